This is an optimization exercise on Yosys and OpenROAD, whose aim is small area, a short achievable clock period and few clock cycles per item, not a production implementation. Function was checked by simulation only, so behaviour that the tests miss may differ from the original. Order is by start time. A run may have started before the one above it ended, and the first run may already hold edits. Some runs may be left out. An edit can pass the tests and still lose a function that they never use. Power figures rest on the tool's default switching activity, not on a simulated workload.

[design/flow/run.sh]
#!/bin/bash
# synth_recipe.tcl (not shown) runs the flow's synth.tcl, then flattens the netlist and writes it again
# the make line also repeats each setting of config.mk as NAME=value (left out here)
make -C /OpenROAD-flow-scripts/flow DESIGN_CONFIG=/design/flow/config.mk WORK_HOME=/design/flow/orfs CLKGATE_MAP_FILE= SYNTH_SCRIPT=/design/flow/synth_recipe.tcl finish
[design/flow/config.mk]
export PLATFORM = sky130hd
export DESIGN_NAME = maze_backtracker_step_core
export DESIGN_NICKNAME = maze_backtracker_step_core
export VERILOG_FILES = /design/flow/design.v
export SDC_FILE = /design/flow/constraint.sdc
export NUM_CORES = 4
export LEC_CHECK = 0
export CAP_MARGIN = 20
export CORE_MARGIN = 2
export CORE_UTILIZATION = 45
export PLACE_DENSITY = 0.6
export SLEW_MARGIN = 20
[design/flow/constraint.sdc]
create_clock -name core_clock -period 10.0 [get_ports {aclk}]
set_input_delay 2.0000 -clock core_clock [delete_from_list [all_inputs] [get_ports {aclk}]]
set_output_delay 2.0000 -clock core_clock [all_outputs]
set_load 0.01 [all_outputs]
[design/flow/design.v]
`timescale 1ns / 1ps
`default_nettype none
package maze_bt_pkg;
    localparam int CFG_W  = 5;
    localparam int IDX_W  = 1;
    localparam int OP_W   = 2;
    localparam int KIND_W = 3;
    localparam int DIR_W  = 2;
    localparam int WALL_W = 4;
    localparam int POS_W  = 4;
    localparam int RND_W  = 16;
    localparam int IN_W   = 24;
    localparam int OUT_W  = 32;
    localparam int DEPTH_W = 9;
    typedef logic [IDX_W-1:0]  cfg_idx_t;
    typedef logic [OP_W-1:0]   opcode_t;
    typedef logic [KIND_W-1:0] kind_t;
    typedef logic [DIR_W-1:0]  dir_t;
    typedef logic [WALL_W-1:0] wall_t;
    localparam cfg_idx_t REG_COLS = 1'd0;
    localparam cfg_idx_t REG_ROWS = 1'd1;
    localparam opcode_t OP_STEP    = 2'd0;
    localparam opcode_t OP_RESTART = 2'd1;
    localparam opcode_t OP_READ    = 2'd2;
    localparam kind_t EV_CARVED    = 3'd0;
    localparam kind_t EV_BACKTRACK = 3'd1;
    localparam kind_t EV_COMPLETE  = 3'd2;
    localparam kind_t EV_RESTARTED = 3'd3;
    localparam kind_t EV_READOUT   = 3'd4;
    localparam dir_t DIR_LEFT  = 2'd0;
    localparam dir_t DIR_RIGHT = 2'd1;
    localparam dir_t DIR_UP    = 2'd2;
    localparam dir_t DIR_DOWN  = 2'd3;
    localparam wall_t WALLS_ALL = 4'hF;
    typedef enum logic [3:0] {
        ST_CLEAR,
        ST_IDLE,
        ST_READ,
        ST_ROW_HERE,
        ST_ROW_UP,
        ST_ROW_DOWN,
        ST_WALL_FAR,
        ST_POP,
        ST_EMIT
    } state_t;
    function automatic wall_t own_wall(input dir_t d);
        wall_t m;
        case (d)
            DIR_LEFT:  m = 4'b1000;
            DIR_RIGHT: m = 4'b0100;
            DIR_UP:    m = 4'b0001;
            DIR_DOWN:  m = 4'b0010;
            default:   m = 4'b0000;
        endcase
        own_wall = m;
    endfunction
    function automatic wall_t far_wall(input dir_t d);
        wall_t m;
        case (d)
            DIR_LEFT:  m = 4'b0100;
            DIR_RIGHT: m = 4'b1000;
            DIR_UP:    m = 4'b0010;
            DIR_DOWN:  m = 4'b0001;
            default:   m = 4'b0000;
        endcase
        far_wall = m;
    endfunction
    function automatic logic [1:0] mod3_u16(input logic [RND_W-1:0] v);
        logic [4:0] s;
        logic [2:0] t;
        logic [1:0] r;
        s = '0;
        for (int i = 0; i < RND_W / 2; i++) begin
            s = s + 5'(v[2*i +: 2]);
        end
        t = 3'(s[1:0]) + 3'(s[3:2]) + 3'(s[4]);
        if (t >= 3'd6) begin
            r = 2'(t - 3'd6);
        end else if (t >= 3'd3) begin
            r = 2'(t - 3'd3);
        end else begin
            r = 2'(t);
        end
        mod3_u16 = r;
    endfunction
endpackage
`default_nettype wire
`timescale 1ns / 1ps
`default_nettype none
module maze_backtracker_step_core #(
    parameter int GRID_COLS = 16,
    parameter int GRID_ROWS = 16
) (
    input  wire logic                          aclk,
    input  wire logic                          aresetn,
    input  wire logic                          cfg_valid,
    output logic                               cfg_ready,
    input  wire logic [0:0]                    cfg_index,
    input  wire logic [4:0]                    cfg_data,
    input  wire logic                          s_tvalid,
    output logic                               s_tready,
    input  wire logic [23:0]                   s_tdata,
    input  wire logic [1:0]                    s_tuser,
    output logic                               m_tvalid,
    input  wire logic                          m_tready,
    output logic [31:0]                        m_tdata,
    output logic [2:0]                         m_tuser
);
    wire  [767:0] codes;                 
    logic [4:0]  cols_reg, rows_reg;
    logic        in_valid;
    logic [1:0]  in_op;
    logic [3:0]  in_rcol, in_rrow;
    logic [1:0]  in_rlo, in_rm3;
    logic [3:0]  cx, cy;                 
    logic [1:0]  cpar;                   
    logic        fresh;                  
    logic        pend;                   
    logic [8:0]  sp, vcnt;
    logic [34:0] f0, f1;                 
    logic        f0v, f1v;
    logic [4:0]  ec, er;
    logic [9:0]  area;
    logic        done_now, done_p1;
    always_comb begin
        ec = (cols_reg == 5'd0) ? 5'd1 : (cols_reg > 5'd16) ? 5'd16 : cols_reg;
        er = (rows_reg == 5'd0) ? 5'd1 : (rows_reg > 5'd16) ? 5'd16 : rows_reg;
    end
    assign area     = ec * er;
    assign done_now = ({1'b0, vcnt} >= area);
    assign done_p1  = ({1'b0, vcnt} + 10'd1 >= area);
    assign cfg_ready = 1'b1;
    assign s_tready  = !(in_valid && f0v && f1v);
    wire adv     = in_valid && !(f0v && f1v);
    wire is_rd   = in_op[1];
    wire is_rst  = (in_op == 2'd1);
    wire is_step = (in_op == 2'd0);
    logic [3:0]  ax, ay;
    assign ax = is_rd ? in_rcol : cx;
    assign ay = is_rd ? in_rrow : cy;
    logic [2:0]  rowc [0:15];            
    logic [2:0]  colc [0:15];            
    always_comb begin
        for (int i = 0; i < 16; i++) begin
            rowc[i] = codes[3 * {ay, 4'(i)} +: 3];
            colc[i] = codes[3 * {4'(i), ax} +: 3];
        end
    end
    logic [2:0]  sc, sl, sr, su, sd;     
    assign sc = rowc[ax];
    assign sl = rowc[ax - 4'd1];
    assign sr = rowc[ax + 4'd1];
    assign su = colc[ay - 4'd1];
    assign sd = colc[ay + 4'd1];
    wire vl = (ax != 4'd0);
    wire vr = (ax != 4'd15);
    wire vu = (ay != 4'd0);
    wire vd = (ay != 4'd15);
    wire [4:0] cx5 = {1'b0, cx};
    wire [4:0] cy5 = {1'b0, cy};
    logic [3:0] cand;
    logic [2:0] cand_n;
    logic [1:0] pick_k, pick_dir;
    always_comb begin
        cand[0] = vl && (cx5 <= ec) && (cy5 < er) && !sl[2];
        cand[1] = vr && (cx5 + 5'd1 < ec) && (cy5 < er) && !sr[2];
        cand[2] = vu && (cy5 <= er) && (cx5 < ec) && !su[2];
        cand[3] = vd && (cy5 + 5'd1 < er) && (cx5 < ec) && !sd[2];
        cand_n  = 3'(cand[0]) + 3'(cand[1]) + 3'(cand[2]) + 3'(cand[3]);
        case (cand_n)
            3'd2:    pick_k = {1'b0, in_rlo[0]};
            3'd3:    pick_k = in_rm3;
            3'd4:    pick_k = in_rlo;
            default: pick_k = 2'd0;
        endcase
    end
    always_comb begin
        logic [1:0] seen;
        logic       found;
        seen     = 2'd0;
        found    = 1'b0;
        pick_dir = 2'd0;
        for (int d = 0; d < 4; d++) begin
            if (cand[d]) begin
                if (!found && (seen == pick_k)) begin
                    pick_dir = 2'(d);
                    found    = 1'b1;
                end
                seen = seen + 2'd1;
            end
        end
    end
    wire carve = (cand != 4'd0);
    wire live  = adv && is_step && !done_now;
    wire pop   = !carve && (sp != 9'd0);
    logic [2:0] spar;
    always_comb begin
        case (cpar)
            2'd0:    spar = sl;
            2'd1:    spar = sr;
            2'd2:    spar = su;
            default: spar = sd;
        endcase
    end
    logic [1:0] mdir;
    assign mdir = carve ? pick_dir : cpar;
    logic [3:0] nx, ny;
    always_comb begin
        nx = cx;
        ny = cy;
        if (carve || pop) begin
            case (mdir)
                2'd0:    nx = cx - 4'd1;
                2'd1:    nx = cx + 4'd1;
                2'd2:    ny = cy - 4'd1;
                default: ny = cy + 4'd1;
            endcase
        end
    end
    wire [4:0] dx = {1'b0, in_rcol} - cx5;
    wire [4:0] dy = {1'b0, in_rrow} - cy5;
    wire same_x = (dx == 5'd0);
    wire same_y = (dy == 5'd0);
    wire [2:0] pcode = {1'b1, cpar};
    logic [2:0] bc, bl, br, bu, bd;
    always_comb begin
        bc = (pend && same_x && same_y)       ? pcode : sc;
        bl = (pend && same_y && dx == 5'd1)    ? pcode : sl;    
        br = (pend && same_y && dx == 5'h1f)   ? pcode : sr;    
        bu = (pend && same_x && dy == 5'd1)    ? pcode : su;    
        bd = (pend && same_x && dy == 5'h1f)   ? pcode : sd;    
    end
    logic [3:0] walls;
    always_comb begin
        walls[0] = !((bc == 3'b110 && vu) || (vu && bu == 3'b111));
        walls[1] = !((bc == 3'b111 && vd) || (vd && bd == 3'b110));
        walls[2] = !((bc == 3'b101 && vr) || (vr && br == 3'b100));
        walls[3] = !((bc == 3'b100 && vl) || (vl && bl == 3'b101));
    end
    logic [2:0]  r_kind;
    logic [31:0] r_data;
    always_comb begin
        logic [3:0] tcol, trow;
        logic [1:0] rdir;
        logic [8:0] rsp;
        logic       rdone;
        logic [3:0] rwalls;
        tcol   = cx;
        trow   = cy;
        rdir   = 2'd0;
        rsp    = sp;
        rdone  = done_now;
        rwalls = 4'd0;
        if (is_rd) begin
            r_kind = 3'd4;
            rwalls = walls;
        end else if (is_rst) begin
            r_kind = 3'd3;
            tcol   = 4'd0;
            trow   = 4'd0;
            rsp    = 9'd0;
            rdone  = 1'b0;
        end else if (done_now) begin
            r_kind = 3'd2;
        end else begin
            r_kind = carve ? 3'd0 : 3'd1;
            tcol   = nx;
            trow   = ny;
            rdir   = carve ? pick_dir : 2'd0;
            rsp    = carve ? sp + 9'd1 : pop ? sp - 9'd1 : sp;
            rdone  = fresh ? done_p1 : done_now;
        end
        r_data = {rdone, rsp, rwalls, rdir, trow, tcol, cy, cx};
    end
    function automatic logic [1:0] mod3_u16(input logic [15:0] v);
        logic [4:0] s;
        logic [2:0] t;
        s = '0;
        for (int i = 0; i < 8; i++) s = s + 5'(v[2*i +: 2]);
        t = 3'(s[1:0]) + 3'(s[3:2]) + 3'(s[4]);
        if (t >= 3'd6)      mod3_u16 = 2'(t - 3'd6);
        else if (t >= 3'd3) mod3_u16 = 2'(t - 3'd3);
        else                mod3_u16 = 2'(t);
    endfunction
    wire clr = !aresetn || (adv && is_rst);
    wire pop_out = f0v && m_tready;
    always_ff @(posedge aclk) begin
        if (!aresetn) begin
            cols_reg <= 5'd15;
            rows_reg <= 5'd15;
        end else if (cfg_valid) begin
            if (cfg_index == 1'b0) cols_reg <= cfg_data;
            else                   rows_reg <= cfg_data;
        end
    end
    always_ff @(posedge aclk) begin
        if (!aresetn) begin
            in_valid <= 1'b0;
        end else if (s_tvalid && s_tready) begin
            in_valid <= 1'b1;
        end else if (adv) begin
            in_valid <= 1'b0;
        end
    end
    always_ff @(posedge aclk) begin
        if (s_tready) begin
            in_op   <= s_tuser;
            in_rcol <= s_tdata[19:16];
            in_rrow <= s_tdata[23:20];
            in_rlo  <= s_tdata[1:0];
            in_rm3  <= mod3_u16(s_tdata[15:0]);
        end
    end
    always_ff @(posedge aclk) begin
        if (clr) begin
            cx    <= 4'd0;
            cy    <= 4'd0;
            sp    <= 9'd0;
            vcnt  <= 9'd0;
            fresh <= 1'b1;
            pend  <= 1'b0;
        end else begin
            pend <= 1'b0;
            if (live) begin
                cx    <= nx;
                cy    <= ny;
                fresh <= carve;
                pend  <= carve;
                if (fresh) vcnt <= vcnt + 9'd1;
                if (carve) begin
                    sp   <= sp + 9'd1;
                    cpar <= pick_dir ^ 2'd1;
                end else if (pop) begin
                    sp   <= sp - 9'd1;
                    cpar <= spar[1:0];
                end
            end
        end
    end
    assign codes[2:0] = 3'b110;
    for (genvar i = 1; i < 256; i++) begin : g_cell
        logic [2:0] q;
        always_ff @(posedge aclk) begin
            if (clr) begin
                q <= 3'b000;
            end else if (pend && ({cy, cx} == 8'(i))) begin
                q <= pcode;
            end
        end
        assign codes[3*i +: 3] = q;
    end
    always_ff @(posedge aclk) begin
        if (!aresetn) begin
            f0v <= 1'b0;
            f1v <= 1'b0;
        end else begin
            if (pop_out) begin
                f0v <= f1v || adv;
                f1v <= f1v && adv;
            end else begin
                f0v <= f0v || adv;
                f1v <= f1v || (f0v && adv);
            end
        end
    end
    always_ff @(posedge aclk) begin
        if (pop_out || !f0v) begin
            f0 <= f1v ? f1 : {r_kind, r_data};
        end
        if ((pop_out ? f1v : f0v) && adv) begin
            f1 <= {r_kind, r_data};
        end
    end
    assign m_tvalid = f0v;
    assign m_tuser  = f0[34:32];
    assign m_tdata  = f0[31:0];
endmodule
`default_nettype wire
==> reports/results.md, run 1 <==
| Quantity | Reported |
| --- | --- |
| Outcome | timing/DRC/antenna clean |
| Proportion of synthesized chip area in sequential cells | 36.1% |
| Register with the highest flop count | g_cell.q |
| Leakage power of the design | 0.0197 uW |
| Most instantiated flip-flop cell in the synthesis netlist | dfxtp_1 |
| Clk sinks | 892 |
| Fraction of the cycle the final worst path needs | 97.0% |
| Met2 capacity usage during global routing | 64.8% |
| Actual transition at the worst max-transition pin | 1.37 ns |
| Number of buffers and inverters on the critical path | 4 |
| Number of global-route vias before repair | 48872 |
| Unrepaired setup endpoints after global routing | no |
| H-tree Lvls | 3 |
| Average size of a mapped cell | 7.90 um2 |
| Crit Path Max Fanout | 22 |
| Fill count | 11135 |
| Wire length of the first global-routing pass | 384000 um |
| Number of resized instances in the post-cts repair step | 0 |
| Fraction of final layout cells sized beyond drive strength 1 | 10.5% |
| Effective utilization at floorplan | 45.4% |
| Number of distinct library cell variants in the gate-level netlist after synthesis | 94 |
| Number of buffers created by CTS | 98 |
| Sort of element at the start of the critical path | register |
| Max Transition Viols Final | 0 |
| Design internal power | 6850 uW |
| Placer congestion estimate | 1.12 |
| Clock latency on the worst-skew pair | 0.75 ns |
| CTS max path bufs | 3 |
| Count of routing violations after the opening detailed-route iteration | 7900 |
| Async set-or-reset flop fraction in the synthesized netlist | 0% |
| Chip Height | 344 um |
| Sum of negative setup slack | 0 ns |
| Maximum resistive drop on vdd | 0.182 mV |
| Most heavily used metal layer in global routing | met2 |
| Post-CTS Setup Inserts | 0 |
| Proportion of power drawn by combinational gates | 24.8% |
| Post-DP Area | 0.0542 mm2 |
| Sum of overflow across all layers after global routing | 0 |
| Endpoints failing setup | 0 |
| Worst setup path class | register to register |
| GRT met1 Usage | 58.8% |
| Min Clock Period, post-route | 9.70 ns |
| Number of synthesized flops with an enable pin | 86 |
| Ratio of total power to cell area | 176 mW/mm2 |
| Area share of the largest cell type after synthesis | 31.1% |
| Number of flip-flops in the largest register | 765 |
| Tot GR Track Use | 45.8% |
| Cell row count | 124 |
| Required @ worst endpoint | 10.57 ns |
| Drt wl/cell | 34.6 um |
| Post-Syn Nets | 6716 |
| Top Family by Delay on Critical Path | compound AO/OA/AOI/OAI gates |
| Antenna violations before repair | 23 |
| Clock Power Share | 38.9% |
| Count of boundary I/O pins | 75 |
| Largest registers | g_cell.q: 765 flops, f0: 35 flops, f1: 35 flops |
| Detail Placement HPWL | 203000 um |
| First-pass iteration count of the detailed router | 7 |
| Width of the die | 344 um |
| Type of the worst min-delay path | register to register |
| Non-Filler Cell Area, Final | 0.0578 mm2 |
| Sw Ratio | 32.8% |
| CTS tree | built |
| Critical path capture point type | register |
| Root Buffer | clkbuf_16 |
| Cts hold-fix bufs | 0 |
| Fmax | 0.103 GHz |
| Switching power summed over all nets | 3340 uW |
| Vias after detailed routing | 54129 |
| Placeable Area | 0.114 mm2 |
| Drt via density | 6.80 |
| Number of instances in the synthesized netlist | 6562 |
| Setup clock skew after layout | 0.0355 ns |
| Final hold violation count | 0 |
| Tightest slew margin relative to the limit | 8.56% |
| Number of input and output port buffers inserted | 73 |
| Most area-consuming cells after synthesis | dfxtp_1 31%, a21oi_1 7.6%, nand2_1 7.4% |
| Largest incremental delay on the critical path | 0.97 ns |
| Clock-pin slew on the worst setup and hold paths | 0.06 ns |
| Slowest library cell on the worst path | o2111ai_1 |
| Die area | 0.118 mm2 |
| Post-synthesis cell type with the largest combined area | dfxtp_1 |
| Max-cap check violation count | 0 |
| Remaining DRCs | 0 |
| Antenna viol nets, final | 0 |
| Met3 Usage GRT | 14.6% |
| Net count of the finished layout | 6511 |
| Layout-stage area growth over the synthesis result | 11.5% |
| Most prevalent standard cell on the critical path | ha_1 |
| Data arrival time at the worst-slack endpoint | 10.26 ns |
| Number of warnings reported in the yosys synthesis log | 3 |
| WL final | 275000 um |
| Largest net degree at the start of global routing | 205 |
| Cell area after synthesis | 0.0519 mm2 |
| Synthesized flop and latch total | 892 |
| Seq pwr share | 36.4% |
## cells in the mapped netlist, drive strengths merged, types with 15 or more instances
master / count
mux2: 50
clkbuf: 468
nand4: 22
and2: 30
nand2: 1025
buf: 124
ha: 90
a21o: 51
nor4: 32
dfxtp: 806
inv: 99
a31oi: 26
nor2b: 25
nand2b: 31
o211ai: 18
a211oi: 16
and3: 39
o41ai: 15
xnor2: 20
fa: 27
o21ai: 439
or3: 24
mux4: 155
nand3: 303
a22o: 27
a22oi: 96
o221ai: 36
mux2i: 203
xor2: 26
o21a: 39
a21oi: 790
o22ai: 169
nor3: 75
nor2: 796
edfxtp: 86
o22a: 21
## power groups by stage
stage / Sequential [uW] / Clock [uW] / Combinational (uW)
floorplan: 3780 / 0 / 1510
global placement: 3780 / 0 / 2380
detailed placement: 3780 / 0 / 2410
CTS: 3710 / 3990 / 2420
global route: 3710 / 4140 / 2670
finish: 3710 / 3960 / 2530
## metrics by stage
step	hold WS (ns)	util [%]	setup WS [ns]	power, uW	instances
floorplan	0.435	-	2.05	5290	6562
global placement	0.455	47.4	0.401	6170	7766
detailed placement	0.465	47.4	0.735	6190	7766
CTS	0.474	50.5	0.676	10100	7947
global route	0.493	50.6	0.0207	10500	7950
finish	0.475	50.6	0.303	10200	7960
## worst paths after layout
path	startpoint	endpoint	slack, ns	cells after the start
max	in_op[1]$_DFFE_PN_	f0[11]$_DFFE_PP_	0.30	28
min	g_cell[97].q[1]$_SDFFE_PP0P_	g_cell[97].q[1]$_SDFFE_PP0P_	0.48	2
max reg2reg	in_op[1]$_DFFE_PN_	f0[11]$_DFFE_PP_	0.30	28
min reg2reg	g_cell[97].q[1]$_SDFFE_PP0P_	g_cell[97].q[1]$_SDFFE_PP0P_	0.48	2
## cell usage in the layout (no fill, tap or decap), drive strengths merged, types with 73 or more instances in the layout
| cell | netlist | routed |
|---|---|---|
| a21oi | 790 | 790 |
| a22oi | 96 | 96 |
| buf | 124 | 214 |
| clkbuf | 468 | 133 |
| clkdlybuf4s50 | 0 | 73 |
| dfxtp | 806 | 806 |
| edfxtp | 86 | 86 |
| ha | 90 | 90 |
| inv | 99 | 108 |
| mux2i | 203 | 203 |
| mux4 | 155 | 155 |
| nand2 | 1025 | 1025 |
| nand3 | 303 | 303 |
| nor2 | 796 | 796 |
| nor3 | 75 | 75 |
| o21ai | 439 | 439 |
| o22ai | 169 | 169 |
## worst min-delay path, cell delays in order, from the launching register on
cell and delay, ns:
dfxtp_1 0.32, nand2_1 0.06, a21oi_1 0.05
## metal layers
layer	share of wire, %	vias to the layer above
met5	0.080	-
met4	8.9	14
met3	12	899
met2	41	3864
met1	38	26190
li1	-	23162
## cell families after synthesis
group,Yosys count,synth area share (%)
AO/OA/AOI/OAI,1931,22.4
XOR/XNOR,46,0.777
adder cells (fa/ha/maj),117,3.21
buffers and inverters,692,5.27
flip-flops,892,36.1
multiplexers,408,11.8
other,1,0.00723
AND/OR/NAND/NOR,2475,20.5
## area by class of cell
type	count	area, um2	share of cell area [%]
sequential	892	18700	32.4
timing repair buffer	287	2490	4.31
inverter	100	375	0.649
antenna	10	25.0	0.0433
multi-input combinational	4978	30800	53.3
clock inverter	48	706	1.22
clock buffer	133	2820	4.87
tap	1512	1890	3.27
Testbench counts, summed over its fixed seeds: cycles 13,557, items 13,477.
==> inputs of run 2 (changes only) <==
--- a/design/flow/design.v
+++ b/design/flow/design.v
@@ -106,12 +106,17 @@
     output logic [31:0]                        m_tdata,
     output logic [2:0]                         m_tuser
 );
-    wire  [767:0] codes;                 
-    logic [4:0]  cols_reg, rows_reg;
+    wire  [2:0]  code [0:15][0:15];      
+    logic [4:0]  ec, er;                 
+    logic [9:0]  area_reg;
     logic        in_valid;
     logic [1:0]  in_op;
     logic [3:0]  in_rcol, in_rrow;
-    logic [1:0]  in_rlo, in_rm3;
+    logic [1:0]  in_rlo;
+    logic [7:0]  in_rq;                  
+    logic [15:0] ar, ac;                 
+    logic [3:0]  win;                    
+    logic [3:0]  ok;                     
     logic [3:0]  cx, cy;                 
     logic [1:0]  cpar;                   
     logic        fresh;                  
@@ -119,104 +124,117 @@
     logic [8:0]  sp, vcnt;
     logic [34:0] f0, f1;                 
     logic        f0v, f1v;
-    logic [4:0]  ec, er;
-    logic [9:0]  area;
-    logic        done_now, done_p1;
-    always_comb begin
-        ec = (cols_reg == 5'd0) ? 5'd1 : (cols_reg > 5'd16) ? 5'd16 : cols_reg;
-        er = (rows_reg == 5'd0) ? 5'd1 : (rows_reg > 5'd16) ? 5'd16 : rows_reg;
-    end
-    assign area     = ec * er;
-    assign done_now = ({1'b0, vcnt} >= area);
-    assign done_p1  = ({1'b0, vcnt} + 10'd1 >= area);
+    logic done_now;                      
+    logic cfg_blk;                       
+    wire  done_p1  = ({1'b0, vcnt} + 10'd1 >= area_reg);
+    wire  done_ge  = ({1'b0, vcnt} >= area_reg);
     assign cfg_ready = 1'b1;
-    assign s_tready  = !(in_valid && f0v && f1v);
+    assign s_tready  = !(in_valid && f0v && f1v) && !cfg_blk;
     wire adv     = in_valid && !(f0v && f1v);
     wire is_rd   = in_op[1];
     wire is_rst  = (in_op == 2'd1);
     wire is_step = (in_op == 2'd0);
-    logic [3:0]  ax, ay;
-    assign ax = is_rd ? in_rcol : cx;
-    assign ay = is_rd ? in_rrow : cy;
-    logic [2:0]  rowc [0:15];            
-    logic [2:0]  colc [0:15];            
+    logic [2:0] rowc [0:15];             
+    logic [2:0] colc [0:15];             
     always_comb begin
         for (int i = 0; i < 16; i++) begin
-            rowc[i] = codes[3 * {ay, 4'(i)} +: 3];
-            colc[i] = codes[3 * {4'(i), ax} +: 3];
+            rowc[i] = 3'd0;
+            colc[i] = 3'd0;
+            for (int j = 0; j < 16; j++) begin
+                rowc[i] = rowc[i] | ({3{ar[j]}} & code[j][i]);
+                colc[i] = colc[i] | ({3{ac[j]}} & code[i][j]);
+            end
         end
     end
-    logic [2:0]  sc, sl, sr, su, sd;     
-    assign sc = rowc[ax];
-    assign sl = rowc[ax - 4'd1];
-    assign sr = rowc[ax + 4'd1];
-    assign su = colc[ay - 4'd1];
-    assign sd = colc[ay + 4'd1];
-    wire vl = (ax != 4'd0);
-    wire vr = (ax != 4'd15);
-    wire vu = (ay != 4'd0);
-    wire vd = (ay != 4'd15);
-    wire [4:0] cx5 = {1'b0, cx};
-    wire [4:0] cy5 = {1'b0, cy};
-    logic [3:0] cand;
-    logic [2:0] cand_n;
-    logic [1:0] pick_k, pick_dir;
+    logic [2:0] sc, sl, sr, su, sd;      
     always_comb begin
-        cand[0] = vl && (cx5 <= ec) && (cy5 < er) && !sl[2];
-        cand[1] = vr && (cx5 + 5'd1 < ec) && (cy5 < er) && !sr[2];
-        cand[2] = vu && (cy5 <= er) && (cx5 < ec) && !su[2];
-        cand[3] = vd && (cy5 + 5'd1 < er) && (cx5 < ec) && !sd[2];
-        cand_n  = 3'(cand[0]) + 3'(cand[1]) + 3'(cand[2]) + 3'(cand[3]);
-        case (cand_n)
-            3'd2:    pick_k = {1'b0, in_rlo[0]};
-            3'd3:    pick_k = in_rm3;
-            3'd4:    pick_k = in_rlo;
-            default: pick_k = 2'd0;
-        endcase
+        sc = 3'd0; sl = 3'd0; sr = 3'd0; su = 3'd0; sd = 3'd0;
+        for (int i = 0; i < 16; i++) begin
+            sc = sc | ({3{ac[i]}} & rowc[i]);
+            if (i > 0)  sl = sl | ({3{ac[i]}} & rowc[i-1]);
+            if (i < 15) sr = sr | ({3{ac[i]}} & rowc[i+1]);
+            if (i > 0)  su = su | ({3{ar[i]}} & colc[i-1]);
+            if (i < 15) sd = sd | ({3{ar[i]}} & colc[i+1]);
+        end
     end
+    logic [15:0] coll, colr;             
     always_comb begin
-        logic [1:0] seen;
-        logic       found;
-        seen     = 2'd0;
-        found    = 1'b0;
-        pick_dir = 2'd0;
-        for (int d = 0; d < 4; d++) begin
-            if (cand[d]) begin
-                if (!found && (seen == pick_k)) begin
-                    pick_dir = 2'(d);
-                    found    = 1'b1;
-                end
-                seen = seen + 2'd1;
+        for (int j = 0; j < 16; j++) begin
+            coll[j] = 1'b0;
+            colr[j] = 1'b0;
+            for (int i = 0; i < 16; i++) begin
+                if (i > 0)  coll[j] = coll[j] | (ac[i] & code[j][i-1][2]);
+                if (i < 15) colr[j] = colr[j] | (ac[i] & code[j][i+1][2]);
             end
         end
     end
+    logic fl2, fr2, fu2, fd2, ful, fur, fdl, fdr;
+    always_comb begin
+        fl2 = 1'b0; fr2 = 1'b0; fu2 = 1'b0; fd2 = 1'b0;
+        ful = 1'b0; fur = 1'b0; fdl = 1'b0; fdr = 1'b0;
+        for (int i = 0; i < 16; i++) begin
+            if (i > 1)  fl2 = fl2 | (ac[i] & rowc[i-2][2]);
+            if (i < 14) fr2 = fr2 | (ac[i] & rowc[i+2][2]);
+            if (i > 1)  fu2 = fu2 | (ar[i] & colc[i-2][2]);
+            if (i < 14) fd2 = fd2 | (ar[i] & colc[i+2][2]);
+            if (i > 0)  ful = ful | (ar[i] & coll[i-1]);
+            if (i > 0)  fur = fur | (ar[i] & colr[i-1]);
+            if (i < 15) fdl = fdl | (ar[i] & coll[i+1]);
+            if (i < 15) fdr = fdr | (ar[i] & colr[i+1]);
+        end
+    end
+    wire [4:0] cx5 = {1'b0, cx};
+    wire [4:0] cy5 = {1'b0, cy};
+    function automatic logic [3:0] okf(input logic [4:0] x, input logic [4:0] y,
+                                       input logic [4:0] ecv, input logic [4:0] erv);
+        okf[0] = (x != 5'd0) && (x <= ecv) && (y < erv);
+        okf[1] = (x + 5'd1 < ecv) && (y < erv) && (x != 5'd15);
+        okf[2] = (y != 5'd0) && (y <= erv) && (x < ecv);
+        okf[3] = (y + 5'd1 < erv) && (x < ecv) && (y != 5'd15);
+    endfunction
+    logic [3:0] cand;
+    assign cand = ok & ~win;
+    wire [1:0] in_rm3 = add3(add3(in_rq[1:0], in_rq[3:2]), add3(in_rq[5:4], in_rq[7:6]));
+    logic [1:0] pick_dir;
+    always_comb begin
+        case (cand)
+            4'b0011: pick_dir = in_rlo[0] ? 2'd1 : 2'd0;
+            4'b0101: pick_dir = in_rlo[0] ? 2'd2 : 2'd0;
+            4'b1001: pick_dir = in_rlo[0] ? 2'd3 : 2'd0;
+            4'b0110: pick_dir = in_rlo[0] ? 2'd2 : 2'd1;
+            4'b1010: pick_dir = in_rlo[0] ? 2'd3 : 2'd1;
+            4'b1100: pick_dir = in_rlo[0] ? 2'd3 : 2'd2;
+            4'b0111: pick_dir = (in_rm3 == 2'd0) ? 2'd0 : (in_rm3 == 2'd1) ? 2'd1 : 2'd2;
+            4'b1011: pick_dir = (in_rm3 == 2'd0) ? 2'd0 : (in_rm3 == 2'd1) ? 2'd1 : 2'd3;
+            4'b1101: pick_dir = (in_rm3 == 2'd0) ? 2'd0 : (in_rm3 == 2'd1) ? 2'd2 : 2'd3;
+            4'b1110: pick_dir = (in_rm3 == 2'd0) ? 2'd1 : (in_rm3 == 2'd1) ? 2'd2 : 2'd3;
+            4'b1111: pick_dir = in_rlo;
+            4'b0010: pick_dir = 2'd1;
+            4'b0100: pick_dir = 2'd2;
+            4'b1000: pick_dir = 2'd3;
+            default: pick_dir = 2'd0;
+        endcase
+    end
     wire carve = (cand != 4'd0);
     wire live  = adv && is_step && !done_now;
     wire pop   = !carve && (sp != 9'd0);
-    logic [2:0] spar;
+    wire move  = live && (carve || pop);
+    wire [1:0] mdir = carve ? pick_dir : cpar;
+    wire mv_l = move && (mdir == 2'd0);
+    wire mv_r = move && (mdir == 2'd1);
+    wire mv_u = move && (mdir == 2'd2);
+    wire mv_d = move && (mdir == 2'd3);
+    wire [3:0] nx = mv_l ? cx - 4'd1 : mv_r ? cx + 4'd1 : cx;
+    wire [3:0] ny = mv_u ? cy - 4'd1 : mv_d ? cy + 4'd1 : cy;
+    logic [1:0] ppar;
     always_comb begin
         case (cpar)
-            2'd0:    spar = sl;
-            2'd1:    spar = sr;
-            2'd2:    spar = su;
-            default: spar = sd;
+            2'd0:    ppar = sl[1:0];
+            2'd1:    ppar = sr[1:0];
+            2'd2:    ppar = su[1:0];
+            default: ppar = sd[1:0];
         endcase
     end
-    logic [1:0] mdir;
-    assign mdir = carve ? pick_dir : cpar;
-    logic [3:0] nx, ny;
-    always_comb begin
-        nx = cx;
-        ny = cy;
-        if (carve || pop) begin
-            case (mdir)
-                2'd0:    nx = cx - 4'd1;
-                2'd1:    nx = cx + 4'd1;
-                2'd2:    ny = cy - 4'd1;
-                default: ny = cy + 4'd1;
-            endcase
-        end
-    end
     wire [4:0] dx = {1'b0, in_rcol} - cx5;
     wire [4:0] dy = {1'b0, in_rrow} - cy5;
     wire same_x = (dx == 5'd0);
@@ -224,18 +242,18 @@
     wire [2:0] pcode = {1'b1, cpar};
     logic [2:0] bc, bl, br, bu, bd;
     always_comb begin
-        bc = (pend && same_x && same_y)       ? pcode : sc;
-        bl = (pend && same_y && dx == 5'd1)    ? pcode : sl;    
-        br = (pend && same_y && dx == 5'h1f)   ? pcode : sr;    
-        bu = (pend && same_x && dy == 5'd1)    ? pcode : su;    
-        bd = (pend && same_x && dy == 5'h1f)   ? pcode : sd;    
+        bc = (pend && same_x && same_y)     ? pcode : sc;
+        bl = (pend && same_y && dx == 5'd1)  ? pcode : sl;    
+        br = (pend && same_y && dx == 5'h1f) ? pcode : sr;    
+        bu = (pend && same_x && dy == 5'd1)  ? pcode : su;    
+        bd = (pend && same_x && dy == 5'h1f) ? pcode : sd;    
     end
     logic [3:0] walls;
     always_comb begin
-        walls[0] = !((bc == 3'b110 && vu) || (vu && bu == 3'b111));
-        walls[1] = !((bc == 3'b111 && vd) || (vd && bd == 3'b110));
-        walls[2] = !((bc == 3'b101 && vr) || (vr && br == 3'b100));
-        walls[3] = !((bc == 3'b100 && vl) || (vl && bl == 3'b101));
+        walls[0] = !((bc == 3'b110 && !ar[0]) || bu == 3'b111);
+        walls[1] = !(bc == 3'b111 || bd == 3'b110);
+        walls[2] = !(bc == 3'b101 || br == 3'b100);
+        walls[3] = !(bc == 3'b100 || bl == 3'b101);
     end
     logic [2:0]  r_kind;
     logic [31:0] r_data;
@@ -272,31 +290,82 @@
         end
         r_data = {rdone, rsp, rwalls, rdir, trow, tcol, cy, cx};
     end
-    function automatic logic [1:0] mod3_u16(input logic [15:0] v);
-        logic [4:0] s;
-        logic [2:0] t;
-        s = '0;
-        for (int i = 0; i < 8; i++) s = s + 5'(v[2*i +: 2]);
-        t = 3'(s[1:0]) + 3'(s[3:2]) + 3'(s[4]);
-        if (t >= 3'd6)      mod3_u16 = 2'(t - 3'd6);
-        else if (t >= 3'd3) mod3_u16 = 2'(t - 3'd3);
-        else                mod3_u16 = 2'(t);
+    function automatic logic [15:0] dec16(input logic [3:0] v);
+        dec16 = 16'd1 << v;
+    endfunction
+    wire       acc       = s_tvalid && s_tready;
+    wire       next_rd   = acc ? s_tuser[1] : (in_valid && !adv && in_op[1]);
+    wire [3:0] next_rcol = acc ? s_tdata[19:16] : in_rcol;
+    wire [3:0] next_rrow = acc ? s_tdata[23:20] : in_rrow;
+    logic [3:0] win_n, ok_n;
+    always_comb begin
+        if (adv && is_rst) begin
+            win_n = 4'd0;
+            ok_n  = okf(5'd0, 5'd0, ec, er);
+        end else if (mv_l) begin
+            win_n = {fdl, ful, 1'b1, fl2};
+            ok_n  = okf(cx5 - 5'd1, cy5, ec, er);
+        end else if (mv_r) begin
+            win_n = {fdr, fur, fr2, 1'b1};
+            ok_n  = okf(cx5 + 5'd1, cy5, ec, er);
+        end else if (mv_u) begin
+            win_n = {1'b1, fu2, fur, ful};
+            ok_n  = okf(cx5, cy5 - 5'd1, ec, er);
+        end else if (mv_d) begin
+            win_n = {fd2, 1'b1, fdr, fdl};
+            ok_n  = okf(cx5, cy5 + 5'd1, ec, er);
+        end else begin
+            win_n = win;
+            ok_n  = okf(cx5, cy5, ec, er);
+        end
+    end
+    logic [15:0] cur_ac, cur_ar;         
+    always_comb begin
+        if (adv && is_rst) begin
+            cur_ac = 16'd1;
+            cur_ar = 16'd1;
+        end else if (live) begin
+            cur_ac = mv_l ? {1'b0, ac[15:1]} : mv_r ? {ac[14:0], 1'b0} : ac;
+            cur_ar = mv_u ? {1'b0, ar[15:1]} : mv_d ? {ar[14:0], 1'b0} : ar;
+        end else begin
+            cur_ac = dec16(cx);
+            cur_ar = dec16(cy);
+        end
+    end
+    function automatic logic [1:0] mod3_4(input logic [3:0] v);
+        case (v)
+            4'd0, 4'd3, 4'd6, 4'd9, 4'd12, 4'd15: mod3_4 = 2'd0;
+            4'd1, 4'd4, 4'd7, 4'd10, 4'd13:        mod3_4 = 2'd1;
+            default:                               mod3_4 = 2'd2;
+        endcase
+    endfunction
+    function automatic logic [1:0] add3(input logic [1:0] a, input logic [1:0] b);
+        case ({a, b})
+            4'b0000, 4'b0110, 4'b1001: add3 = 2'd0;
+            4'b0001, 4'b0100, 4'b1010: add3 = 2'd1;
+            default:                   add3 = 2'd2;
+        endcase
+    endfunction
+    function automatic logic [4:0] eff(input logic [4:0] v);
+        eff = (v == 5'd0) ? 5'd1 : (v > 5'd16) ? 5'd16 : v;
     endfunction
-    wire clr = !aresetn || (adv && is_rst);
+    wire clr     = !aresetn || (adv && is_rst);
     wire pop_out = f0v && m_tready;
     always_ff @(posedge aclk) begin
         if (!aresetn) begin
-            cols_reg <= 5'd15;
-            rows_reg <= 5'd15;
+            ec <= 5'd15;
+            er <= 5'd15;
         end else if (cfg_valid) begin
-            if (cfg_index == 1'b0) cols_reg <= cfg_data;
-            else                   rows_reg <= cfg_data;
+            if (cfg_index == 1'b0) ec <= eff(cfg_data);
+            else                   er <= eff(cfg_data);
         end
+        area_reg <= 10'(ec * er);
+        cfg_blk  <= aresetn && cfg_valid;
     end
     always_ff @(posedge aclk) begin
         if (!aresetn) begin
             in_valid <= 1'b0;
-        end else if (s_tvalid && s_tready) begin
+        end else if (acc) begin
             in_valid <= 1'b1;
         end else if (adv) begin
             in_valid <= 1'b0;
@@ -308,7 +377,25 @@
             in_rcol <= s_tdata[19:16];
             in_rrow <= s_tdata[23:20];
             in_rlo  <= s_tdata[1:0];
-            in_rm3  <= mod3_u16(s_tdata[15:0]);
+            for (int i = 0; i < 4; i++) in_rq[2*i +: 2] <= mod3_4(s_tdata[4*i +: 4]);
+        end
+    end
+    always_ff @(posedge aclk) begin
+        if (!aresetn) begin
+            win <= 4'd0;
+            ok  <= 4'd0;
+        end else begin
+            win <= win_n;
+            ok  <= ok_n;
+        end
+    end
+    always_ff @(posedge aclk) begin
+        if (!aresetn) begin
+            ac <= 16'd1;
+            ar <= 16'd1;
+        end else begin
+            ac <= next_rd ? dec16(next_rcol) : cur_ac;
+            ar <= next_rd ? dec16(next_rrow) : cur_ar;
         end
     end
     always_ff @(posedge aclk) begin
@@ -319,8 +406,10 @@
             vcnt  <= 9'd0;
             fresh <= 1'b1;
             pend  <= 1'b0;
+            done_now <= 1'b0;
         end else begin
             pend <= 1'b0;
+            done_now <= (live && fresh) ? done_p1 : done_ge;
             if (live) begin
                 cx    <= nx;
                 cy    <= ny;
@@ -332,22 +421,30 @@
                     cpar <= pick_dir ^ 2'd1;
                 end else if (pop) begin
                     sp   <= sp - 9'd1;
-                    cpar <= spar[1:0];
+                    cpar <= ppar;
                 end
             end
         end
     end
-    assign codes[2:0] = 3'b110;
-    for (genvar i = 1; i < 256; i++) begin : g_cell
-        logic [2:0] q;
-        always_ff @(posedge aclk) begin
-            if (clr) begin
-                q <= 3'b000;
-            end else if (pend && ({cy, cx} == 8'(i))) begin
-                q <= pcode;
+    logic [15:0] wr_row, wr_col;
+    assign wr_row = pend ? dec16(cy) : 16'd0;
+    assign wr_col = dec16(cx);
+    for (genvar r = 0; r < 16; r++) begin : g_row
+        for (genvar c = 0; c < 16; c++) begin : g_col
+            if (r == 0 && c == 0) begin : g_root
+                assign code[r][c] = 3'b110;
+            end else begin : g_cell
+                logic       u;
+                logic [1:0] p;
+                always_ff @(posedge aclk) begin
+                    u <= clr || (u && !(wr_row[r] && wr_col[c]));
+                end
+                always_ff @(posedge aclk) begin
+                    if (u) p <= cpar;
+                end
+                assign code[r][c] = {!u, p};
             end
         end
-        assign codes[3*i +: 3] = q;
     end
     always_ff @(posedge aclk) begin
         if (!aresetn) begin
==> design/flow/flow/run.sh (new file) <==
#!/bin/bash
set -euo pipefail
cd "$(dirname "$0")/.."
bash standard.sh SETUP_SLACK_MARGIN=6.5 finish > flow_standard.log 2>&1
==> design/flow/standard.sh (new file) <==
#!/bin/bash
# synth_recipe.tcl (not shown) runs the flow's synth.tcl, then flattens the netlist and writes it again
# the make line also repeats each setting of config.mk as NAME=value (left out here)
make -C /OpenROAD-flow-scripts/flow DESIGN_CONFIG=/design/flow/config.mk WORK_HOME=/design/flow/orfs CLKGATE_MAP_FILE= SYNTH_SCRIPT=/design/flow/synth_recipe.tcl "${@:-finish}"
--- a/design/flow/config.mk
+++ b/design/flow/config.mk
@@ -7,6 +7,6 @@
 export LEC_CHECK = 0
 export CAP_MARGIN = 20
 export CORE_MARGIN = 2
-export CORE_UTILIZATION = 45
-export PLACE_DENSITY = 0.6
+export CORE_UTILIZATION = 60
+export PLACE_DENSITY = 0.7
 export SLEW_MARGIN = 20
removed: design/flow/run.sh
==> run 2 against run 1 <==
The flow now stops in global routing (5_1_grt). Area after synthesis is 4.2% lower. Synthesized cell count is 26% lower.
==> reports/results.md, run 2 <==
| Quantity | Reported | vs previous |
| --- | --- | --- |
| Largest net degree at the start of global routing | 110 |  |
| Root Buffer | clkbuf_16 | unchanged |
| Placer congestion estimate | 1.30 | was 1.12 |
| Most instantiated flip-flop cell in the synthesis netlist | edfxtp_1 | was dfxtp_1 |
| Sum of overflow across all layers after global routing | 11 |  |
| Clk sinks | 950 | was 892 |
| Tot GR Track Use | 75.5% |  |
| Cell area after synthesis | 0.0497 mm2 | was 0.0519 mm2 |
| Count of boundary I/O pins | 75 | unchanged |
| Chip Height | 292 um | was 344 um |
| Post-synthesis cell type with the largest combined area | edfxtp_1 | was dfxtp_1 |
| Async set-or-reset flop fraction in the synthesized netlist | 0% | unchanged |
| Number of instances in the synthesized netlist | 4844 | was 6562 |
| Number of distinct library cell variants in the gate-level netlist after synthesis | 85 | was 94 |
| Last step reached | global routing (5_1_grt) |  |
| Synthesized flop and latch total | 950 | was 892 |
| Post-Syn Nets | 5012 | was 6716 |
| Most area-consuming cells after synthesis | edfxtp_1 36%, dfxtp_1 14%, a22o_1 4.3% | was dfxtp_1 31%, a21oi_1 7.6%, nand2_1 7.4% |
| Average size of a mapped cell | 10.3 um2 | was 7.90 um2 |
| Number of buffers created by CTS | 98 | unchanged |
| Effective utilization at floorplan | 60.6% | was 45.4% |
| Proportion of synthesized chip area in sequential cells | 50.4% | was 36.1% |
| Most used standard cell by instance count after synthesis | edfxtp_1 | was nand2_1 |
| Commonest cells post-synth | 602 x edfxtp_1, 460 x nand2_1, 349 x o21ai_0, 348 x dfxtp_1, 287 x clkbuf_1 | was 1025 x nand2_1, 806 x dfxtp_1, 796 x nor2_1, 789 x a21oi_1, 468 x clkbuf_1 |
| First error message | [ERROR GRT-0232] Routing congestion too high. Check the congestion heatmap in the GUI. |  |
| Cts hold-fix bufs | 0 | unchanged |
| Number of cells in the design after placement | 5752 | was 7766 |
| Area share of the largest cell type after synthesis | 36.4% | was 31.1% |
| Number of warnings reported in the yosys synthesis log | 3 | unchanged |
| Number of input and output port buffers inserted | 73 | unchanged |
| Number of synthesized flops with an enable pin | 602 | was 86 |
| H-tree Lvls | 3 | unchanged |
| CTS max path bufs | 3 | unchanged |
| Detail Placement HPWL | 203000 um | about the same |
| Outcome | stopped before the end | was timing/DRC/antenna clean |
| Width of the die | 292 um | was 344 um |
| Cell row count | 105 | was 124 |
-- run 2: metal layers --
metal,track usage (%),overflow
met1,79.8,0
met2,86.8,0
met3,64.4,0
met5,52.0,11
met4,64.0,0
-- run 2: worst max-delay path by stage --
stage                     slack (ns)                from  depth (start not counted)                            endpoint
after CTS                       6.38  ac[6]$_SDFFE_PN0P_                         12                    f0[18]$_DFFE_PP_
after detailed placement        4.57             aresetn                          7  g_row[0].g_col[2].g_cell.u$_DFF_P_
after global placement          4.69  cx[2]$_SDFFE_PP0P_                         11                    f0[18]$_DFFE_PP_
after floorplan                 4.94   cpar[0]$_DFFE_PP_                          5                    f0[15]$_DFFE_PP_
-- run 2: per-stage QoR --
stage | setup WS (ns) | total power, uW | area [um2] | utilization [%]
after floorplan | 4.94 | 4800 | 49900 | -
after global placement | 4.69 | 5110 | 51600 | 62.9
after detailed placement | 4.57 | 5130 | 51600 | 63.0
after CTS | 6.38 | 9150 | 59900 | 73.1
-- run 2: cells by family after synthesis --
kind of cell	after synthesis	share of synthesized area, %
other cells	1	0.00755
simple gates	1438	15.2
buf+inv	541	4.20
mux	32	0.743
compound gates	1704	25.1
flops	950	50.4
xor+xnor	47	0.829
fa+ha+maj	131	3.47
-- run 2: timing repair --
action                     in CTS
setup buffers                 145
pin swaps                      73
gates cloned                   34
setup endpoints to repair     363
gates resized for setup       575
-- run 2: power by group through the flow --
stage | clock (uW) | sequential [uW] | combinational (uW)
floorplan | 0 | 4320 | 479
global placement | 0 | 4350 | 759
detailed placement | 0 | 4350 | 781
CTS | 3940 | 4270 | 937
Testbench counts for the RTL of run 2, summed over its fixed seeds: cycles 13,581, items 13,477.
==> inputs of run 3 (changes only) <==
--- a/design/flow/design.v
+++ b/design/flow/design.v
@@ -113,7 +113,11 @@
     logic [1:0]  in_op;
     logic [3:0]  in_rcol, in_rrow;
     logic [1:0]  in_rlo;
-    logic [7:0]  in_rq;                  
+    logic [1:0]  in_rm3;                 
+    logic        k_valid;                
+    logic [1:0]  k_op;
+    logic [3:0]  k_rcol, k_rrow;
+    logic [1:0]  k_rlo, k_rm3;
     logic [15:0] ar, ac;                 
     logic [3:0]  win;                    
     logic [3:0]  ok;                     
@@ -121,16 +125,20 @@
     logic [1:0]  cpar;                   
     logic        fresh;                  
     logic        pend;                   
-    logic [8:0]  sp, vcnt;
-    logic [34:0] f0, f1;                 
-    logic        f0v, f1v;
+    logic [7:0]  sp;                     
+    logic [8:0]  vcnt;
+    logic [34:0] f0;                     
+    logic        f0v;
+    function automatic logic [15:0] dec16(input logic [3:0] v);
+        dec16 = 16'd1 << v;
+    endfunction
     logic done_now;                      
-    logic cfg_blk;                       
     wire  done_p1  = ({1'b0, vcnt} + 10'd1 >= area_reg);
     wire  done_ge  = ({1'b0, vcnt} >= area_reg);
     assign cfg_ready = 1'b1;
-    assign s_tready  = !(in_valid && f0v && f1v) && !cfg_blk;
-    wire adv     = in_valid && !(f0v && f1v);
+    logic s_rdy;                         
+    assign s_tready  = s_rdy;
+    wire adv     = in_valid && (!f0v || m_tready);
     wire is_rd   = in_op[1];
     wire is_rst  = (in_op == 2'd1);
     wire is_step = (in_op == 2'd0);
@@ -185,16 +193,25 @@
     end
     wire [4:0] cx5 = {1'b0, cx};
     wire [4:0] cy5 = {1'b0, cy};
-    function automatic logic [3:0] okf(input logic [4:0] x, input logic [4:0] y,
-                                       input logic [4:0] ecv, input logic [4:0] erv);
-        okf[0] = (x != 5'd0) && (x <= ecv) && (y < erv);
-        okf[1] = (x + 5'd1 < ecv) && (y < erv) && (x != 5'd15);
-        okf[2] = (y != 5'd0) && (y <= erv) && (x < ecv);
-        okf[3] = (y + 5'd1 < erv) && (x < ecv) && (y != 5'd15);
+    function automatic logic [19:0] therm(input logic [4:0] e);
+        therm = 20'd0;
+        for (int i = 0; i < 20; i++) therm[i] = (e == 5'd16) ? (i < 18) : (5'(i) < e + 5'd2);
     endfunction
+    wire [19:0] tx = therm(ec);
+    wire [19:0] ty = therm(er);
+    logic [4:0] gx, gy;
+    for (genvar k = 0; k < 5; k++) begin : g_ok
+        wire [15:0] txk = tx[k +: 16];
+        wire [15:0] tyk = ty[k +: 16];
+        assign gx[k] = txk[cx];
+        assign gy[k] = tyk[cy];
+    end
+    wire x0 = (cx == 4'd0);
+    wire y0 = (cy == 4'd0);
+    wire x1 = (cx == 4'd1);
+    wire y1 = (cy == 4'd1);
     logic [3:0] cand;
     assign cand = ok & ~win;
-    wire [1:0] in_rm3 = add3(add3(in_rq[1:0], in_rq[3:2]), add3(in_rq[5:4], in_rq[7:6]));
     logic [1:0] pick_dir;
     always_comb begin
         case (cand)
@@ -217,7 +234,7 @@
     end
     wire carve = (cand != 4'd0);
     wire live  = adv && is_step && !done_now;
-    wire pop   = !carve && (sp != 9'd0);
+    wire pop   = !carve && (sp != 8'd0);
     wire move  = live && (carve || pop);
     wire [1:0] mdir = carve ? pick_dir : cpar;
     wire mv_l = move && (mdir == 2'd0);
@@ -235,18 +252,22 @@
             default: ppar = sd[1:0];
         endcase
     end
-    wire [4:0] dx = {1'b0, in_rcol} - cx5;
-    wire [4:0] dy = {1'b0, in_rrow} - cy5;
-    wire same_x = (dx == 5'd0);
-    wire same_y = (dy == 5'd0);
+    wire [15:0] cxo = dec16(cx);
+    wire [15:0] cyo = dec16(cy);
+    wire same_x = |(ac & cxo);
+    wire same_y = |(ar & cyo);
+    wire x_m1   = |(ac & {cxo[14:0], 1'b0});      
+    wire x_p1   = |(ac & {1'b0, cxo[15:1]});      
+    wire y_m1   = |(ar & {cyo[14:0], 1'b0});
+    wire y_p1   = |(ar & {1'b0, cyo[15:1]});
     wire [2:0] pcode = {1'b1, cpar};
     logic [2:0] bc, bl, br, bu, bd;
     always_comb begin
         bc = (pend && same_x && same_y)     ? pcode : sc;
-        bl = (pend && same_y && dx == 5'd1)  ? pcode : sl;    
-        br = (pend && same_y && dx == 5'h1f) ? pcode : sr;    
-        bu = (pend && same_x && dy == 5'd1)  ? pcode : su;    
-        bd = (pend && same_x && dy == 5'h1f) ? pcode : sd;    
+        bl = (pend && same_y && x_m1) ? pcode : sl;    
+        br = (pend && same_y && x_p1) ? pcode : sr;    
+        bu = (pend && same_x && y_m1) ? pcode : su;    
+        bd = (pend && same_x && y_p1) ? pcode : sd;    
     end
     logic [3:0] walls;
     always_comb begin
@@ -260,7 +281,7 @@
     always_comb begin
         logic [3:0] tcol, trow;
         logic [1:0] rdir;
-        logic [8:0] rsp;
+        logic [7:0] rsp;
         logic       rdone;
         logic [3:0] rwalls;
         tcol   = cx;
@@ -276,7 +297,7 @@
             r_kind = 3'd3;
             tcol   = 4'd0;
             trow   = 4'd0;
-            rsp    = 9'd0;
+            rsp    = 8'd0;
             rdone  = 1'b0;
         end else if (done_now) begin
             r_kind = 3'd2;
@@ -285,38 +306,36 @@
             tcol   = nx;
             trow   = ny;
             rdir   = carve ? pick_dir : 2'd0;
-            rsp    = carve ? sp + 9'd1 : pop ? sp - 9'd1 : sp;
+            rsp    = carve ? sp + 8'd1 : pop ? sp - 8'd1 : sp;
             rdone  = fresh ? done_p1 : done_now;
         end
-        r_data = {rdone, rsp, rwalls, rdir, trow, tcol, cy, cx};
+        r_data = {rdone, 1'b0, rsp, rwalls, rdir, trow, tcol, cy, cx};
     end
-    function automatic logic [15:0] dec16(input logic [3:0] v);
-        dec16 = 16'd1 << v;
-    endfunction
     wire       acc       = s_tvalid && s_tready;
-    wire       next_rd   = acc ? s_tuser[1] : (in_valid && !adv && in_op[1]);
-    wire [3:0] next_rcol = acc ? s_tdata[19:16] : in_rcol;
-    wire [3:0] next_rrow = acc ? s_tdata[23:20] : in_rrow;
+    wire       in_free   = !in_valid || adv;      
+    wire       next_rd   = in_free ? (k_valid ? k_op[1] : acc && s_tuser[1]) : in_op[1];
+    wire [3:0] next_rcol = in_free ? (k_valid ? k_rcol : s_tdata[19:16]) : in_rcol;
+    wire [3:0] next_rrow = in_free ? (k_valid ? k_rrow : s_tdata[23:20]) : in_rrow;
     logic [3:0] win_n, ok_n;
     always_comb begin
         if (adv && is_rst) begin
             win_n = 4'd0;
-            ok_n  = okf(5'd0, 5'd0, ec, er);
+            ok_n  = {er > 5'd1, 1'b0, ec > 5'd1, 1'b0};
         end else if (mv_l) begin
             win_n = {fdl, ful, 1'b1, fl2};
-            ok_n  = okf(cx5 - 5'd1, cy5, ec, er);
+            ok_n  = {gy[3] && gx[1], !y0 && gy[1] && gx[1], gx[2] && gy[2], !x1 && gx[0] && gy[2]};
         end else if (mv_r) begin
             win_n = {fdr, fur, fr2, 1'b1};
-            ok_n  = okf(cx5 + 5'd1, cy5, ec, er);
+            ok_n  = {gy[3] && gx[3], !y0 && gy[1] && gx[3], gx[4] && gy[2], gx[2] && gy[2]};
         end else if (mv_u) begin
             win_n = {1'b1, fu2, fur, ful};
-            ok_n  = okf(cx5, cy5 - 5'd1, ec, er);
+            ok_n  = {gy[2] && gx[2], !y1 && gy[0] && gx[2], gx[3] && gy[1], !x0 && gx[1] && gy[1]};
         end else if (mv_d) begin
             win_n = {fd2, 1'b1, fdr, fdl};
-            ok_n  = okf(cx5, cy5 + 5'd1, ec, er);
+            ok_n  = {gy[4] && gx[2], gy[2] && gx[2], gx[3] && gy[3], !x0 && gx[1] && gy[3]};
         end else begin
             win_n = win;
-            ok_n  = okf(cx5, cy5, ec, er);
+            ok_n  = {gy[3] && gx[2], !y0 && gy[1] && gx[2], gx[3] && gy[2], !x0 && gx[1] && gy[2]};
         end
     end
     logic [15:0] cur_ac, cur_ar;         
@@ -350,7 +369,7 @@
         eff = (v == 5'd0) ? 5'd1 : (v > 5'd16) ? 5'd16 : v;
     endfunction
     wire clr     = !aresetn || (adv && is_rst);
-    wire pop_out = f0v && m_tready;
+    wire clr_map = !aresetn || (in_valid && is_rst);
     always_ff @(posedge aclk) begin
         if (!aresetn) begin
             ec <= 5'd15;
@@ -360,24 +379,45 @@
             else                   er <= eff(cfg_data);
         end
         area_reg <= 10'(ec * er);
-        cfg_blk  <= aresetn && cfg_valid;
     end
+    wire [1:0] new_rm3 = add3(add3(mod3_4(s_tdata[3:0]), mod3_4(s_tdata[7:4])),
+                              add3(mod3_4(s_tdata[11:8]), mod3_4(s_tdata[15:12])));
+    wire       k_valid_n = in_free ? (k_valid && acc) : (k_valid || acc);
     always_ff @(posedge aclk) begin
         if (!aresetn) begin
             in_valid <= 1'b0;
-        end else if (acc) begin
-            in_valid <= 1'b1;
-        end else if (adv) begin
-            in_valid <= 1'b0;
+            k_valid  <= 1'b0;
+            f0v      <= 1'b0;
+            s_rdy    <= 1'b1;
+        end else begin
+            in_valid <= !in_free || k_valid || acc;
+            k_valid  <= k_valid_n;
+            f0v      <= adv || (f0v && !m_tready);
+            s_rdy    <= !k_valid_n && !cfg_valid;
         end
     end
     always_ff @(posedge aclk) begin
+        if (in_free) begin
+            if (k_valid) begin
+                in_op   <= k_op;
+                in_rcol <= k_rcol;
+                in_rrow <= k_rrow;
+                in_rlo  <= k_rlo;
+                in_rm3  <= k_rm3;
+            end else begin
+                in_op   <= s_tuser;
+                in_rcol <= s_tdata[19:16];
+                in_rrow <= s_tdata[23:20];
+                in_rlo  <= s_tdata[1:0];
+                in_rm3  <= new_rm3;
+            end
+        end
         if (s_tready) begin
-            in_op   <= s_tuser;
-            in_rcol <= s_tdata[19:16];
-            in_rrow <= s_tdata[23:20];
-            in_rlo  <= s_tdata[1:0];
-            for (int i = 0; i < 4; i++) in_rq[2*i +: 2] <= mod3_4(s_tdata[4*i +: 4]);
+            k_op   <= s_tuser;
+            k_rcol <= s_tdata[19:16];
+            k_rrow <= s_tdata[23:20];
+            k_rlo  <= s_tdata[1:0];
+            k_rm3  <= new_rm3;
         end
     end
     always_ff @(posedge aclk) begin
@@ -402,7 +442,7 @@
         if (clr) begin
             cx    <= 4'd0;
             cy    <= 4'd0;
-            sp    <= 9'd0;
+            sp    <= 8'd0;
             vcnt  <= 9'd0;
             fresh <= 1'b1;
             pend  <= 1'b0;
@@ -417,10 +457,10 @@
                 pend  <= carve;
                 if (fresh) vcnt <= vcnt + 9'd1;
                 if (carve) begin
-                    sp   <= sp + 9'd1;
+                    sp   <= sp + 8'd1;
                     cpar <= pick_dir ^ 2'd1;
                 end else if (pop) begin
-                    sp   <= sp - 9'd1;
+                    sp   <= sp - 8'd1;
                     cpar <= ppar;
                 end
             end
@@ -437,7 +477,7 @@
                 logic       u;
                 logic [1:0] p;
                 always_ff @(posedge aclk) begin
-                    u <= clr || (u && !(wr_row[r] && wr_col[c]));
+                    u <= clr_map || (u && !(wr_row[r] && wr_col[c]));
                 end
                 always_ff @(posedge aclk) begin
                     if (u) p <= cpar;
@@ -447,25 +487,8 @@
         end
     end
     always_ff @(posedge aclk) begin
-        if (!aresetn) begin
-            f0v <= 1'b0;
-            f1v <= 1'b0;
-        end else begin
-            if (pop_out) begin
-                f0v <= f1v || adv;
-                f1v <= f1v && adv;
-            end else begin
-                f0v <= f0v || adv;
-                f1v <= f1v || (f0v && adv);
-            end
-        end
-    end
-    always_ff @(posedge aclk) begin
-        if (pop_out || !f0v) begin
-            f0 <= f1v ? f1 : {r_kind, r_data};
-        end
-        if ((pop_out ? f1v : f0v) && adv) begin
-            f1 <= {r_kind, r_data};
+        if (adv) begin
+            f0 <= {r_kind, r_data};
         end
     end
     assign m_tvalid = f0v;
--- a/design/flow/config.mk
+++ b/design/flow/config.mk
@@ -7,6 +7,7 @@
 export LEC_CHECK = 0
 export CAP_MARGIN = 20
 export CORE_MARGIN = 2
-export CORE_UTILIZATION = 60
-export PLACE_DENSITY = 0.7
+export CORE_UTILIZATION = 40
+export CTS_BUF_LIST = sky130_fd_sc_hd__clkbuf_8
+export PLACE_DENSITY = 0.55
 export SLEW_MARGIN = 20
==> run 3 against run 2 <==
Now clean on timing, DRC and antenna. Area after synthesis decreased by 1.5%. Synthesized cell count grew 1.4%.
==> reports/results.md, run 3 <==
| Quantity | Reported | vs previous |
| --- | --- | --- |
| WL final | 325000 um |  |
| Worst r2r src | g_row[0].g_col[4].g_cell.p[0]$_DFFE_PP_ |  |
| Cell row count | 128 | was 105 |
| Met2 capacity usage during global routing | 63.0% |  |
| Number of buffers and inverters on the critical path | 0 |  |
| Vias after detailed routing | 52920 |  |
| Chip Height | 354 um | was 292 um |
| Simple-gate share of the synthesized area | 15.8% | was 15.2% |
| Area fraction in compound gates after synthesis | 25.8% | was 25.1% |
| Fraction of final layout cells sized beyond drive strength 1 | 18.8% |  |
| Leakage power of the design | 0.0214 uW |  |
| Most common library cell in the layout ignoring fill and taps | edfxtp_1 |  |
| Register with the highest flop count | g_row.g_col.g_cell.p |  |
| Max Transition Viols Final | 0 |  |
| Remaining DRCs | 0 |  |
| Adder-Cell Fraction of Synth Area | 2.39% | was 3.47% |
| Xor-xnor portion of the synthesized cell area | 0.698% | was 0.829% |
| Most heavily used metal layer in global routing | met2 |  |
| Mux contribution to synthesized area | 1.37% | was 0.743% |
| Number of warnings reported in the yosys synthesis log | 3 | unchanged |
| Root Buffer | clkbuf_8 | was clkbuf_16 |
| Cell area after synthesis | 0.0489 mm2 | was 0.0497 mm2 |
| Setup crit end | cpar[0]$_DFFE_PP_ |  |
| Largest registers | g_row.g_col.g_cell.p: 510 flops, g_row.g_col.g_cell.u: 255 flops, f0: 34 flops |  |
| Max-cap check violation count | 0 |  |
| CTS tree | built |  |
| Commonest cells after routing, fill and taps aside | 566 x edfxtp_1, 447 x nand2_1, 401 x o21ai_0 |  |
| Setup clock skew after layout | 0.0788 ns |  |
| Most instantiated flip-flop cell in the synthesis netlist | edfxtp_1 | unchanged |
| Layout-stage area growth over the synthesis result | 22.1% |  |
| Worst setup path class | register to register |  |
| Sum of negative setup slack | 0 ns |  |
| Fmax | 0.268 GHz |  |
| Number of instances in the synthesized netlist | 4911 | was 4844 |
| Commonest cells post-synth | 566 x edfxtp_1, 466 x nand2_1, 435 x o21ai_0, 355 x dfxtp_1, 314 x clkbuf_1 | was 602 x edfxtp_1, 460 x nand2_1, 349 x o21ai_0, 348 x dfxtp_1, 287 x clkbuf_1 |
| Number of flip-flops in the largest register | 510 |  |
| Clk sinks | 921 | was 950 |
| Largest incremental delay on the critical path | 0.73 ns |  |
| Sort of element at the start of the critical path | register |  |
| Data arrival time at the worst-slack endpoint | 4.43 ns |  |
| Number of synthesized flops with an enable pin | 566 | was 602 |
| Post-layout util | 49.1% |  |
| Wire length of the first global-routing pass | 420000 um |  |
| Effective utilization at floorplan | 40.2% | was 60.6% |
| GRT met1 Usage | 60.2% |  |
| Sum of overflow across all layers after global routing | 0 |  |
| Width of the die | 354 um | was 292 um |
| Reg2Reg Depth | 8 |  |
| Required @ worst endpoint | 10.70 ns |  |
| Critical path capture point type | register |  |
| Most area-consuming cells after synthesis | edfxtp_1 35%, dfxtp_1 15%, o21ai_0 4.5% | was edfxtp_1 36%, dfxtp_1 14%, a22o_1 4.3% |
| Area share of the largest cell type after synthesis | 34.7% | was 36.4% |
| Top Family by Delay on Critical Path | simple AND/OR/NAND/NOR gates |  |
| Tightest slew margin relative to the limit | 13.1% |  |
| Number of global-route vias before repair | 45798 |  |
| Unrepaired setup endpoints after global routing | yes |  |
| Startpoint of the worst setup timing path | g_row[0].g_col[4].g_cell.p[0]$_DFFE_PP_ |  |
| Average size of a mapped cell | 9.96 um2 | was 10.3 um2 |
| Most used standard cell by instance count after synthesis | edfxtp_1 | unchanged |
| Met3 Usage GRT | 30.9% |  |
| Reg2Reg Capture Point | cpar[0]$_DFFE_PP_ |  |
| Post-Syn Nets | 5036 | was 5012 |
| Crit Path Max Fanout | 3 |  |
| Net count of the finished layout | 5175 |  |
| Placeable Area | 0.122 mm2 |  |
| Clock latency on the worst-skew pair | 1.01 ns |  |
| Type of the worst min-delay path | register to register |  |
| Number of buffers created by CTS | 164 | was 98 |
| Fin cells | 6860 |  |
| Number of cells in the design after placement | 6336 | was 5752 |
| Endpoints failing setup | 0 |  |
| Min Clock Period, post-route | 3.73 ns |  |
| CTS max path bufs | 3 | unchanged |
| Slowest library cell on the worst path | edfxtp_1 |  |
| Antenna violations before repair | 36 |  |
| Setup slack, reg-to-reg | 6.27 ns |  |
| Setup slack after placement | 4.67 ns | was 4.57 ns |
| Detail Placement HPWL | 217000 um | was 203000 um |
| Combinational family with the most area after synthesis | compound AO/OA/AOI/OAI gates | unchanged |
| Actual transition at the worst max-transition pin | 1.30 ns |  |
| Cell breakdown of the critical path | a22o_1, a221oi_1, and4_1, o22ai_1, nor4_2, nand2_2, mux4_2, mux2_2 |  |
| Ratio of total power to cell area | 160 mW/mm2 |  |
| Final WS setup | 6.27 ns |  |
| Count of boundary I/O pins | 75 | unchanged |
| Maximum resistive drop on vdd | 0.145 mV |  |
| Tot GR Track Use | 49.3% |  |
| Async set-or-reset flop fraction in the synthesized netlist | 0% | unchanged |
| Final hold violation count | 0 |  |
| Post-synthesis cell type with the largest combined area | edfxtp_1 | unchanged |
| Clock-pin slew on the worst setup and hold paths | 0.06 ns |  |
| Die area | 0.125 mm2 |  |
| Number of distinct library cell variants in the gate-level netlist after synthesis | 88 | was 85 |
| Antenna viol nets, final | 0 |  |
| First-pass iteration count of the detailed router | 15 |  |
| Largest net degree at the start of global routing | 189 |  |
| Count of routing violations after the opening detailed-route iteration | 12377 |  |
| H-tree Lvls | 4 | was 3 |
| Drt wl/cell | 47.3 um |  |
| Drt via density | 7.71 |  |
| Proportion of synthesized chip area in sequential cells | 49.3% | was 50.4% |
| Placer congestion estimate | 1.24 | was 1.30 |
| Fraction of the cycle the final worst path needs | 37.3% |  |
| Stages on worst setup path | 8 |  |
| Outcome | timing/DRC/antenna clean | was stopped before the end |
| Synthesized flop and latch total | 921 | was 950 |
| Number of input and output port buffers inserted | 72 | was 73 |
==> run 3: cell count changes after synthesis, moves of 26 or more <==
cell      delta
edfxtp_1    -36
a31oi_1     +27
o21ai_0     +86
nand2b_1    -41
mux2i_1     +31
clkbuf_1    +27
buf_2       +26
nor2b_1     +61
ha_1        -41
==> run 3: worst reg2reg max path: cells and delay by family (launching register included) <==
kind	cells	cell delay (ns)
muxes	2	0.84
and+or+nand+nor	3	1.05
DFF	1	0.73
AOI/OAI and AO/OA	3	0.82
==> run 3: worst min-delay path by stage <==
stage	end	depth (start not counted)	start	slack [ns]
global route	g_row[1].g_col[7].g_cell.p[0]$_DFFE_PP_	0	g_row[1].g_col[7].g_cell.u$_DFF_P_	0.55
CTS	in_rcol[0]$_DFF_P_	2	in_rcol[0]$_DFF_P_	0.51
floorplan	f0[7]$_DFFE_PP_	0	cy[3]$_SDFFE_PP0P_	0.41
detailed placement	in_rcol[0]$_DFF_P_	2	in_rcol[0]$_DFF_P_	0.50
finish	in_rcol[0]$_DFF_P_	2	in_rcol[0]$_DFF_P_	0.51
global placement	win[3]$_SDFFE_PP0P_	2	win[3]$_SDFFE_PP0P_	0.48
==> run 3: final cells by class <==
class                      count  area, um2
inverter                     162        634
clock inverter               115        987
sequential                   921      24200
timing repair buffer         387       4440
tap                         1625       2030
clock buffer                 192       2640
multi-input combinational   3414      24700
fill                       11212      61800
antenna                       44        110
==> run 3: where the power goes <==
part	total, uW	switching, uW	internal, uW
sequential	4180	103	4080
combinational	1350	870	482
clock	4000	1880	2130
==> run 3: metal layers <==
metal	share of wire [%]	wire length, um	vias up
li1	-	-	19469
met1	35	114000	25634
met2	36	118000	6030
met3	19	61600	1743
met4	9.4	30500	44
met5	0.42	1360	-
==> run 3: what timing repair did <==
action                     CTS  global route
resized for setup          616           180
setup endpoints to repair  181           108
hold buffers                 0             0
setup buffers               80            62
pin swaps                   48            42
gates cloned                18            12
==> run 3: through the flow <==
step	total power (uW)	area (um2)	hold slack [ns]
6_report	9530	59700	0.513
5_1_grt	9680	59700	0.546
4_1_cts	9330	58100	0.510
3_5_place_dp	5300	51400	0.497
3_3_place_gp	5300	51400	0.484
2_1_floorplan	4850	49100	0.406
==> run 3: cell families after synthesis <==
logic type | after synthesis
mux | 60
compound gates | 1761
simple gates | 1460
fa+ha+maj | 88
other cells | 2
buf+inv | 580
xor+xnor | 39
flops | 921
Testbench counts for the RTL of run 3, summed over its fixed seeds: cycles 13,581, items 13,477.
==> inputs of run 4 (changes only) <==
--- a/design/flow/design.v
+++ b/design/flow/design.v
@@ -134,7 +134,7 @@
     endfunction
     logic done_now;                      
     wire  done_p1  = ({1'b0, vcnt} + 10'd1 >= area_reg);
-    wire  done_ge  = ({1'b0, vcnt} >= area_reg);
+    wire  done_ge  = (vcnt != 9'd0) && ({1'b0, vcnt} >= area_reg);    
     assign cfg_ready = 1'b1;
     logic s_rdy;                         
     assign s_tready  = s_rdy;
@@ -199,13 +199,10 @@
     endfunction
     wire [19:0] tx = therm(ec);
     wire [19:0] ty = therm(er);
-    logic [4:0] gx, gy;
-    for (genvar k = 0; k < 5; k++) begin : g_ok
-        wire [15:0] txk = tx[k +: 16];
-        wire [15:0] tyk = ty[k +: 16];
-        assign gx[k] = txk[cx];
-        assign gy[k] = tyk[cy];
-    end
+    wire [15:0] tx0 = tx[15:0], tx1 = tx[16:1], tx2 = tx[17:2], tx3 = tx[18:3], tx4 = tx[19:4];
+    wire [15:0] ty0 = ty[15:0], ty1 = ty[16:1], ty2 = ty[17:2], ty3 = ty[18:3], ty4 = ty[19:4];
+    wire [4:0]  gx = {tx4[cx], tx3[cx], tx2[cx], tx1[cx], tx0[cx]};
+    wire [4:0]  gy = {ty4[cy], ty3[cy], ty2[cy], ty1[cy], ty0[cy]};
     wire x0 = (cx == 4'd0);
     wire y0 = (cy == 4'd0);
     wire x1 = (cx == 4'd1);
--- a/design/flow/config.mk
+++ b/design/flow/config.mk
@@ -6,6 +6,8 @@
 export NUM_CORES = 4
 export LEC_CHECK = 0
 export CAP_MARGIN = 20
+export CELL_PAD_IN_SITES_DETAIL_PLACEMENT = 1
+export CELL_PAD_IN_SITES_GLOBAL_PLACEMENT = 1
 export CORE_MARGIN = 2
 export CORE_UTILIZATION = 40
 export CTS_BUF_LIST = sky130_fd_sc_hd__clkbuf_8
==> run 4 against run 3 <==
The layout now fails its checks (max-capacitance violations, max-slew violations). Cell area decreased by 0.95%. Area after synthesis increased by 0.53%. First-iteration DRC count decreased by 7.4%. Non-clock buffer count decreased by 16. Sequential share of layout area increased by 0.42 points. Clock power decreased by 2%. Synthesized cell count increased by 1.9%. Cell count increased by 1.0%. Register-to-register slack got worse by 0.06 ns. Via count increased by 2.0%. Global-route usage increased by 2.6 points. Critical endpoint is now win[0]$_SDFFE_PP0P_. Largest cell class unchanged.
==> reports/results.md, run 4 <==
| Quantity | Reported | vs previous |
| --- | --- | --- |
| Outcome | failed layout checks | was timing/DRC/antenna clean |
| Causes of the layout check failure | max-capacitance violations, max-slew violations |  |
| Number of distinct library cell variants in the gate-level netlist after synthesis | 90 | was 88 |
| Cell row count | 128 | unchanged |
| Tot GR Track Use | 51.9% | was 49.3% |
| Tightest slew margin relative to the limit | -0.890% | was 13.1% |
| Commonest cells post-synth | 566 x edfxtp_1, 464 x o21ai_0, 448 x nand2_1, 355 x dfxtp_1, 319 x clkbuf_1 | was 566 x edfxtp_1, 466 x nand2_1, 435 x o21ai_0, 355 x dfxtp_1, 314 x clkbuf_1 |
| Most instantiated flip-flop cell in the synthesis netlist | edfxtp_1 | unchanged |
| Effective utilization at floorplan | 40.3% | was 40.2% |
| Endpoints failing setup | 0 | unchanged |
| Antenna violations before repair | 55 | was 36 |
| Number of buffers created by CTS | 166 | was 164 |
| Most used standard cell by instance count after synthesis | edfxtp_1 | unchanged |
| Max Transition Viols Final | 12 | was 0 |
| First-pass iteration count of the detailed router | 12 | was 15 |
| Count of boundary I/O pins | 75 | unchanged |
| Setup clock skew after layout | 0.0445 ns | was 0.0788 ns |
| Chip Height | 355 um | was 354 um |
| Count of routing violations after the opening detailed-route iteration | 11457 | was 12377 |
| Critical path capture point type | register | unchanged |
| Synthesized flop and latch total | 921 | unchanged |
| Sum of negative setup slack | 0 ns | unchanged |
| Most area-consuming cells after synthesis | edfxtp_1 35%, dfxtp_1 14%, o21ai_0 4.7% | was edfxtp_1 35%, dfxtp_1 15%, o21ai_0 4.5% |
| Number of synthesized flops with an enable pin | 566 | unchanged |
| Area share of the largest cell type after synthesis | 34.6% | was 34.7% |
| Crit Path Max Fanout | 20 | was 3 |
| Largest incremental delay on the critical path | 0.75 ns | was 0.73 ns |
| H-tree Lvls | 4 | unchanged |
| Switching power summed over all nets | 2870 uW | was 2850 uW |
| Actual transition at the worst max-transition pin | 1.51 ns | was 1.30 ns |
| Remaining DRCs | 0 | unchanged |
| Final hold violation count | 0 | unchanged |
| Clock-pin slew on the worst setup and hold paths | 0.06 ns | about the same |
| Sum of overflow across all layers after global routing | 0 | unchanged |
| Post-synthesis cell type with the largest combined area | edfxtp_1 | unchanged |
| Slowest library cell on the worst path | nor3_1 | was edfxtp_1 |
| Fmax | 0.264 GHz | was 0.268 GHz |
| Drt wl/cell | 49.3 um | was 47.3 um |
| Leakage power of the design | 0.0210 uW | was 0.0214 uW |
| Root Buffer | clkbuf_8 | unchanged |
| Net count of the finished layout | 5253 | was 5175 |
| Sort of element at the start of the critical path | register | unchanged |
| Most prevalent standard cell on the critical path | buf_6 |  |
| Placeable Area | 0.122 mm2 | about the same |
| Largest net degree at the start of global routing | 184 | was 189 |
| Maximum resistive drop on vdd | 0.139 mV | was 0.145 mV |
| Unrepaired setup endpoints after global routing | yes | unchanged |
| Proportion of synthesized chip area in sequential cells | 49.0% | was 49.3% |
| Number of flip-flops in the largest register | 510 | unchanged |
| Commonest cells after routing, fill and taps aside | 566 x edfxtp_1, 435 x nand2_1, 399 x o21ai_0 | was 566 x edfxtp_1, 447 x nand2_1, 401 x o21ai_0 |
| CTS max path bufs | 3 | unchanged |
| Min Clock Period, post-route | 3.79 ns | was 3.73 ns |
| Fraction of final layout cells sized beyond drive strength 1 | 18.1% | was 18.8% |
| Average size of a mapped cell | 9.83 um2 | was 9.96 um2 |
| Antenna viol nets, final | 0 | unchanged |
| Number of instances in the synthesized netlist | 5002 | was 4911 |
| Met3 Usage GRT | 27.8% | was 30.9% |
| Proportion of power drawn by combinational gates | 14.6% | was 14.2% |
| Width of the die | 355 um | was 354 um |
| Data arrival time at the worst-slack endpoint | 4.64 ns | was 4.43 ns |
| Max-cap check violation count | 1 | was 0 |
| Wire length of the first global-routing pass | 444000 um | was 420000 um |
| Post-Syn Nets | 5128 | was 5036 |
| GRT met1 Usage | 65.3% | was 60.2% |
| Largest registers | g_row.g_col.g_cell.p: 510 flops, g_row.g_col.g_cell.u: 255 flops, f0: 34 flops | unchanged |
| Async set-or-reset flop fraction in the synthesized netlist | 0% | unchanged |
| Register with the highest flop count | g_row.g_col.g_cell.p | unchanged |
| Die area | 0.126 mm2 | was 0.125 mm2 |
| Worst setup path class | register to register | unchanged |
| WL final | 342000 um | was 325000 um |
| Clock Power Share | 41.2% | was 42.0% |
| Number of global-route vias before repair | 48651 | was 45798 |
| Design internal power | 6620 uW | was 6680 uW |
| Seq pwr share | 44.2% | was 43.8% |
| Number of buffers and inverters on the critical path | 4 | was 0 |
| Vias after detailed routing | 53972 | was 52920 |
| Fraction of the cycle the final worst path needs | 37.9% | was 37.3% |
| Number of warnings reported in the yosys synthesis log | 3 | unchanged |
| Ratio of total power to cell area | 160 mW/mm2 | about the same |
| Clock latency on the worst-skew pair | 0.96 ns | was 1.01 ns |
| CTS tree | built | unchanged |
| Placer congestion estimate | 1.19 | was 1.24 |
| Detail Placement HPWL | 236000 um | was 217000 um |
| Layout-stage area growth over the synthesis result | 20.3% | was 22.1% |
| Clk sinks | 921 | unchanged |
| Worst hold slack | 0.465 ns | was 0.513 ns |
| Cell area after synthesis | 0.0492 mm2 | was 0.0489 mm2 |
| Setup slack, reg-to-reg | 6.21 ns | was 6.27 ns |
| Drt via density | 7.79 | was 7.71 |
| Type of the worst min-delay path | register to register | unchanged |
| Met2 capacity usage during global routing | 68.3% | was 63.0% |
| Required @ worst endpoint | 10.84 ns | was 10.70 ns |
| Most heavily used metal layer in global routing | met2 | unchanged |
| Number of input and output port buffers inserted | 72 | unchanged |
| Cell breakdown of the critical path | inv_2, buf_6, buf_6, o22a_1, o221ai_1, nor3_1, o2111ai_1, nor4_1, buf_4, nand2_1, a21oi_1, o21ai_1 | was a22o_1, a221oi_1, and4_1, o22ai_1, nor4_2, nand2_2, mux4_2, mux2_2 |
| Sw Ratio | 30.2% | was 29.9% |
| Most common library cell in the layout ignoring fill and taps | edfxtp_1 | unchanged |
| Top Family by Delay on Critical Path | buffers and inverters | was simple AND/OR/NAND/NOR gates |
==> run 4: path summary, 6_finish.rpt <==
check,cells after the start,endpoint,from
max,12,win[0]$_SDFFE_PP0P_,ac[4]$_SDFFE_PN0P_
min,2,g_row[1].g_col[8].g_cell.u$_DFF_P_,g_row[1].g_col[8].g_cell.u$_DFF_P_
max reg2reg,12,win[0]$_SDFFE_PP0P_,ac[4]$_SDFFE_PN0P_
min reg2reg,2,g_row[1].g_col[8].g_cell.u$_DFF_P_,g_row[1].g_col[8].g_cell.u$_DFF_P_
==> run 4: per-stage QoR <==
step | total power [uW] | util, % | setup WS (ns) | std cells | cell area, um2
after floorplan | 4900 | - | 5.12 | 5002 | 49500
after global placement | 5380 | 42.6 | 3.55 | 6441 | 51900
after detailed placement | 5400 | 42.6 | 3.46 | 6443 | 51900
after CTS | 9300 | 47.3 | 6.42 | 6828 | 57700
after global routing | 9650 | 48.5 | 6.38 | 6903 | 59100
final | 9490 | 48.6 | 6.21 | 6929 | 59200
==> run 4: power by group through the flow <==
stage                     Combinational, uW  Sequential, uW  Clock [uW]
after floorplan                         698            4200           0
after global placement                 1120            4270           0
after detailed placement               1130            4270           0
after CTS                              1230            4180        3890
after global routing                   1410            4190        4050
final                                  1380            4190        3910
==> run 4: repair_timing <==
action / CTS / global route
pin swaps: 43 / 44
gates resized for setup: 562 / 174
setup buffers: 66 / 56
endpoints found under the setup margin: 132 / 151
gates cloned: 7 / 12
hold buffers: 0 / 0
==> run 4: cell type report <==
| cell class | instances | area (um2) |
|---|---|---|
| Tap cell | 1625 | 2030 |
| Inverter | 157 | 658 |
| Multi-Input combinational cell | 3509 | 25000 |
| Clock inverter | 112 | 790 |
| Timing Repair inverter | 1 | 5.00 |
| Fill cell | 13224 | 62700 |
| Clock buffer | 200 | 2750 |
| Timing Repair Buffer | 371 | 3620 |
| Antenna cell | 33 | 82.6 |
| Sequential cell | 921 | 24200 |
==> run 4: kinds of logic (layout without fill, tap and decap cells) <==
| group | after synthesis | after routing | synth area share (%) |
|---|---|---|---|
| compound gates | 1825 | 1825 | 26.3 |
| buf+inv | 579 | 841 | 4.60 |
| simple gates | 1500 | 1507 | 15.9 |
| xor+xnor | 42 | 42 | 0.763 |
| other cells | 2 | 35 | 0.0153 |
| mux | 43 | 43 | 0.934 |
| flops | 921 | 921 | 49.0 |
| fa+ha+maj | 90 | 90 | 2.42 |
==> run 4: per-layer routing <==
layer  wire length (um)  up-vias
met5                516        -
met4              30200       54
met3              59800     1594
met2             128000     5754
met1             123000    26878
li1                   -    19692
==> run 4: tightest hold or removal path, stage by stage (launching register included) <==
cell and delay, ns:
dfxtp_1 0.30, o21ai_0 0.07, nand2_1 0.05
Testbench counts for the RTL of run 4, summed over its fixed seeds: cycles 13,581, items 13,477.
==> inputs of run 5 (changes only) <==
--- a/design/flow/config.mk
+++ b/design/flow/config.mk
@@ -5,11 +5,11 @@
 export SDC_FILE = /design/flow/constraint.sdc
 export NUM_CORES = 4
 export LEC_CHECK = 0
-export CAP_MARGIN = 20
+export CAP_MARGIN = 30
 export CELL_PAD_IN_SITES_DETAIL_PLACEMENT = 1
 export CELL_PAD_IN_SITES_GLOBAL_PLACEMENT = 1
 export CORE_MARGIN = 2
 export CORE_UTILIZATION = 40
 export CTS_BUF_LIST = sky130_fd_sc_hd__clkbuf_8
 export PLACE_DENSITY = 0.55
-export SLEW_MARGIN = 20
+export SLEW_MARGIN = 30
==> run 5 against run 4 <==
The run now finishes clean. Area after synthesis did not move. Synthesized cell count unchanged. Clock power up 1%. Fmax decreased by 0.14%. Count of clock-buffer cells in the layout shrank 11. Critical path depth down 1. Cell count about the same. Die area unchanged. Total power rose by 0.32%. Hold slack better by 0.0031 ns. Flip-flop and latch count did not move.
==> reports/results.md, run 5 <==
| Quantity | Reported | vs previous |
| --- | --- | --- |
| Outcome | timing/DRC/antenna clean | was failed layout checks |
| Min Clock Period, post-route | 3.80 ns | was 3.79 ns |
| Cell breakdown of the critical path | buf_12, buf_12, a22oi_2, nand4_1, nor3_2, o22a_1, o221ai_1, nor4_4, o21ai_2, nor3b_2, a211oi_2 | was inv_2, buf_6, buf_6, o22a_1, o221ai_1, nor3_1, o2111ai_1, nor4_1, buf_4, nand2_1, a21oi_1, o21ai_1 |
| Critical path capture point type | register | unchanged |
| Worst hold slack | 0.468 ns | was 0.465 ns |
| Unrepaired setup endpoints after global routing | yes | unchanged |
| Commonest cells after routing, fill and taps aside | 566 x edfxtp_1, 437 x nand2_1, 404 x o21ai_0 | was 566 x edfxtp_1, 435 x nand2_1, 399 x o21ai_0 |
| Data arrival time at the worst-slack endpoint | 4.53 ns | was 4.64 ns |
| Leakage power of the design | 0.0209 uW | was 0.0210 uW |
| Post-synthesis cell type with the largest combined area | edfxtp_1 | unchanged |
| Number of global-route vias before repair | 48659 | was 48651 |
| Wire length of the first global-routing pass | 445000 um | was 444000 um |
| Placeable Area | 0.122 mm2 | unchanged |
| Required @ worst endpoint | 10.74 ns | was 10.84 ns |
| Fill count | 13276 | was 13224 |
| Setup clock skew after layout | 0.0420 ns | was 0.0445 ns |
| Max Transition Viols Final | 0 | was 12 |
| Proportion of synthesized chip area in sequential cells | 49.0% | unchanged |
| Remaining DRCs | 0 | unchanged |
| Detail Placement HPWL | 236000 um | about the same |
| Ratio of total power to cell area | 161 mW/mm2 | was 160 mW/mm2 |
| Cell row count | 128 | unchanged |
| Register with the highest flop count | g_row.g_col.g_cell.p | unchanged |
| Drt wl/cell | 49.1 um | was 49.3 um |
| Worst setup path class | register to register | unchanged |
| Layout-stage area growth over the synthesis result | 19.9% | was 20.3% |
| CTS tree | built | unchanged |
| Most common library cell in the layout ignoring fill and taps | edfxtp_1 | unchanged |
| Most instantiated flip-flop cell in the synthesis netlist | edfxtp_1 | unchanged |
| Tot GR Track Use | 51.9% | about the same |
| Count of routing violations after the opening detailed-route iteration | 11147 | was 11457 |
| Clk sinks | 921 | unchanged |
| Async set-or-reset flop fraction in the synthesized netlist | 0% | unchanged |
| Number of warnings reported in the yosys synthesis log | 3 | unchanged |
| Cell area after synthesis | 0.0492 mm2 | unchanged |
| Largest incremental delay on the critical path | 0.69 ns | was 0.75 ns |
| Crit Path Max Fanout | 34 | was 20 |
| Post-DP Area | 0.0520 mm2 | was 0.0519 mm2 |
| Antenna violations before repair | 64 | was 55 |
| WL final | 340000 um | was 342000 um |
| Clock latency on the worst-skew pair | 0.96 ns | about the same |
| Worst r2r src | ar[5]$_SDFFE_PN0P_ | was ac[4]$_SDFFE_PN0P_ |
| Count of boundary I/O pins | 75 | unchanged |
| Fraction of the cycle the final worst path needs | 38.0% | was 37.9% |
| Number of synthesized flops with an enable pin | 566 | unchanged |
| Sum of overflow across all layers after global routing | 0 | unchanged |
| Slowest library cell on the worst path | nor4_4 | was nor3_1 |
| Final WS setup | 6.20 ns | was 6.21 ns |
| Actual transition at the worst max-transition pin | 1.08 ns | was 1.51 ns |
| Setup crit end | f0[18]$_SDFFCE_PN0P_ | was win[0]$_SDFFE_PP0P_ |
| Most used standard cell by instance count after synthesis | edfxtp_1 | unchanged |
| Drt via density | 7.74 | was 7.79 |
| Endpoints failing setup | 0 | unchanged |
| Fraction of final layout cells sized beyond drive strength 1 | 18.0% | was 18.1% |
| Number of buffers created by CTS | 169 | was 166 |
| Area share of the largest cell type after synthesis | 34.6% | unchanged |
| Maximum resistive drop on vdd | 0.145 mV | was 0.139 mV |
| Most area-consuming cells after synthesis | edfxtp_1 35%, dfxtp_1 14%, o21ai_0 4.7% | unchanged |
| Number of input and output port buffers inserted | 72 | unchanged |
| Net count of the finished layout | 5250 | was 5253 |
| Chip Height | 355 um | unchanged |
| Most prevalent standard cell on the critical path | buf_12 | was buf_6 |
| H-tree Lvls | 4 | unchanged |
| Number of flip-flops in the largest register | 510 | unchanged |
| Setup slack, reg-to-reg | 6.20 ns | was 6.21 ns |
| Tightest slew margin relative to the limit | 28.1% | was -0.890% |
| Fmax | 0.263 GHz | was 0.264 GHz |
| Reg2Reg Depth | 11 | was 12 |
| Effective utilization at floorplan | 40.3% | unchanged |
| Startpoint of the worst setup timing path | ar[5]$_SDFFE_PN0P_ | was ac[4]$_SDFFE_PN0P_ |
| Largest net degree at the start of global routing | 184 | unchanged |
| Root Buffer | clkbuf_8 | unchanged |
| Final hold violation count | 0 | unchanged |
| Number of distinct library cell variants in the gate-level netlist after synthesis | 90 | unchanged |
| CTS max path bufs | 3 | unchanged |
| Vias after detailed routing | 53589 | was 53972 |
| Post-Syn Nets | 5128 | unchanged |
| Width of the die | 355 um | unchanged |
| Sort of element at the start of the critical path | register | unchanged |
| Type of the worst min-delay path | register to register | unchanged |
| Reg2Reg Capture Point | f0[18]$_SDFFCE_PN0P_ | was win[0]$_SDFFE_PP0P_ |
| Antenna viol nets, final | 0 | unchanged |
| Placer congestion estimate | 1.19 | unchanged |
| Max-cap check violation count | 0 | was 1 |
| First-pass iteration count of the detailed router | 10 | was 12 |
| Setup slack after placement | 3.46 ns | about the same |
| Largest registers | g_row.g_col.g_cell.p: 510 flops, g_row.g_col.g_cell.u: 255 flops, f0: 34 flops | unchanged |
| Clock-pin slew on the worst setup and hold paths | 0.06 ns | about the same |
| Number of instances in the synthesized netlist | 5002 | unchanged |
| Die area | 0.126 mm2 | unchanged |
| Sum of negative setup slack | 0 ns | unchanged |
| Average size of a mapped cell | 9.83 um2 | unchanged |
| Commonest cells post-synth | 566 x edfxtp_1, 464 x o21ai_0, 448 x nand2_1, 355 x dfxtp_1, 319 x clkbuf_1 | unchanged |
| Non-Filler Cell Area, Final | 0.0589 mm2 | was 0.0592 mm2 |
| Synthesized flop and latch total | 921 | unchanged |
==> run 5: cell count changes in the layout (fill, tap and decap cells not counted), moves of 5 or more <==
cell | before | now
buf_6 | 27 | 34
clkbuf_8 | 200 | 190
and4_1 | 22 | 17
inv_1 | 191 | 180
buf_4 | 221 | 205
buf_2 | 41 | 49
a221oi_1 | 121 | 126
buf_12 | 20 | 26
clkinv_1 | 11 | 26
nor2_4 | 16 | 11
clkinv_2 | 26 | 34
o21ai_0 | 399 | 404
==> run 5: critical path: cells and delay by family (launching register included) <==
family	cells	cell delay, ns
simple gates	4	1.43
buf+inv	2	0.43
flops	1	0.41
compound gates	5	1.23
==> run 5: area by class of cell <==
cell class | instances | area [um2] | share of cell area, %
Clock inverter | 129 | 953 | 1.62
Antenna cell | 29 | 72.6 | 0.123
Inverter | 157 | 658 | 1.12
Tap cell | 1625 | 2030 | 3.45
Timing Repair Buffer | 366 | 3520 | 5.97
Timing Repair inverter | 1 | 5.00 | 0.00849
Sequential cell | 921 | 24200 | 41.1
Clock buffer | 189 | 2600 | 4.41
Multi-Input combinational cell | 3508 | 24900 | 42.2
==> run 5: worst min path at each step <==
stage | startpoint | to | cells past startpoint
floorplan | cy[3]$_SDFFE_PP0P_ | f0[7]$_DFFE_PP_ | 0
global placement | g_row[1].g_col[8].g_cell.u$_DFF_P_ | g_row[1].g_col[8].g_cell.u$_DFF_P_ | 2
global route | g_row[15].g_col[15].g_cell.u$_DFF_P_ | g_row[15].g_col[15].g_cell.u$_DFF_P_ | 2
finish | g_row[1].g_col[8].g_cell.u$_DFF_P_ | g_row[1].g_col[8].g_cell.u$_DFF_P_ | 2
CTS | g_row[15].g_col[15].g_cell.u$_DFF_P_ | g_row[15].g_col[15].g_cell.u$_DFF_P_ | 2
detailed placement | g_row[15].g_col[15].g_cell.u$_DFF_P_ | g_row[15].g_col[15].g_cell.u$_DFF_P_ | 2
==> run 5: cells by family (layout without fill, tap and decap cells) <==
| logic type | after synthesis | count (layout) | synth area share (%) |
|---|---|---|---|
| buffers and inverters | 579 | 842 | 4.60 |
| adders and majority gates | 90 | 90 | 2.42 |
| muxes | 43 | 43 | 0.934 |
| AOI/OAI and AO/OA | 1825 | 1825 | 26.3 |
| other | 2 | 31 | 0.0153 |
| DFF | 921 | 921 | 49.0 |
| xor gates and xnor gates | 42 | 42 | 0.763 |
| and+or+nand+nor | 1500 | 1506 | 15.9 |
==> run 5: through the flow <==
stage	instances	utilization, %	total power, uW
floorplan	5002	-	4900
global placement	6441	42.6	5380
detailed placement	6452	42.7	5400
CTS	6839	47.4	9330
global route	6902	48.3	9670
finish	6925	48.4	9520
==> run 5: repair_timing <==
action / 4_1_cts / 5_1_grt
cloned: 7 / 8
pin swaps: 42 / 41
resized for setup: 561 / 131
setup buffers: 62 / 48
endpoints found under the hold margin: 0 / 0
setup endpoints to repair: 124 / 142
hold buffers: 0 / 0
==> run 5: routing by layer <==
layer	wire, um	GRT usage [%]	vias up	share of wire [%]
met3	59700	28.1	1541	18
met4	29000	33.0	62	8.5
li1	-	-	19679	-
met5	761	0.415	-	0.22
met1	122000	65.3	26812	36
met2	128000	68.2	5495	38
==> run 5: power by group <==
part / internal [uW] / switching, uW / total (uW) / leakage, uW
registers: 4080 / 112 / 4190 / 0.00885
logic: 452 / 924 / 1380 / 0.0100
clock network: 2070 / 1880 / 3950 / 0.00200
==> inputs of run 6 (changes only) <==
--- a/design/flow/config.mk
+++ b/design/flow/config.mk
@@ -6,8 +6,6 @@
 export NUM_CORES = 4
 export LEC_CHECK = 0
 export CAP_MARGIN = 30
-export CELL_PAD_IN_SITES_DETAIL_PLACEMENT = 1
-export CELL_PAD_IN_SITES_GLOBAL_PLACEMENT = 1
 export CORE_MARGIN = 2
 export CORE_UTILIZATION = 40
 export CTS_BUF_LIST = sky130_fd_sc_hd__clkbuf_8
==> run 6 against run 5 <==
The layout now fails its checks (max-capacitance violations, max-slew violations). Setup slack worse by 0.018 ns. Cell count is 1.0% higher. Via count is 2.1% higher. Flip-flop and latch count stayed put. Global-route usage is 1.0 points higher. Clock power is 5.6% lower. Area after synthesis stayed put.
==> reports/results.md, run 6 <==
| Quantity | Reported | vs previous |
| --- | --- | --- |
| Average size of a mapped cell | 9.83 um2 | unchanged |
| CTS max path bufs | 3 | unchanged |
| CTS tree | built | unchanged |
| Largest incremental delay on the critical path | 0.76 ns | was 0.69 ns |
| Clock-pin slew on the worst setup and hold paths | 0.06 ns | about the same |
| Leakage power of the design | 0.0211 uW | was 0.0209 uW |
| Actual transition at the worst max-transition pin | 1.52 ns | was 1.08 ns |
| Worst setup path class | register to register | unchanged |
| Reg2Reg Capture Point | win[0]$_SDFFE_PP0P_ | was f0[18]$_SDFFCE_PN0P_ |
| Simple-gate share of the synthesized area | 15.9% | unchanged |
| Largest registers | g_row.g_col.g_cell.p: 510 flops, g_row.g_col.g_cell.u: 255 flops, f0: 34 flops | unchanged |
| Effective utilization at floorplan | 40.3% | unchanged |
| Number of buffers created by CTS | 165 | was 169 |
| Number of instances in the synthesized netlist | 5002 | unchanged |
| Ratio of total power to cell area | 157 mW/mm2 | was 161 mW/mm2 |
| Adder-Cell Fraction of Synth Area | 2.42% | unchanged |
| Number of global-route vias before repair | 46766 | was 48659 |
| Commonest cells post-synth | 566 x edfxtp_1, 464 x o21ai_0, 448 x nand2_1, 355 x dfxtp_1, 319 x clkbuf_1 | unchanged |
| Area fraction in compound gates after synthesis | 26.3% | unchanged |
| Setup slack, reg-to-reg | 6.19 ns | was 6.20 ns |
| Async set-or-reset flop fraction in the synthesized netlist | 0% | unchanged |
| Register with the highest flop count | g_row.g_col.g_cell.p | unchanged |
| Sum of negative setup slack | 0 ns | unchanged |
| Detail Placement HPWL | 239000 um | was 236000 um |
| Xor-xnor portion of the synthesized cell area | 0.763% | unchanged |
| Causes of the layout check failure | max-capacitance violations, max-slew violations |  |
| Drt wl/cell | 50.1 um | was 49.1 um |
| Required @ worst endpoint | 10.84 ns | was 10.74 ns |
| Slowest library cell on the worst path | o21ai_1 | was nor4_4 |
| Most instantiated flip-flop cell in the synthesis netlist | edfxtp_1 | unchanged |
| Count of boundary I/O pins | 75 | unchanged |
| Layout-stage area growth over the synthesis result | 20.7% | was 19.9% |
| Data arrival time at the worst-slack endpoint | 4.65 ns | was 4.53 ns |
| Number of warnings reported in the yosys synthesis log | 3 | unchanged |
| Vias after detailed routing | 54717 | was 53589 |
| Count of routing violations after the opening detailed-route iteration | 11201 | was 11147 |
| Unrepaired setup endpoints after global routing | yes | unchanged |
| Chip Height | 355 um | unchanged |
| Area share of the largest cell type after synthesis | 34.6% | unchanged |
| Tightest slew margin relative to the limit | -1.65% | was 28.1% |
| Most prevalent standard cell on the critical path | o21ai_1 | was buf_12 |
| Clk sinks | 921 | unchanged |
| Sum of overflow across all layers after global routing | 0 | unchanged |
| Worst min-delay path endpoint | g_row[12].g_col[8].g_cell.u$_DFF_P_ | was g_row[1].g_col[8].g_cell.u$_DFF_P_ |
| Commonest cells after routing, fill and taps aside | 566 x edfxtp_1, 435 x nand2_1, 418 x o21ai_0 | was 566 x edfxtp_1, 437 x nand2_1, 404 x o21ai_0 |
| Critical hold path startpoint | g_row[12].g_col[8].g_cell.u$_DFF_P_ | was g_row[1].g_col[8].g_cell.u$_DFF_P_ |
| Worst r2r src | ac[10]$_SDFFE_PN0P_ | was ar[5]$_SDFFE_PN0P_ |
| Antenna viol nets, final | 0 | unchanged |
| Post-Syn Nets | 5128 | unchanged |
| Wire length of the first global-routing pass | 447000 um | was 445000 um |
| Combinational family with the most area after synthesis | compound AO/OA/AOI/OAI gates | unchanged |
| H-tree Lvls | 4 | unchanged |
| Stages on worst setup path | 11 | unchanged |
| Cell area after synthesis | 0.0492 mm2 | unchanged |
| Width of the die | 355 um | unchanged |
| Tot GR Track Use | 52.9% | was 51.9% |
| Number of distinct library cell variants in the gate-level netlist after synthesis | 90 | unchanged |
| Worst Hold Depth | 2 | unchanged |
| Max-cap check violation count | 1 | was 0 |
| Number of buffers and inverters on the critical path | 3 | was 2 |
| Placer congestion estimate | 1.13 | was 1.19 |
| Drt via density | 7.82 | was 7.74 |
| Fraction of the cycle the final worst path needs | 38.1% | was 38.0% |
| Cell breakdown of the critical path | clkinvlp_4, buf_12, buf_4, o22ai_1, or4_1, o21ai_1, nand4_1, nor2_2, nand3_1, a21oi_2, o21ai_1 | was buf_12, buf_12, a22oi_2, nand4_1, nor3_2, o22a_1, o221ai_1, nor4_4, o21ai_2, nor3b_2, a211oi_2 |
| Outcome | failed layout checks | was timing/DRC/antenna clean |
| Post-synthesis cell type with the largest combined area | edfxtp_1 | unchanged |
| Number of input and output port buffers inserted | 72 | unchanged |
| Reg2Reg Depth | 11 | unchanged |
| Number of cells in the design after placement | 6469 | was 6452 |
| Synthesized flop and latch total | 921 | unchanged |
| WL final | 351000 um | was 340000 um |
| Cell row count | 128 | unchanged |
| Fraction of final layout cells sized beyond drive strength 1 | 18.6% | was 18.0% |
| First-pass iteration count of the detailed router | 14 | was 10 |
| Placeable Area | 0.122 mm2 | unchanged |
| Largest net degree at the start of global routing | 171 | was 184 |
| Mux contribution to synthesized area | 0.934% | unchanged |
| Endpoints failing setup | 0 | unchanged |
| Top Family by Delay on Critical Path | simple AND/OR/NAND/NOR gates | unchanged |
| Type of the worst min-delay path | register to register | unchanged |
| Startpoint of the worst setup timing path | ac[10]$_SDFFE_PN0P_ | was ar[5]$_SDFFE_PN0P_ |
| Root Buffer | clkbuf_8 | unchanged |
| Sort of element at the start of the critical path | register | unchanged |
| Cts hold-fix bufs | 0 | unchanged |
| Antenna violations before repair | 71 | was 64 |
| Most common library cell in the layout ignoring fill and taps | edfxtp_1 | unchanged |
| Die area | 0.126 mm2 | unchanged |
| Remaining DRCs | 0 | unchanged |
| Proportion of synthesized chip area in sequential cells | 49.0% | unchanged |
| Critical path capture point type | register | unchanged |
| Crit Path Max Fanout | 5 | was 34 |
| Fin cells | 6997 | was 6925 |
| Net count of the finished layout | 5296 | was 5250 |
| Maximum resistive drop on vdd | 0.144 mV | was 0.145 mV |
| Min Clock Period, post-route | 3.81 ns | was 3.80 ns |
| Setup clock skew after layout | 0.0549 ns | was 0.0420 ns |
| Clock latency on the worst-skew pair | 0.96 ns | about the same |
| Most used standard cell by instance count after synthesis | edfxtp_1 | unchanged |
| Fmax | 0.262 GHz | was 0.263 GHz |
| Max Transition Viols Final | 12 | was 0 |
| Number of synthesized flops with an enable pin | 566 | unchanged |
| Number of flip-flops in the largest register | 510 | unchanged |
| Most area-consuming cells after synthesis | edfxtp_1 35%, dfxtp_1 14%, o21ai_0 4.7% | unchanged |
| Final hold violation count | 0 | unchanged |
==> run 6: cell counts after synthesis <==
No cell type changed its count.
==> run 6: final cells by class <==
cell class,count,area (um2)
diodes,62,155
clock buffers,193,2660
clock inverters,114,711
fillers,11375,62500
inverters,157,689
multi-input cells,3510,24800
flip-flops and latches,921,24200
well taps,1625,2030
repair buffers,413,4080
repair inverters,2,13.8
==> run 6: timing repair <==
action	4_1_cts	5_1_grt
resized for setup	501	191
pin swaps	42	44
setup endpoints to repair	135	142
setup buffers	63	73
hold endpoints to repair	0	0
cloned	10	12
==> run 6: tightest hold or removal path, stage by stage, from the launching register on <==
cell	delay [ns]
dfxtp_1	0.31
o21ai_0	0.07
nand2_1	0.05
==> run 6: cell families after synthesis <==
kind of cell,count (synthesis)
fa+ha+maj,90
flops,921
mux,43
buf+inv,579
compound gates,1825
xor+xnor,42
simple gates,1500
other cells,2
==> run 6: how the worst max path moves through the flow <==
stage	to
after floorplan	f0[11]$_DFFE_PP_
after detailed placement	ac[6]$_SDFFE_PN0P_
final	win[0]$_SDFFE_PP0P_
after global routing	in_rm3[1]$_DFFE_PN_
after CTS	f0[18]$_SDFFCE_PN0P_
after global placement	ac[5]$_SDFFE_PN0P_
==> run 6: power breakdown <==
part	switching [uW]	internal, uW
combinational	957	462
clock	1800	1930
sequential	105	4080
==> run 6: routing by layer <==
metal | global-route usage [%] | part of all wire, %
met3 | 31.8 | 18
met5 | 1.55 | 0.18
met1 | 64.7 | 35
met2 | 68.5 | 37
met4 | 35.4 | 9.5
==> run 6: through the flow <==
stage | power, uW | util (%) | setup WS (ns) | hold WS (ns) | cell area [um2]
6_report | 9340 | 48.7 | 6.19 | 0.467 | 59400
5_1_grt | 9500 | 48.6 | 6.38 | 0.515 | 59200
4_1_cts | 9140 | 47.2 | 6.43 | 0.470 | 57600
3_5_place_dp | 5420 | 42.8 | 3.64 | 0.462 | 52200
3_3_place_gp | 5420 | 42.8 | 3.61 | 0.453 | 52100
2_1_floorplan | 4900 | - | 5.12 | 0.406 | 49500

## afterwards: timing with drivers on the ports
Ports are ideal in the flow. The routed layouts listed here were re-timed in OpenROAD. Step 1 sets driving cells, clkbuf_16 on the clock port and buf_2 on the other inputs (assumed; they add their load-dependent delay and slew). Step 2 also shifts input and output timing later by t, the mid clock arrival at the registers, as if the neighbouring blocks saw the same clock. Three values: ideal ports, drivers, drivers and shift; two values: the first two.
| run | t, ns | setup slack, ns | hold slack, ns | worst register clock-pin slew, ns |
|---|---|---|---|---|
| run 1 | 0.815 | 0.303 / 0.303 / 0.303 | 0.475 / 0.475 / 0.475 | 0.08 / 0.08 |
| run 3 | 1.038 | 6.271 / 6.271 / 5.531 | 0.513 / 0.513 / 0.513 | 0.08 / 0.08 |
| run 4 | 1.024 | 6.208 / 6.208 / 5.460 | 0.465 / 0.465 / 0.465 | 0.08 / 0.08 |
| run 5 | 1.018 | 6.203 / 6.203 / 5.502 | 0.468 / 0.468 / 0.468 | 0.07 / 0.07 |
| run 6 | 1.025 | 6.185 / 6.185 / 5.387 | 0.467 / 0.467 / 0.467 | 0.07 / 0.07 |
The setup slack of run 6, which loses most, moves by 0.000 ns with the drivers and by -0.798 ns with both steps.
